This is an optimization exercise on Yosys and OpenROAD, whose aim is a short achievable clock period and few clock cycles per item, not a production implementation. Only simulation tests tie the RTL to the original design; equivalence was not proved. Order is by start time. A run may have started before the one above it ended, and the first run may already hold edits. Some runs may be left out. An edit can pass the tests and still lose a function that they never use. Power figures rest on the tool's default switching activity, not on a simulated workload.

File: config.mk
export PLATFORM = sky130hd
export DESIGN_NAME = next_greater_wait_stack_core
export DESIGN_NICKNAME = next_greater_wait_stack_core
export VERILOG_FILES = /design/flow/design.v
export SDC_FILE = /design/flow/constraint.sdc
export NUM_CORES = 4
export LEC_CHECK = 0
export CAP_MARGIN = 20
export CORE_MARGIN = 2
export CORE_UTILIZATION = 40
export SLEW_MARGIN = 20
File: constraint.sdc
create_clock -name core_clock -period 5.0 [get_ports {clk}]
set_input_delay 1.0000 -clock core_clock [delete_from_list [all_inputs] [get_ports {clk}]]
set_output_delay 1.0000 -clock core_clock [all_outputs]
set_load 0.01 [all_outputs]
File: design.v
package nqw_pkg;
    typedef enum logic [1:0] {
        KIND_RESOLVED   = 2'd0,
        KIND_UNRESOLVED = 2'd1,
        KIND_EVICTED    = 2'd2
    } kind_t;
    localparam int QUEUE_DEPTH = 2;
    localparam int QUEUE_PTR_BITS = $clog2(QUEUE_DEPTH);
    typedef struct packed {
        logic full;
        logic not_empty;
    } q_status_t;
endpackage
module nqw_queue #(
    parameter int WIDTH = 34
) (
    input  logic                 clk,
    input  logic                 rst_n,
    input  logic                 push,
    input  logic [WIDTH-1:0]     push_data,
    input  logic                 pop,
    output logic [WIDTH-1:0]     pop_data,
    output nqw_pkg::q_status_t   status
);
    localparam int CNT_BITS = $clog2(nqw_pkg::QUEUE_DEPTH + 1);
    logic [WIDTH-1:0]          entry_reg [nqw_pkg::QUEUE_DEPTH];
    logic [nqw_pkg::QUEUE_PTR_BITS-1:0] wr_ptr_reg, wr_ptr_next;
    logic [nqw_pkg::QUEUE_PTR_BITS-1:0] rd_ptr_reg, rd_ptr_next;
    logic [CNT_BITS-1:0]       fill_reg, fill_next;
    logic                      do_push, do_pop;
    assign status.full      = (fill_reg == CNT_BITS'(nqw_pkg::QUEUE_DEPTH));
    assign status.not_empty = (fill_reg != '0);
    assign do_push = push && !status.full;
    assign do_pop  = pop && status.not_empty;
    assign pop_data = entry_reg[rd_ptr_reg];
    always_comb
    begin
        wr_ptr_next = do_push ? wr_ptr_reg + 1'b1 : wr_ptr_reg;
        rd_ptr_next = do_pop ? rd_ptr_reg + 1'b1 : rd_ptr_reg;
        fill_next   = fill_reg;
        if (do_push && !do_pop)
        begin
            fill_next = fill_reg + 1'b1;
        end
        else if (do_pop && !do_push)
        begin
            fill_next = fill_reg - 1'b1;
        end
    end
    always_ff @(posedge clk or negedge rst_n)
    begin
        if (!rst_n)
        begin
            wr_ptr_reg <= '0;
            rd_ptr_reg <= '0;
            fill_reg   <= '0;
        end
        else
        begin
            wr_ptr_reg <= wr_ptr_next;
            rd_ptr_reg <= rd_ptr_next;
            fill_reg   <= fill_next;
        end
    end
    always_ff @(posedge clk)
    begin
        if (do_push)
        begin
            entry_reg[wr_ptr_reg] <= push_data;
        end
    end
endmodule
module nqw_front #(
    parameter int SAMPLE_BITS   = 16,
    parameter int POSITION_BITS = 16
) (
    input  logic                                         clk,
    input  logic                                         rst_n,
    input  logic                                         s_valid,
    output logic                                         s_ready,
    input  logic [SAMPLE_BITS-1:0]                       s_sample,
    input  logic                                         s_last,
    input  nqw_pkg::q_status_t                           q_status,
    output logic                                         q_push,
    output logic [SAMPLE_BITS+POSITION_BITS+1:0]         q_data
);
    logic [POSITION_BITS-1:0] pos_reg, pos_next;
    logic                     wrap_reg, wrap_next;
    logic [POSITION_BITS-1:0] pos_inc;
    assign s_ready = !q_status.full;
    assign q_push = s_valid && s_ready;
    assign q_data = {s_sample, s_last, pos_reg, wrap_reg};
    assign pos_inc = pos_reg + 1'b1;
    always_comb
    begin
        pos_next  = pos_reg;
        wrap_next = wrap_reg;
        if (q_push)
        begin
            if (s_last)
            begin
                pos_next  = '0;
                wrap_next = 1'b0;
            end
            else
            begin
                pos_next = pos_inc;
                if (pos_inc == '0)
                begin
                    wrap_next = 1'b1;
                end
            end
        end
    end
    always_ff @(posedge clk or negedge rst_n)
    begin
        if (!rst_n)
        begin
            pos_reg  <= '0;
            wrap_reg <= 1'b0;
        end
        else
        begin
            pos_reg  <= pos_next;
            wrap_reg <= wrap_next;
        end
    end
endmodule
module nqw_back #(
    parameter int STACK_DEPTH   = 32,
    parameter int SAMPLE_BITS   = 16,
    parameter int POSITION_BITS = 16
) (
    input  logic                                    clk,
    input  logic                                    rst_n,
    input  nqw_pkg::q_status_t                      q_status,
    input  logic [SAMPLE_BITS+POSITION_BITS+1:0]    q_data,
    output logic                                    q_pop,
    output logic [$clog2(STACK_DEPTH+1)-1:0]        stack_count,
    output logic                                    r_valid,
    input  logic                                    r_ready,
    output logic [POSITION_BITS-1:0]                r_position,
    output logic [POSITION_BITS-1:0]                r_wait_count,
    output logic [1:0]                              r_kind,
    output logic                                    r_wrapped,
    output logic                                    r_final
);
    localparam int AW = $clog2(STACK_DEPTH);
    localparam int CW = $clog2(STACK_DEPTH + 1);
    typedef enum logic [2:0] {
        S_IDLE,
        S_CMP,
        S_EVICT,
        S_PUSH,
        S_FLUSH_RD,
        S_FLUSH
    } state_t;
    state_t state_reg, state_next;
    logic signed [SAMPLE_BITS-1:0] mem_value [STACK_DEPTH];
    logic [POSITION_BITS-1:0]      mem_pos   [STACK_DEPTH];
    logic signed [SAMPLE_BITS-1:0] cur_value_reg, cur_value_next;
    logic                          cur_last_reg, cur_last_next;
    logic [POSITION_BITS-1:0]      cur_pos_reg, cur_pos_next;
    logic                          cur_wrap_reg, cur_wrap_next;
    logic                          popped_reg, popped_next;
    logic [CW-1:0]                 count_reg, count_next;
    logic [AW-1:0]                 bottom_reg, bottom_next;
    logic [CW-1:0]                 k_reg, k_next;
    logic signed [SAMPLE_BITS-1:0] rd_value_reg;
    logic [POSITION_BITS-1:0]      rd_pos_reg;
    logic                          rd_en, wr_en;
    logic [AW-1:0]                 rd_addr, wr_addr;
    logic                          emit;
    logic [POSITION_BITS-1:0]      emit_pos, emit_wait;
    nqw_pkg::kind_t                         emit_kind;
    logic                          emit_final;
    logic                          out_free;
    logic                          out_valid_reg;
    logic [POSITION_BITS-1:0]      out_pos_reg, out_wait_reg;
    nqw_pkg::kind_t                         out_kind_reg;
    logic                          out_wrap_reg, out_final_reg;
    function automatic logic [AW-1:0] slot_at(input logic [AW-1:0] bottom,
                                              input logic [CW-1:0] k);
        logic [CW:0] sum;
        sum = (CW+1)'(bottom) + (CW+1)'(k);
        if (sum >= (CW+1)'(STACK_DEPTH))
        begin
            sum = sum - (CW+1)'(STACK_DEPTH);
        end
        slot_at = sum[AW-1:0];
    endfunction
    assign out_free    = !out_valid_reg || r_ready;
    assign stack_count = count_reg;
    assign r_valid      = out_valid_reg;
    assign r_position   = out_pos_reg;
    assign r_wait_count = out_wait_reg;
    assign r_kind       = out_kind_reg;
    assign r_wrapped    = out_wrap_reg;
    assign r_final  = out_final_reg;
    always_comb
    begin
        state_next     = state_reg;
        cur_value_next = cur_value_reg;
        cur_last_next  = cur_last_reg;
        cur_pos_next   = cur_pos_reg;
        cur_wrap_next  = cur_wrap_reg;
        popped_next    = popped_reg;
        count_next     = count_reg;
        bottom_next    = bottom_reg;
        k_next         = k_reg;
        rd_en          = 1'b0;
        rd_addr        = bottom_reg;
        wr_en          = 1'b0;
        wr_addr        = slot_at(bottom_reg, count_reg);
        emit           = 1'b0;
        emit_pos       = rd_pos_reg;
        emit_wait      = '0;
        emit_kind      = nqw_pkg::KIND_RESOLVED;
        emit_final     = 1'b0;
        q_pop          = 1'b0;
        case (state_reg)
            S_IDLE:
            begin
                if (q_status.not_empty)
                begin
                    q_pop          = 1'b1;
                    cur_value_next = q_data[SAMPLE_BITS+POSITION_BITS+1 -: SAMPLE_BITS];
                    cur_last_next  = q_data[POSITION_BITS+1];
                    cur_pos_next   = q_data[POSITION_BITS:1];
                    cur_wrap_next  = q_data[0];
                    popped_next    = 1'b0;
                    if (count_reg != '0)
                    begin
                        rd_en      = 1'b1;
                        rd_addr    = slot_at(bottom_reg, count_reg - 1'b1);
                        state_next = S_CMP;
                    end
                    else
                    begin
                        state_next = S_PUSH;
                    end
                end
            end
            S_CMP:
            begin
                if (cur_value_reg > rd_value_reg)
                begin
                    if (out_free)
                    begin
                        emit        = 1'b1;
                        emit_wait   = cur_pos_reg - rd_pos_reg;
                        emit_kind   = nqw_pkg::KIND_RESOLVED;
                        count_next  = count_reg - 1'b1;
                        popped_next = 1'b1;
                        if (count_reg != CW'(1))
                        begin
                            rd_en   = 1'b1;
                            rd_addr = slot_at(bottom_reg, count_reg - CW'(2));
                        end
                        else
                        begin
                            state_next = S_PUSH;
                        end
                    end
                end
                else if (!popped_reg && count_reg == CW'(STACK_DEPTH))
                begin
                    rd_en      = 1'b1;
                    rd_addr    = bottom_reg;
                    state_next = S_EVICT;
                end
                else
                begin
                    state_next = S_PUSH;
                end
            end
            S_EVICT:
            begin
                if (out_free)
                begin
                    emit       = 1'b1;
                    emit_kind  = nqw_pkg::KIND_EVICTED;
                    count_next = count_reg - 1'b1;
                    if (bottom_reg == AW'(STACK_DEPTH - 1))
                    begin
                        bottom_next = '0;
                    end
                    else
                    begin
                        bottom_next = bottom_reg + 1'b1;
                    end
                    state_next = S_PUSH;
                end
            end
            S_PUSH:
            begin
                wr_en      = 1'b1;
                count_next = count_reg + 1'b1;
                state_next = cur_last_reg ? S_FLUSH_RD : S_IDLE;
            end
            S_FLUSH_RD:
            begin
                rd_en      = 1'b1;
                rd_addr    = bottom_reg;
                k_next     = '0;
                state_next = S_FLUSH;
            end
            S_FLUSH:
            begin
                if (out_free)
                begin
                    emit       = 1'b1;
                    emit_kind  = nqw_pkg::KIND_UNRESOLVED;
                    emit_final = (k_reg + 1'b1 == count_reg);
                    if (emit_final)
                    begin
                        bottom_next = '0;
                        count_next  = '0;
                        state_next  = S_IDLE;
                    end
                    else
                    begin
                        k_next  = k_reg + 1'b1;
                        rd_en   = 1'b1;
                        rd_addr = slot_at(bottom_reg, k_reg + 1'b1);
                    end
                end
            end
            default:
            begin
                state_next = S_IDLE;
            end
        endcase
    end
    always_ff @(posedge clk or negedge rst_n)
    begin
        if (!rst_n)
        begin
            state_reg     <= S_IDLE;
            popped_reg    <= 1'b0;
            count_reg     <= '0;
            bottom_reg    <= '0;
            k_reg         <= '0;
            out_valid_reg <= 1'b0;
        end
        else
        begin
            state_reg  <= state_next;
            popped_reg <= popped_next;
            count_reg  <= count_next;
            bottom_reg <= bottom_next;
            k_reg      <= k_next;
            if (emit)
            begin
                out_valid_reg <= 1'b1;
            end
            else if (r_ready)
            begin
                out_valid_reg <= 1'b0;
            end
        end
    end
    always_ff @(posedge clk)
    begin
        cur_value_reg <= cur_value_next;
        cur_last_reg  <= cur_last_next;
        cur_pos_reg   <= cur_pos_next;
        cur_wrap_reg  <= cur_wrap_next;
        if (emit)
        begin
            out_pos_reg   <= emit_pos;
            out_wait_reg  <= emit_wait;
            out_kind_reg  <= emit_kind;
            out_wrap_reg  <= cur_wrap_reg;
            out_final_reg <= emit_final;
        end
    end
    always_ff @(posedge clk)
    begin
        if (wr_en)
        begin
            mem_value[wr_addr] <= cur_value_reg;
            mem_pos[wr_addr]   <= cur_pos_reg;
        end
        if (rd_en)
        begin
            rd_value_reg <= mem_value[rd_addr];
            rd_pos_reg   <= mem_pos[rd_addr];
        end
    end
endmodule
module next_greater_wait_stack_core #(
    parameter int STACK_DEPTH   = 32,
    parameter int SAMPLE_BITS   = 16,
    parameter int POSITION_BITS = 16
) (
    input  logic                     clk,
    input  logic                     rst_n,
    input  logic                     s_valid,
    output logic                     s_ready,
    input  logic [SAMPLE_BITS-1:0]   s_sample,
    input  logic                     s_last,
    output logic                     r_valid,
    input  logic                     r_ready,
    output logic [POSITION_BITS-1:0] r_position,
    output logic [POSITION_BITS-1:0] r_wait_count,
    output logic [1:0]               r_kind,
    output logic                     r_wrapped,
    output logic                     r_final
);
    localparam int QW = SAMPLE_BITS + POSITION_BITS + 2;
    localparam int CW = $clog2(STACK_DEPTH + 1);
    nqw_pkg::q_status_t       q_status;
    logic            q_push, q_pop;
    logic [QW-1:0]   q_in_data, q_out_data;
    logic [CW-1:0]   stack_count;
    nqw_front #(
        .SAMPLE_BITS   (SAMPLE_BITS),
        .POSITION_BITS (POSITION_BITS)
    ) u_front (
        .clk      (clk),
        .rst_n    (rst_n),
        .s_valid  (s_valid),
        .s_ready  (s_ready),
        .s_sample (s_sample),
        .s_last   (s_last),
        .q_status (q_status),
        .q_push   (q_push),
        .q_data   (q_in_data)
    );
    nqw_queue #(
        .WIDTH (QW)
    ) u_queue (
        .clk       (clk),
        .rst_n     (rst_n),
        .push      (q_push),
        .push_data (q_in_data),
        .pop       (q_pop),
        .pop_data  (q_out_data),
        .status    (q_status)
    );
    nqw_back #(
        .STACK_DEPTH   (STACK_DEPTH),
        .SAMPLE_BITS   (SAMPLE_BITS),
        .POSITION_BITS (POSITION_BITS)
    ) u_back (
        .clk          (clk),
        .rst_n        (rst_n),
        .q_status     (q_status),
        .q_data       (q_out_data),
        .q_pop        (q_pop),
        .stack_count  (stack_count),
        .r_valid      (r_valid),
        .r_ready      (r_ready),
        .r_position   (r_position),
        .r_wait_count (r_wait_count),
        .r_kind       (r_kind),
        .r_wrapped    (r_wrapped),
        .r_final      (r_final)
    );
endmodule
File: run.sh
#!/bin/bash
# synth_recipe.tcl (not shown) runs the flow's synth.tcl, then flattens the netlist and writes it again
# the make line also repeats each setting of config.mk as NAME=value (left out here)
make -C /OpenROAD-flow-scripts/flow DESIGN_CONFIG=/design/flow/config.mk WORK_HOME=/design/flow/orfs CLKGATE_MAP_FILE= SYNTH_SCRIPT=/design/flow/synth_recipe.tcl finish
==> impl_results.md, run 1 <==
- Syn_nets: just over 3000
- Static leakage: 20.00 nW
- Synthesis Warnings: 3
- Distinct cell type count after synthesis: 68
- Total gr overflow: 0
- Clock latency of the later-clocked register in the worst-skew pair: 0.75 ns
- Number of H-tree branching levels: 3
- Share of flip-flops with an asynchronous set or reset: 0.03476
- Top library cells by usage in the layout, fill and taps aside: 1194 x sky130_fd_sc_hd__edfxtp_1, 776 x sky130_fd_sc_hd__mux2i_1, 130 x sky130_fd_sc_hd__o22ai_1
- Routed length per instance: between 20 and 30 um
- Crit path required time: approximately 5.6 ns
- Number of pins exceeding their max-slew limit in the final report: 0
- Final hold violation count: 0
- Number of DRC violations after detailed routing: 0
- Setup TNS Final: 0 ns
- Worst clock skew: 0.02415 ns
- Floorplan Core Area: 126100 um2
- Maximum number of pins on one net before global-route repair: 47
- Finished Layout Cells: 4938
- Critical path launch point type: register
- Clock transition at the registers of the reported paths: 0.06 ns
- Final wirelength: 128900 um
- Nets: roughly 3300
- Clock tree root buffer cell: sky130_fd_sc_hd__clkbuf_16
- Routed via count: 27180
- Number of instances in the synthesized netlist: 2979
- Power density over cell area: 779.4 nW/um2
- Crit path kind: register to register
- Most common flop cell mapped by yosys: sky130_fd_sc_hd__edfxtp_1
- Antenna violations before repair: 3
- Layout Area Growth over Synthesis: 15.71%
- Cell area after synthesis: 50980 um2
- Total of flip-flops plus latches after synthesis: 1237
- Number of buffers created by CTS: 121
- Total power: 45.98 mW
- Maximum vdd drop: approximately 1.0 mV
- Setup fix buffers added after clock tree synthesis: 0
- Overall die area: roughly 130000 um2
- Number of top-level pins: 59
- Vias/cell: 5.505
- Detailed Routing Iterations Pass 1: 9
- Sum of net half-perimeters after detailed placement: ~74000 um
- Maximum clock insertion buffer count: 3
- Most common cell after layout, fill and taps aside: sky130_fd_sc_hd__edfxtp_1
- Residual antenna-violating net count after detailed routing: 0
- Initial standard-cell utilization of the core: 0.4044
- Count of flip-flops with a built-in enable after synthesis: between 1000 and 1500
- HP Class: input pin to async pin
- Max Fclk: 217.9 MHz
- Total of hold buffers inserted after clock tree synthesis: 0
- Placed insts: 4714
- Global router's overall resource usage: 0.1955
- Reported max-cap violation count: 0
- Post-CTS resize count: 0
- Run status: finished clean
- RD Place Congestion: 0.8462
- Clock tree from TritonCTS: built
- Setup violations, final: 0
- Initial DRC Count: 2846
- Sinks on Clock Net: 1237
- Placement row count: 130
- Die X-Extent: 361.0 um
- Via count of the first global-routing pass: between 20000 and 30000
- Final critical-path required period: between 4 and 5 ns
- Data arrival at the endpoint of the critical path: 5.15 ns
- Share of final-layout standard cells stronger than drive strength 1: 0.1412
- Worst r2r path cells: 18
- Vertical die dimension: 361.0 um
- Unrepaired setup endpoints after global routing: no
- Share of the clock period used by the worst path after layout: 0.9178
- Max transition margin: 0.3317
- Count of buffers from port buffering: 58
- Mean cell area of the mapped netlist: 17.11 um2
- Type of destination of the critical path: register
- Crit Path Max Fanout: 46
- Worst Tran Pin Value: between 0.9 and 1 ns
- Global-route wire length before repair: ~180000 um
- Proportion of synthesized chip area in sequential cells: 0.7244
- Fill cell total of the finished layout: 10680
[layer usage]
metal,global-route usage,vias to the layer above,wire length (um)
met5,0,-,0
met4,0.06448,0,4193
met3,0.04021,240,9537
met2,0.3019,1001,58140
met1,0.2764,13780,57000
li1,-,12160,-
[critical path, stage by stage (launching register included)]
cell and delay (ns):
sky130_fd_sc_hd__edfxtp_1 0.35, sky130_fd_sc_hd__inv_1 0.22, sky130_fd_sc_hd__ha_1 0.29, sky130_fd_sc_hd__a211oi_1 0.20, sky130_fd_sc_hd__o21ai_0 0.25, sky130_fd_sc_hd__buf_4 0.22, sky130_fd_sc_hd__a22oi_1 0.15, sky130_fd_sc_hd__buf_4 0.18
sky130_fd_sc_hd__a31oi_1 0.12, sky130_fd_sc_hd__buf_4 0.18, sky130_fd_sc_hd__o31a_1 0.27, sky130_fd_sc_hd__o211ai_1 0.37, sky130_fd_sc_hd__buf_12 0.20, sky130_fd_sc_hd__buf_12 0.28, sky130_fd_sc_hd__mux2i_1 0.13, sky130_fd_sc_hd__mux2i_1 0.37
sky130_fd_sc_hd__o22ai_1 0.17, sky130_fd_sc_hd__buf_4 0.16, sky130_fd_sc_hd__nor4_2 0.26
[final cells by class]
class / instances / area, um2 / area share
Multi-Input combinational cell: 1541 / 13380 / 0.2267
Timing Repair Buffer: 226 / 2603 / 0.04411
Sequential cell: 1237 / 36930 / 0.6260
Clock inverter: 74 / 650.6 / 0.01103
Clock buffer: 148 / 3139 / 0.05321
Tap cell: 1650 / 2064 / 0.03499
Antenna cell: 2 / 5.005 / 0.00008484
Inverter: 60 / 225.2 / 0.003818
[cell usage after synthesis (10+ instances only)]
cell type,count,share of area
sky130_fd_sc_hd__nor3_1,31,0.0030
sky130_fd_sc_hd__a31oi_1,10,0.0012
sky130_fd_sc_hd__edfxtp_1,1194,0.70
sky130_fd_sc_hd__nand2_1,61,0.0045
sky130_fd_sc_hd__a21o_1,11,0.0016
sky130_fd_sc_hd__o21ai_0,46,0.0045
sky130_fd_sc_hd__xor2_1,21,0.0036
sky130_fd_sc_hd__nor4_2,32,0.0079
sky130_fd_sc_hd__a21oi_1,43,0.0042
sky130_fd_sc_hd__o22ai_1,130,0.016
sky130_fd_sc_hd__xnor2_1,22,0.0038
sky130_fd_sc_hd__nor2b_1,10,0.0012
sky130_fd_sc_hd__inv_1,59,0.0043
sky130_fd_sc_hd__ha_1,58,0.014
sky130_fd_sc_hd__or3_1,12,0.0015
sky130_fd_sc_hd__nor2_1,91,0.0067
sky130_fd_sc_hd__dfrtp_1,43,0.021
sky130_fd_sc_hd__and3_1,13,0.0016
sky130_fd_sc_hd__mux2i_1,776,0.15
sky130_fd_sc_hd__mux2_2,35,0.0077
sky130_fd_sc_hd__clkbuf_1,45,0.0033
sky130_fd_sc_hd__buf_2,70,0.0069
sky130_fd_sc_hd__nand3_1,36,0.0035
sky130_fd_sc_hd__buf_6,14,0.0031
[worst paths after layout]
kind | start | endpoint | slack, ns
setup / recovery | u_back.rd_value_reg[5]$_DFFE_PP_ | u_back.rd_pos_reg[4]$_DFFE_PP_ | 0.41
hold / removal | rst_n | u_front.pos_reg[3]$_DFFE_PN0P_ | 0.26
setup reg to reg | u_back.rd_value_reg[5]$_DFFE_PP_ | u_back.rd_pos_reg[4]$_DFFE_PP_ | 0.41
hold reg to reg | u_back.cur_wrap_reg$_DFFE_PP_ | u_back.out_wrap_reg$_DFFE_PP_ | 0.42
max in group asynchronous | rst_n | u_back.bottom_reg[4]$_DFFE_PN0P_ | 4.29
min in group core_clock | u_back.cur_wrap_reg$_DFFE_PP_ | u_back.out_wrap_reg$_DFFE_PP_ | 0.42
[power by group]
part	switching (mW)	total, mW	internal (mW)
Clock	3.88	8.76	4.88
Sequential	0.592	14.0	13.4
Combinational	13.1	23.2	10.2
Total	17.5	46.0	28.5
[cell families after synthesis]
| logic type | share of synthesized area |
|---|---|
| flops | 0.7244 |
| mux | 0.1601 |
| simple gates | 0.03450 |
| compound gates | 0.03831 |
| buf+inv | 0.01917 |
| fa+ha+maj | 0.01620 |
| xor+xnor | 0.007387 |
[stage by stage]
step           instance area, um2  worst slack [ns]    util  hold WS [ns]
2_1_floorplan               50980            0.2862       -        0.4003
3_3_place_gp                55200            0.4139  0.4379        0.4044
3_5_place_dp                55200            0.3900  0.4379        0.4074
4_1_cts                     58990            0.4189  0.4679        0.4224
5_1_grt                     58990            0.1685  0.4680        0.2698
6_report                    58990            0.4109  0.4680        0.2574
Testbench counts, summed over its fixed seeds: cycles 66,696, items 17,297.
==> inputs of run 2 (changes only) <==
==> design.v (replaced) <==
package nqw_pkg;
    localparam int STACK_DEPTH = 32;
    localparam int OPQ_DEPTH   = 32;
    localparam int OPQ_BITS    = 5;
    localparam int OP_BITS     = 6 + 6 + 1 + 1;
    localparam int RQ_DEPTH    = 8;
    localparam int RQ_BITS     = 3;
    localparam int RES_BITS    = 16 + 16 + 2 + 1 + 1;
    localparam logic [1:0] KIND_RESOLVED   = 2'd0;
    localparam logic [1:0] KIND_UNRESOLVED = 2'd1;
    localparam logic [1:0] KIND_EVICTED    = 2'd2;
endpackage
module nqw_opq #(
    parameter int WIDTH = 14,
    parameter int DEPTH = 32,
    parameter int PB    = 5
) (
    input  logic             clk,
    input  logic             rst_n,
    input  logic             push,
    input  logic [WIDTH-1:0] push_data,
    input  logic             pop,
    output logic [WIDTH-1:0] head,
    output logic             not_empty,
    output logic [PB:0]      fill
);
    logic [DEPTH-1:0][WIDTH-1:0] entry_reg;
    logic [PB:0]                 wp_reg, rp_reg;
    logic [DEPTH-1:0]            rpx_reg;     
    logic [DEPTH-1:0]            rp_oh;
    assign rp_oh = rpx_reg ^ DEPTH'(1);
    assign not_empty = (wp_reg != rp_reg);
    assign fill      = wp_reg - rp_reg;
    always_comb
    begin
        head = '0;
        for (int i = 0; i < DEPTH; i++)
        begin
            head = head | (rp_oh[i] ? entry_reg[i] : '0);
        end
    end
    always_ff @(posedge clk or negedge rst_n)
    begin
        if (!rst_n)
        begin
            wp_reg  <= '0;
            rp_reg  <= '0;
            rpx_reg <= '0;
        end
        else
        begin
            if (push)
            begin
                wp_reg <= wp_reg + 1'b1;
            end
            if (pop && not_empty)
            begin
                rp_reg  <= rp_reg + 1'b1;
                rpx_reg <= {rp_oh[DEPTH-2:0], rp_oh[DEPTH-1]} ^ DEPTH'(1);
            end
        end
    end
    always_ff @(posedge clk)
    begin
        for (int i = 0; i < DEPTH; i++)
        begin
            if (push && wp_reg[PB-1:0] == PB'(i))
            begin
                entry_reg[i] <= push_data;
            end
        end
    end
endmodule
module nqw_queue (
    input  logic                         clk,
    input  logic                         rst_n,
    input  logic                         push,
    input  logic [nqw_pkg::RES_BITS-1:0] push_data,
    output logic [nqw_pkg::RQ_BITS:0]    fill,
    output logic                         r_valid,
    input  logic                         r_ready,
    output logic [15:0]                  r_position,
    output logic [15:0]                  r_wait_count,
    output logic [1:0]                   r_kind,
    output logic                         r_wrapped,
    output logic                         r_final
);
    localparam int Q  = nqw_pkg::RQ_DEPTH;
    localparam int PB = nqw_pkg::RQ_BITS;
    localparam int RB = nqw_pkg::RES_BITS;
    logic [Q-1:0][RB-1:0] entry_reg;
    logic [PB-1:0]        wp_reg;
    logic [Q-1:0]         rp_oh;         
    logic [PB:0]          cnt_reg;
    logic                 out_v;
    logic [RB-1:0]        out_reg, head, head1;
    logic                 deliver;
    assign deliver = out_v && r_ready;
    assign fill    = cnt_reg;
    always_comb
    begin
        head  = '0;
        head1 = '0;
        for (int i = 0; i < Q; i++)
        begin
            head  = head  | (rp_oh[i] ? entry_reg[i] : '0);
            head1 = head1 | (rp_oh[(i + Q - 1) % Q] ? entry_reg[i] : '0);
        end
    end
    always_ff @(posedge clk or negedge rst_n)
    begin
        if (!rst_n)
        begin
            wp_reg  <= '0;
            rp_oh   <= Q'(1);
            cnt_reg <= '0;
            out_v   <= 1'b0;
        end
        else
        begin
            if (push)
            begin
                wp_reg <= wp_reg + 1'b1;
            end
            if (deliver)
            begin
                rp_oh <= {rp_oh[Q-2:0], rp_oh[Q-1]};
            end
            cnt_reg <= cnt_reg + (PB+1)'(push) - (PB+1)'(deliver);
            out_v   <= push || (cnt_reg > (PB+1)'(1)) || ((cnt_reg == (PB+1)'(1)) && !deliver);
        end
    end
    always_ff @(posedge clk)
    begin
        for (int i = 0; i < Q; i++)
        begin
            if (push && wp_reg == PB'(i))
            begin
                entry_reg[i] <= push_data;
            end
        end
        if (cnt_reg == (PB+1)'(deliver))
        begin
            out_reg <= push_data;
        end
        else if (deliver)
        begin
            out_reg <= head1;
        end
        else
        begin
            out_reg <= head;
        end
    end
    assign r_valid      = out_v;
    assign r_position   = out_reg[RB-1 -: 16];
    assign r_wait_count = out_reg[RB-17 -: 16];
    assign r_kind       = out_reg[3:2];
    assign r_wrapped    = out_reg[1];
    assign r_final      = out_reg[0];
endmodule
module nqw_front (
    input  logic        clk,
    input  logic        rst_n,
    input  logic        s_valid,
    output logic        s_ready,
    input  logic [15:0] s_sample,
    input  logic        s_last,
    input  logic        quiet_done,    
    input  logic        op_taken,      
    output logic        in_v,
    output logic [15:0] in_s,
    output logic        in_last
);
    localparam int CB = nqw_pkg::OPQ_BITS + 2;
    logic          rdy_reg, acc, taken_reg;
    logic [CB-1:0] pend_reg;
    assign s_ready = rdy_reg;
    assign acc     = s_valid && rdy_reg;
    always_ff @(posedge clk or negedge rst_n)
    begin
        if (!rst_n)
        begin
            pend_reg <= '0;
            taken_reg <= 1'b0;
            in_v     <= 1'b0;
        end
        else
        begin
            taken_reg <= op_taken;
            pend_reg  <= pend_reg + CB'(acc) - CB'(quiet_done) - CB'(taken_reg);
            in_v     <= acc;
        end
    end
    always_ff @(posedge clk)
    begin
        rdy_reg <= (pend_reg + CB'(2) <= CB'(nqw_pkg::OPQ_DEPTH));
        in_s    <= s_sample;
        in_last <= s_last;
    end
endmodule
module nqw_back (
    input  logic                         clk,
    input  logic                         rst_n,
    input  logic                         in_v,
    input  logic [15:0]                  in_s,
    input  logic                         in_last,
    output logic                         quiet_done,    
    output logic                         op_push,
    output logic [nqw_pkg::OP_BITS-1:0]  op_data
);
    localparam int D = nqw_pkg::STACK_DEPTH;
    function automatic logic gt_s(input logic [15:0] a, input logic [15:0] b);
        gt_s = {~a[15], a[14:0]} > {~b[15], b[14:0]};
    endfunction
    logic [D-1:0][15:0] val_reg;
    logic [D-1:0]       vld_reg, lt_reg, top_reg;
    logic [D-1:0]       botx_reg;        
    logic               x_v, x_last;
    logic [15:0]        x_s;
    logic [D-1:0]       bot, pop, keep, keep_dn, wr, lt_next;
    logic               evict, any_pop, y_gt_x;
    always_comb
    begin
        bot  = botx_reg ^ D'(1);
        pop  = vld_reg & lt_reg;
        keep = vld_reg & ~lt_reg;
        for (int j = 0; j < D; j++)
        begin
            keep_dn[j] = keep[(j + D - 1) % D];
        end
        for (int j = 0; j < D; j++)
        begin
            wr[j] = bot[j] ? (!keep[j] || keep_dn[j]) : (keep_dn[j] && !keep[j]);
        end
        evict   = ((bot & keep_dn) != '0);
        any_pop = (pop != '0);
        y_gt_x  = gt_s(in_s, x_s);
        for (int j = 0; j < D; j++)
        begin
            lt_next[j] = (x_v && wr[j]) ? y_gt_x : gt_s(in_s, val_reg[j]);
        end
    end
    always_ff @(posedge clk or negedge rst_n)
    begin
        if (!rst_n)
        begin
            x_v     <= 1'b0;
            vld_reg <= '0;
            botx_reg <= '0;
        end
        else
        begin
            x_v <= in_v;
            if (x_v)
            begin
                if (x_last)
                begin
                    vld_reg <= '0;
                end
                else
                begin
                    vld_reg <= keep | wr;
                end
                if (evict)
                begin
                    botx_reg <= {bot[D-2:0], bot[D-1]} ^ D'(1);
                end
            end
        end
    end
    always_ff @(posedge clk)
    begin
        x_s     <= in_s;
        x_last  <= in_last;
        lt_reg  <= lt_next;
        if (x_v)
        begin
            top_reg <= wr;
        end
    end
    genvar gj;
    generate
        for (gj = 0; gj < D; gj++)
        begin : g_val
            always_ff @(posedge clk)
            begin
                if (x_v && wr[gj])
                begin
                    val_reg[gj] <= x_s;
                end
            end
        end
    endgenerate
    logic         s_v, s_any_pop, s_evict, s_last;
    logic [D-1:0] s_top, s_wr;
    always_ff @(posedge clk or negedge rst_n)
    begin
        if (!rst_n)
        begin
            s_v <= 1'b0;
        end
        else
        begin
            s_v <= x_v;
        end
    end
    always_ff @(posedge clk)
    begin
        s_any_pop <= any_pop;
        s_evict   <= evict;
        s_last    <= x_last;
        s_top     <= top_reg;
        s_wr      <= wr;
    end
    function automatic logic [4:0] enc(input logic [D-1:0] oh);
        logic [4:0] e;
        e = '0;
        for (int i = 0; i < D; i++)
        begin
            if (oh[i])
            begin
                e = e | 5'(i);
            end
        end
        enc = e;
    endfunction
    logic       a_v, a_any_pop, a_evict, a_last;
    logic [4:0] a_top, a_wr;
    always_ff @(posedge clk or negedge rst_n)
    begin
        if (!rst_n)
        begin
            a_v <= 1'b0;
        end
        else
        begin
            a_v <= s_v;
        end
    end
    always_ff @(posedge clk)
    begin
        a_any_pop <= s_any_pop;
        a_evict   <= s_evict;
        a_last    <= s_last;
        a_top     <= enc(s_top);
        a_wr      <= enc(s_wr);
    end
    logic [5:0] k_pop, run_reg;
    logic       quiet;
    assign k_pop = a_any_pop ? {1'b0, a_top - a_wr} + 6'd1 : 6'd0;
    assign quiet = !a_any_pop && !a_evict && !a_last;
    always_ff @(posedge clk or negedge rst_n)
    begin
        if (!rst_n)
        begin
            quiet_done <= 1'b0;
        end
        else
        begin
            quiet_done <= a_v && quiet;
        end
    end
    assign op_push = a_v && !quiet;
    assign op_data = {run_reg, k_pop, a_evict, a_last};
    always_ff @(posedge clk or negedge rst_n)
    begin
        if (!rst_n)
        begin
            run_reg <= '0;
        end
        else if (a_v)
        begin
            run_reg <= quiet ? run_reg + 6'd1 : 6'd0;
        end
    end
endmodule
module nqw_walker (
    input  logic                         clk,
    input  logic                         rst_n,
    input  logic [nqw_pkg::OP_BITS-1:0]  op_head,
    input  logic                         op_avail,
    output logic                         op_pop,
    input  logic [nqw_pkg::RQ_BITS:0]    rq_fill,
    output logic                         res_push,
    output logic [nqw_pkg::RES_BITS-1:0] res_data
);
    localparam int D = nqw_pkg::STACK_DEPTH;
    logic p2_take, cu_load;
    logic         p0_v, p1_v, p1_take;
    logic [nqw_pkg::OP_BITS-1:0] p0_op;
    assign op_pop  = op_avail && (!p0_v || p1_take);
    assign p1_take = p0_v && (!p1_v || p2_take);
    always_ff @(posedge clk or negedge rst_n)
    begin
        if (!rst_n)
        begin
            p0_v <= 1'b0;
        end
        else if (op_pop)
        begin
            p0_v <= 1'b1;
        end
        else if (p1_take)
        begin
            p0_v <= 1'b0;
        end
    end
    always_ff @(posedge clk)
    begin
        if (op_pop)
        begin
            p0_op <= op_head;
        end
    end
    logic [5:0]   p1_run, p1_k, p1_rp1, p1_rmk;
    logic         p1_evict, p1_last;
    logic [15:0]  p1_runp1, p1_runm1;
    logic [5:0]   h_run, h_k;
    assign h_run = p0_op[13:8];
    assign h_k   = p0_op[7:2];
    always_ff @(posedge clk or negedge rst_n)
    begin
        if (!rst_n)
        begin
            p1_v <= 1'b0;
        end
        else if (p1_take)
        begin
            p1_v <= 1'b1;
        end
        else if (p2_take)
        begin
            p1_v <= 1'b0;
        end
    end
    always_ff @(posedge clk)
    begin
        if (p1_take)
        begin
            {p1_run, p1_k, p1_evict, p1_last} <= p0_op;
            p1_runp1 <= 16'(h_run) + 16'd1;
            p1_runm1 <= 16'(h_run) - 16'd1;
            p1_rp1   <= h_run + 6'd1;
            p1_rmk   <= h_run - h_k;
        end
    end
    logic [15:0]  pn_reg;        
    logic         pw_reg;        
    logic [5:0]   cw_reg;        
    logic [16:0]  h_q17, h_p17;
    assign h_q17 = {1'b0, pn_reg} + {1'b0, p1_runp1};
    assign h_p17 = {1'b0, pn_reg} + {11'd0, p1_run};
    logic         pr_v;
    logic [5:0]   pr_k, pr_n, pr_cr, pr_cw, pr_c1, pr_run6;
    logic         pr_evict, pr_last, pr_pw, pr_run, pr_byp;
    logic [15:0]  pr_pn, pr_rb, pr_p, pr_pm1;
    logic         pr_w;
    assign p2_take = p1_v && (!pr_v || cu_load);
    always_ff @(posedge clk or negedge rst_n)
    begin
        if (!rst_n)
        begin
            pn_reg <= '0;
            pw_reg <= 1'b0;
            cw_reg <= '0;
            pr_v   <= 1'b0;
        end
        else
        begin
            if (p2_take)
            begin
                pr_v <= 1'b1;
                if (p1_last)
                begin
                    pn_reg <= '0;
                    pw_reg <= 1'b0;
                    cw_reg <= '0;
                end
                else
                begin
                    pn_reg <= h_q17[15:0];
                    pw_reg <= pw_reg || h_q17[16];
                    cw_reg <= p1_evict ? 6'(D) : cw_reg + p1_rmk + 6'd1;
                end
            end
            else if (cu_load)
            begin
                pr_v <= 1'b0;
            end
        end
    end
    always_ff @(posedge clk)
    begin
        if (p2_take)
        begin
            pr_k     <= p1_k;
            pr_n     <= p1_last ? cw_reg + p1_rp1 : (p1_evict ? 6'd1 : p1_k);
            pr_cr    <= cw_reg + p1_run;
            pr_cw    <= cw_reg;
            pr_c1    <= cw_reg + p1_rmk;
            pr_run6  <= p1_run;
            pr_evict <= p1_evict;
            pr_last  <= p1_last;
            pr_pw    <= pw_reg;
            pr_run   <= (p1_run != '0);
            pr_byp   <= (cw_reg == '0) && (p1_run != '0);
            pr_pn    <= pn_reg;
            pr_p     <= h_p17[15:0];
            pr_w     <= pw_reg || h_p17[16];
            pr_pm1   <= pn_reg + p1_runm1;
            pr_rb    <= pn_reg - {10'd0, cw_reg};
        end
    end
    logic         cu_v;
    logic [5:0]   cu_k, cu_n, i_reg;
    logic         cu_evict, cu_last, cu_w, cu_run, cu_byp;
    logic [15:0]  cu_p, cu_pm1, cu_p0, cu_rb;
    logic [10:0]  cu_rbhi1;
    logic [D-1:0] cu_carry;
    logic [D-1:0] cu_runm, cu_pushm;
    logic [4:0]   tp_reg, tf_reg;
    logic         popping_reg, last_reg, lastpop_reg, ok_reg;
    logic         issue;
    logic         w2_v, w3_v, w4_v;
    assign issue   = cu_v && ok_reg;
    assign cu_load = !cu_v || (ok_reg && last_reg);
    always_ff @(posedge clk or negedge rst_n)
    begin
        if (!rst_n)
        begin
            cu_v   <= 1'b0;
            ok_reg <= 1'b0;
        end
        else
        begin
            if (cu_load)
            begin
                cu_v <= pr_v;
            end
            ok_reg <= ((nqw_pkg::RQ_BITS+2)'(rq_fill) + (nqw_pkg::RQ_BITS+2)'(w2_v)
                       + (nqw_pkg::RQ_BITS+2)'(w3_v) + (nqw_pkg::RQ_BITS+2)'(w4_v)
                       + (nqw_pkg::RQ_BITS+2)'(issue))
                      <= (nqw_pkg::RQ_BITS+2)'(nqw_pkg::RQ_DEPTH - 1);
        end
    end
    always_ff @(posedge clk)
    begin
        if (cu_load)
        begin
            cu_k        <= pr_k;
            cu_n        <= pr_n;
            cu_evict    <= pr_evict;
            cu_last     <= pr_last;
            cu_w        <= pr_w;
            cu_run      <= pr_run;
            cu_byp      <= pr_byp;
            cu_p        <= pr_p;
            cu_pm1      <= pr_pm1;
            cu_p0       <= pr_pn;
            cu_rb       <= pr_rb;
            cu_rbhi1    <= pr_rb[15:5] + 11'd1;
            for (int t = 0; t < D; t++)
            begin
                cu_carry[t] <= (6'(pr_rb[4:0]) + 6'(t) >= 6'd32);
            end
            for (int t = 0; t < D; t++)
            begin
                cu_runm[t]  <= pr_run && (6'(t) >= pr_cw) && (6'(t) < pr_cr);
                cu_pushm[t] <= (6'(t) == pr_c1);
            end
            i_reg       <= '0;
            tp_reg      <= 5'(pr_cr - 6'd1);
            tf_reg      <= '0;
            popping_reg <= (pr_k != '0);
            lastpop_reg <= (pr_k == 6'd1);
            last_reg    <= (pr_n == 6'd1);
        end
        else if (issue)
        begin
            i_reg    <= i_reg + 6'd1;
            last_reg <= (i_reg + 6'd2 == cu_n);
            if (popping_reg)
            begin
                tp_reg      <= tp_reg - 5'd1;
                popping_reg <= !lastpop_reg;
                lastpop_reg <= (i_reg + 6'd2 == cu_k);
            end
            else
            begin
                tf_reg <= tf_reg + 5'd1;
            end
        end
    end
    logic         first;
    logic         is_evict, is_final, use_const;
    logic [15:0]  const_pos;
    logic [1:0]   kind;
    logic [4:0]   slot;
    always_comb
    begin
        first     = (i_reg == '0);
        is_evict  = !popping_reg && cu_evict && first;
        is_final  = !popping_reg && !is_evict && cu_last && last_reg;
        slot      = popping_reg ? tp_reg : tf_reg;
        use_const = 1'b0;
        const_pos = cu_p;
        kind      = nqw_pkg::KIND_UNRESOLVED;
        if (popping_reg)
        begin
            kind      = nqw_pkg::KIND_RESOLVED;
            use_const = first;
            const_pos = cu_pm1;
        end
        else if (is_final)
        begin
            use_const = 1'b1;
            const_pos = cu_p;
        end
        else
        begin
            if (is_evict)
            begin
                kind = nqw_pkg::KIND_EVICTED;
            end
            use_const = first && cu_byp;
            const_pos = cu_p0;
        end
    end
    logic [D-1:0]       w2_sel;
    logic               w2_const_v;
    logic [15:0]        w2_const, w2_p, w2_rb;
    logic [10:0]        w2_rbhi1;
    logic [D-1:0]       w2_carry;
    logic [1:0]         w2_kind;
    logic               w2_final, w2_w;
    logic               w2_shift;
    logic [D-1:0]       w2_runm, w2_pushm;
    logic [D-1:0][15:0] pos_reg, pos_run;
    logic [15:0]        rd_pos;
    always_ff @(posedge clk or negedge rst_n)
    begin
        if (!rst_n)
        begin
            w2_v <= 1'b0;
            w3_v <= 1'b0;
        end
        else
        begin
            w2_v <= issue;
            w3_v <= w2_v;
        end
    end
    always_ff @(posedge clk)
    begin
        for (int t = 0; t < D; t++)
        begin
            w2_sel[t] <= !use_const && (slot == 5'(t));
        end
        w2_const_v <= use_const;
        w2_const   <= const_pos;
        w2_p       <= cu_p;
        w2_rb      <= cu_rb;
        w2_rbhi1   <= cu_rbhi1;
        w2_carry   <= cu_carry;
        w2_kind    <= kind;
        w2_final   <= is_final;
        w2_w       <= cu_w;
        w2_runm    <= (issue && first) ? cu_runm : '0;
        w2_pushm   <= (issue && popping_reg && lastpop_reg && !cu_last) ? cu_pushm : '0;
        w2_shift   <= issue && is_evict && !cu_last;
    end
    logic [4:0] lo_sum [D];
    always_comb
    begin
        for (int t = 0; t < D; t++)
        begin
            lo_sum[t]  = w2_rb[4:0] + 5'(t);
            pos_run[t] = w2_runm[t]
                         ? {w2_carry[t] ? w2_rbhi1 : w2_rb[15:5], lo_sum[t]}
                         : pos_reg[t];
        end
        rd_pos = '0;
        for (int t = 0; t < D; t++)
        begin
            rd_pos = rd_pos | (w2_sel[t] ? pos_reg[t] : 16'd0);
        end
    end
    genvar gt;
    generate
        for (gt = 0; gt < D; gt++)
        begin : g_pos
            always_ff @(posedge clk)
            begin
                if (w2_shift)
                begin
                    pos_reg[gt] <= (gt == D - 1) ? w2_p : pos_run[(gt + 1) % D];
                end
                else if (w2_pushm[gt])
                begin
                    pos_reg[gt] <= w2_p;
                end
                else
                begin
                    pos_reg[gt] <= pos_run[gt];
                end
            end
        end
    endgenerate
    logic [15:0] w3_pos, w3_p;
    logic [1:0]  w3_kind;
    logic        w3_final, w3_w;
    always_ff @(posedge clk)
    begin
        w3_pos   <= w2_const_v ? w2_const : rd_pos;
        w3_p     <= w2_p;
        w3_kind  <= w2_kind;
        w3_final <= w2_final;
        w3_w     <= w2_w;
    end
    logic [nqw_pkg::RES_BITS-1:0] w4_res;
    always_ff @(posedge clk or negedge rst_n)
    begin
        if (!rst_n)
        begin
            w4_v <= 1'b0;
        end
        else
        begin
            w4_v <= w3_v;
        end
    end
    always_ff @(posedge clk)
    begin
        w4_res <= {w3_pos,
                   (w3_kind == nqw_pkg::KIND_RESOLVED) ? w3_p - w3_pos : 16'd0,
                   w3_kind, w3_w, w3_final};
    end
    assign res_push = w4_v;
    assign res_data = w4_res;
endmodule
module next_greater_wait_stack_core #(
    parameter int STACK_DEPTH   = 32,
    parameter int SAMPLE_BITS   = 16,
    parameter int POSITION_BITS = 16
) (
    input  logic                     clk,
    input  logic                     rst_n,
    input  logic                     s_valid,
    output logic                     s_ready,
    input  logic [SAMPLE_BITS-1:0]   s_sample,
    input  logic                     s_last,
    output logic                     r_valid,
    input  logic                     r_ready,
    output logic [POSITION_BITS-1:0] r_position,
    output logic [POSITION_BITS-1:0] r_wait_count,
    output logic [1:0]               r_kind,
    output logic                     r_wrapped,
    output logic                     r_final
);
    localparam int OB = nqw_pkg::OP_BITS;
    localparam int RB = nqw_pkg::RES_BITS;
    logic                         in_v, in_last;
    logic                         quiet_done;
    logic [15:0]                  in_s;
    logic                         op_push, op_pop, op_avail;
    logic [OB-1:0]                op_data, op_head;
    logic [nqw_pkg::OPQ_BITS:0]   opq_fill;
    logic                         res_push;
    logic [RB-1:0]                res_data;
    logic [nqw_pkg::RQ_BITS:0]    rq_fill;
    nqw_front u_front (
        .clk      (clk),
        .rst_n    (rst_n),
        .s_valid  (s_valid),
        .s_ready  (s_ready),
        .s_sample (s_sample),
        .s_last   (s_last),
        .quiet_done (quiet_done),
        .op_taken   (op_pop),
        .in_v     (in_v),
        .in_s     (in_s),
        .in_last  (in_last)
    );
    nqw_back u_back (
        .clk     (clk),
        .rst_n   (rst_n),
        .in_v    (in_v),
        .in_s    (in_s),
        .in_last (in_last),
        .quiet_done (quiet_done),
        .op_push (op_push),
        .op_data (op_data)
    );
    nqw_opq #(
        .WIDTH (OB),
        .DEPTH (nqw_pkg::OPQ_DEPTH),
        .PB    (nqw_pkg::OPQ_BITS)
    ) u_opq (
        .clk       (clk),
        .rst_n     (rst_n),
        .push      (op_push),
        .push_data (op_data),
        .pop       (op_pop),
        .head      (op_head),
        .not_empty (op_avail),
        .fill      (opq_fill)
    );
    nqw_walker u_walker (
        .clk      (clk),
        .rst_n    (rst_n),
        .op_head  (op_head),
        .op_avail (op_avail),
        .op_pop   (op_pop),
        .rq_fill  (rq_fill),
        .res_push (res_push),
        .res_data (res_data)
    );
    nqw_queue u_queue (
        .clk          (clk),
        .rst_n        (rst_n),
        .push         (res_push),
        .push_data    (res_data),
        .fill         (rq_fill),
        .r_valid      (r_valid),
        .r_ready      (r_ready),
        .r_position   (r_position),
        .r_wait_count (r_wait_count),
        .r_kind       (r_kind),
        .r_wrapped    (r_wrapped),
        .r_final      (r_final)
    );
endmodule
--- a/config.mk
+++ b/config.mk
@@ -5,7 +5,10 @@
 export SDC_FILE = /design/flow/constraint.sdc
 export NUM_CORES = 4
 export LEC_CHECK = 0
+export ABC_CLOCK_PERIOD_IN_PS = 2000
 export CAP_MARGIN = 20
 export CORE_MARGIN = 2
 export CORE_UTILIZATION = 40
+export SETUP_SLACK_MARGIN = 3.1
 export SLEW_MARGIN = 20
+export TNS_END_PERCENT = 100
==> run 2 against run 1 <==
Still clean. Flip-flop and latch count increased by 1524. Count of clock-buffer cells in the layout grew 277. Area after synthesis up 150%. Clock power increased to 2.6 times the previous value. Cell count increased to 3.2 times the previous value. Total power rose by 88%. Sequential power grew 150%. First-iteration DRC count grew to 4.7 times the previous value. Clock skew increased by 0.051 ns. Via count rose to 3.6 times the previous value. Critical endpoint is now r_valid.
==> impl_results.md, run 2 <==
- Number of instances in the synthesized netlist: 11150 (+270%)
- Number of top-level pins: 59 (unchanged)
- Number of buffers created by CTS: 305 (+150%)
- Routed via count: 98150 (+260%)
- Antenna violations before repair: 13 (+10)
- Standard cell with the maximum stage delay on the critical path: sky130_fd_sc_hd__dfrtp_2
- Detailed Routing Iterations Pass 1: 9 (unchanged)
- Number of pins exceeding their max-slew limit in the final report: 0 (unchanged)
- Worst r2r path cells: 11 (-7)
- Static leakage: 58.06 nW (+190%)
- Share of the synthesized area in the top cell type: 0.3908 (-0.3125)
- Post-route cell area: 152500 um2 (+160%)
- Routed length per instance: 29.19 um (+12%)
- Via count of the first global-routing pass: 94000 (+260%)
- Share of flip-flops with an asynchronous set or reset: 0.06302 (+0.02826)
- Max transition margin: 0.4203 (+0.08863)
- Number of buffer and inverter instances along the worst setup path: 1 (-6)
- Total of flip-flops plus latches after synthesis: 2761 (+120%)
- Placed insts: 14870 (+220%)
- Count of flip-flops with a built-in enable after synthesis: 1635 (+37%)
- Fin worst setup slack: 2.549 ns (+2.138 ns)
- Residual antenna-violating net count after detailed routing: 0 (unchanged)
- RD Place Congestion: 0.9427 (+11%)
- Finished Layout Cells: 15970 (+220%)
- Critical register-to-register path startpoint: u_front.in_s[15]$_DFF_P_
- Run status: finished clean
- Sinks on Clock Net: 2761 (+120%)
- Unrepaired setup endpoints after global routing: yes
- HP Class: input pin to async pin
- Final hold violation count: 0 (unchanged)
- Clock transition at the registers of the reported paths: 0.06 ns (about the same)
- Post-DP Area: 131100 um2 (+140%)
- Placement row count: 205 (+58%)
- Setup violations, final: 0 (unchanged)
- Top cells by area in the synthesized netlist: sky130_fd_sc_hd__edfxtp_1 39%, sky130_fd_sc_hd__dfxtp_1 15%, sky130_fd_sc_hd__ha_1 6.5%, sky130_fd_sc_hd__mux2i_1 4.2%, sky130_fd_sc_hd__dfrtp_1 3.4%
- First element of the critical path: u_queue.out_v$_DFF_PN0_
- Global-route wire length before repair: 649600 um (+250%)
- Initial standard-cell utilization of the core: 0.4025 (-0.001958)
- Total power: 86.37 mW (+88%)
- Vias/cell: 6.147 (+12%)
- Endpoint of the worst register-to-register path: u_back.lt_reg[18]$_DFF_P_
- Worst clock skew: 0.07495 ns (+0.05081 ns)
- Post-Place Setup Slack: 1.532 ns (+1.142 ns)
- Most common flop cell mapped by yosys: sky130_fd_sc_hd__edfxtp_1
- Most common cell after layout, fill and taps aside: sky130_fd_sc_hd__edfxtp_1
- List of cells traversed by the critical path: buf_6
- Type of destination of the critical path: output port
- Crit path kind: register to output port
- Total of hold buffers inserted after clock tree synthesis: 0 (unchanged)
- Clock tree root buffer cell: sky130_fd_sc_hd__clkbuf_16
- Initial DRC Count: 13420 (+370%)
- Reported max-cap violation count: 0 (unchanged)
- Synth cell count leaders: 1635 x sky130_fd_sc_hd__edfxtp_1, 952 x sky130_fd_sc_hd__dfxtp_1, 869 x sky130_fd_sc_hd__nand2_1, 852 x sky130_fd_sc_hd__o21ai_0, 699 x sky130_fd_sc_hd__a21oi_1
- Top library cells by usage in the layout, fill and taps aside: 1635 x sky130_fd_sc_hd__edfxtp_1, 825 x sky130_fd_sc_hd__nand2_1, 789 x sky130_fd_sc_hd__dfxtp_1
- Clock latency of the later-clocked register in the worst-skew pair: 0.92 ns (+0.17 ns)
- Floorplan Core Area: 312200 um2 (+150%)
- Worst path depth: 1 (-17)
- Overall die area: 318600 um2 (+140%)
- Maximum vdd drop: 0.3078 mV (-70%)
- Largest delay contributor family on the critical path: flip-flops
- Sw Share: 0.3630 (-0.01815)
- Internal power summed over all cells: 55.01 mW (+93%)
- Count of buffers from port buffering: 58 (unchanged)
- Maximum clock insertion buffer count: 4 (+1)
- Seq pwr share: 0.403 (+0.098)
- Worst Tran Pin Value: 0.8695 ns (-0.1299 ns)
- Share of power burned in the clock network: 0.259 (+0.069)
- Distinct cell type count after synthesis: 81 (+19%)
- Stage delay of the slowest cell on the critical path: 0.43 ns (+0.06 ns)
- Die X-Extent: 564.4 um (+56%)
- Global router's overall resource usage: 0.2781 (+0.08258)
- Share of the clock period used by the worst path after layout: 0.4901 (-0.4277)
- Max Fclk: 408.1 MHz (+87%)
- Worst setup path endpoint: r_valid
- Synthesis Warnings: 6 (+3)
- Number of DRC violations after detailed routing: 0 (unchanged)
- Mean cell area of the mapped netlist: 11.27 um2 (-34%)
- Crit Path Max Fanout: 2 (-96%)
- Critical path launch point type: register
- Nets: 12270 (+270%)
- Switching power summed over all nets: 31.35 mW (+79%)
- Crit path required time: 4.00 ns (-1.56 ns)
- Maximum number of pins on one net before global-route repair: 182 (+290%)
- Cell area after synthesis: 125600 um2 (+150%)
- Total gr overflow: 0 (unchanged)
- Fill cell total of the finished layout: 26880 (+150%)
- Cell with the most instances after synthesis: sky130_fd_sc_hd__edfxtp_1
- Power density over cell area: 566.4 nW/um2 (-27%)
- Layout Area Growth over Synthesis: 21.36%
- Vertical die dimension: 564.4 um (+56%)
- Number of H-tree branching levels: 5 (+2)
- Proportion of synthesized chip area in sequential cells: 0.5771 (-0.1472)
- Post-synthesis cell type with the largest combined area: sky130_fd_sc_hd__edfxtp_1
- Share of final-layout standard cells stronger than drive strength 1: 0.2024 (+0.06122)
- Register-to-register setup slack: 2.56 ns (+2.15 ns)
- Syn_nets: 11840 (+290%)
- Final critical-path required period: 2.451 ns (-2.138 ns)
- Sum of net half-perimeters after detailed placement: 251700 um (+240%)
- Final wirelength: 466100 um (+260%)
- Setup TNS Final: 0 ns (unchanged)
- Combinational fraction of design power: 0.337 (-0.168)
- Data arrival at the endpoint of the critical path: 1.45 ns (-3.70 ns)
- Clock tree from TritonCTS: built
[run 2: cell count changes in the layout (fill, tap and decap cells not counted), moves of 558 or more]
| cell | delta |
|---|---|
| sky130_fd_sc_hd__inv_1 | +558 |
| sky130_fd_sc_hd__a21oi_1 | +585 |
| sky130_fd_sc_hd__nor2_1 | +568 |
| sky130_fd_sc_hd__nand2_1 | +765 |
| sky130_fd_sc_hd__o21ai_0 | +740 |
| sky130_fd_sc_hd__dfxtp_1 | +789 |
[run 2: cell type report]
cell class / instances / area (um2) / share of cell area
diodes: 14 / 35.03 / 0.0002298
clock buffers: 425 / 8566 / 0.05618
clock inverters: 119 / 1237 / 0.008115
inverters: 673 / 2709 / 0.01777
multi-input cells: 6988 / 52500 / 0.3443
flip-flops and latches: 2761 / 72930 / 0.4783
well taps: 4140 / 5180 / 0.03397
repair buffers: 840 / 9259 / 0.06072
repair inverters: 6 / 65.06 / 0.0004267
[run 2: kinds of logic (layout without fill, tap and decap cells)]
logic type               count (synthesis)  in the layout  share of synthesized area
adder cells (fa/ha/maj)                685            685                    0.06887
AND/OR/NAND/NOR                       2428           2450                    0.08854
buffers and inverters                 1423           2063                    0.04298
AO/OA/AOI/OAI                         2961           2962                     0.1505
multiplexers                           719            719                    0.05997
other                                    0             14                          0
flip-flops                            2761           2761                     0.5771
XOR/XNOR                               172            172                    0.01199
[run 2: worst min-delay path by stage]
stage,depth (start not counted),end,from,slack [ns]
final,1,u_back.run_reg[3]$_DFFE_PN0P_,rst_n,0.1
after CTS,1,u_back.run_reg[3]$_DFFE_PN0P_,rst_n,0.12
after global placement,0,u_walker.w3_final$_DFF_P_,u_walker.w2_final$_DFF_P_,0.31
after detailed placement,0,u_walker.w3_final$_DFF_P_,u_walker.w2_final$_DFF_P_,0.31
after floorplan,0,u_back.a_evict$_DFF_P_,u_back.s_evict$_DFF_P_,0.31
after global routing,1,u_back.run_reg[3]$_DFFE_PN0P_,rst_n,0.15
[run 2: power groups by stage]
stage	sequential, mW	clock (mW)	combinational [mW]
global route	35.1	23.4	31.0
detailed placement	35.1	0	21.9
finish	34.8	22.4	29.1
floorplan	32.6	0	15.5
global placement	35.0	0	21.4
CTS	34.6	22.5	26.0
[run 2: what timing repair did]
item / in CTS / in global routing
pin swaps: 246 / 210
gates cloned: 39 / 19
setup buffers: 338 / 144
gates resized for setup: 1244 / 451
setup endpoints to repair: 2424 / 1559
[run 2: stage by stage]
| step | util | hold slack (ns) |
|---|---|---|
| after floorplan | - | 0.3089 |
| after global placement | 0.4200 | 0.3149 |
| after detailed placement | 0.4201 | 0.3121 |
| after CTS | 0.4774 | 0.1241 |
| after global routing | 0.4884 | 0.1533 |
| final | 0.4885 | 0.09991 |
[run 2: metal layers]
layer	global-route usage	wire length (um)
met1	0.3531	176700
met2	0.4285	203900
met3	0.07100	52270
met4	0.1635	33190
met5	0	23
Testbench counts for the RTL of run 2, summed over its fixed seeds: cycles 17,717, items 17,297.
==> inputs of run 3 (changes only) <==
--- a/design.v
+++ b/design.v
@@ -170,7 +170,8 @@
     input  logic        op_taken,      
     output logic        in_v,
     output logic [15:0] in_s,
-    output logic        in_last
+    output logic        in_last,
+    output logic        in_gt_prev     
 );
     localparam int CB = nqw_pkg::OPQ_BITS + 2;
     logic          rdy_reg, acc, taken_reg;
@@ -196,6 +197,7 @@
     begin
         rdy_reg <= (pend_reg + CB'(2) <= CB'(nqw_pkg::OPQ_DEPTH));
         in_s    <= s_sample;
+        in_gt_prev <= {~s_sample[15], s_sample[14:0]} > {~in_s[15], in_s[14:0]};
         in_last <= s_last;
     end
 endmodule
@@ -205,6 +207,7 @@
     input  logic                         in_v,
     input  logic [15:0]                  in_s,
     input  logic                         in_last,
+    input  logic                         in_gt_prev,
     output logic                         quiet_done,    
     output logic                         op_push,
     output logic [nqw_pkg::OP_BITS-1:0]  op_data
@@ -235,7 +238,7 @@
         end
         evict   = ((bot & keep_dn) != '0);
         any_pop = (pop != '0);
-        y_gt_x  = gt_s(in_s, x_s);
+        y_gt_x  = in_gt_prev;
         for (int j = 0; j < D; j++)
         begin
             lt_next[j] = (x_v && wr[j]) ? y_gt_x : gt_s(in_s, val_reg[j]);
@@ -760,7 +763,7 @@
 );
     localparam int OB = nqw_pkg::OP_BITS;
     localparam int RB = nqw_pkg::RES_BITS;
-    logic                         in_v, in_last;
+    logic                         in_v, in_last, in_gt_prev;
     logic                         quiet_done;
     logic [15:0]                  in_s;
     logic                         op_push, op_pop, op_avail;
@@ -780,7 +783,8 @@
         .op_taken   (op_pop),
         .in_v     (in_v),
         .in_s     (in_s),
-        .in_last  (in_last)
+        .in_last  (in_last),
+        .in_gt_prev (in_gt_prev)
     );
     nqw_back u_back (
         .clk     (clk),
@@ -788,6 +792,7 @@
         .in_v    (in_v),
         .in_s    (in_s),
         .in_last (in_last),
+        .in_gt_prev (in_gt_prev),
         .quiet_done (quiet_done),
         .op_push (op_push),
         .op_data (op_data)
==> run 3 against run 2 <==
Setup slack got worse by 0.098 ns. Fmax decreased by 3.8%. Critical path type is now register to register. Sequential share of layout area decreased by 1.5 points. Core utilization increased by 1.6 points. Flip-flop and latch count increased by 1. Cell count increased by 1.1%.
==> impl_results.md, run 3 <==
- Share of the synthesized area in the top cell type: 0.3902 (-0.0005480)
- Count of buffers from port buffering: 58 (unchanged)
- Vertical die dimension: 564.8 um (about the same)
- Number of DRC violations after detailed routing: 0 (unchanged)
- Worst hold-check slack: 0.1067 ns (+0.006841 ns)
- Clock transition at the registers of the reported paths: 0.07 ns (about the same)
- Antenna violations before repair: 15 (+2)
- Share of final-layout standard cells stronger than drive strength 1: 0.2349 (+0.03249)
- Fill cell total of the finished layout: 26500 (-1.4%)
- Routed length per instance: 29.89 um (+2.4%)
- Power density over cell area: 563.5 nW/um2 (-0.51%)
- Maximum clock insertion buffer count: 4 (unchanged)
- Run status: finished clean
- Number of instances in the synthesized netlist: 11140 (-0.099%)
- Sum of net half-perimeters after detailed placement: 254800 um (+1.2%)
- Global-route wire length before repair: 658400 um (+1.4%)
- Clock latency of the later-clocked register in the worst-skew pair: 0.94 ns (+0.02 ns)
- Total of flip-flops plus latches after synthesis: 2762 (+0.036%)
- RD Place Congestion: 0.9352 (-0.80%)
- Routed via count: 99870 (+1.8%)
- Floorplan Core Area: 312400 um2 (about the same)
- Critical path launch point type: register
- Maximum vdd drop: 0.3770 mV (+22%)
- Internal power summed over all cells: 56.09 mW (+2.0%)
- Via count of the first global-routing pass: 94540 (+0.58%)
- Mean cell area of the mapped netlist: 11.30 um2 (+0.24%)
- Initial DRC Count: 14240 (+6.1%)
- Combinational fraction of design power: 0.342 (+0.005)
- Max transition margin: 0.1785 (-0.2418)
- Detailed Routing Iterations Pass 1: 9 (unchanged)
- Placement row count: 205 (unchanged)
- Clock tree from TritonCTS: built
- Initial standard-cell utilization of the core: 0.4027 (about the same)
- Final wirelength: 482400 um (+3.5%)
- Overall die area: 319000 um2 (+0.14%)
- Static leakage: 59.79 nW (+3.0%)
- Sinks on Clock Net: 2762 (+0.036%)
- Final hold violation count: 0 (unchanged)
- Post-synthesis cell type with the largest combined area: sky130_fd_sc_hd__edfxtp_1
- Nets: 12440 (+1.4%)
- Maximum number of pins on one net before global-route repair: 243 (+34%)
- Final critical-path required period: 2.549 ns (+0.09808 ns)
- Clock tree root buffer cell: sky130_fd_sc_hd__clkbuf_16
- Worst clock skew: 0.03999 ns (-0.03496 ns)
- Max Fclk: 392.4 MHz (-3.8%)
- Share of flip-flops with an asynchronous set or reset: 0.06300 (about the same)
- Cell area after synthesis: 125800 um2 (+0.14%)
- Sw Share: 0.3685 (+0.005494)
- Synthesis Warnings: 6 (unchanged)
- Crit path kind: register to register
- Number of pins exceeding their max-slew limit in the final report: 0 (unchanged)
- Layout Area Growth over Synthesis: 25.29%
- Worst r2r path cells: 10 (-1)
- Syn_nets: 11830 (-0.093%)
- Most common flop cell mapped by yosys: sky130_fd_sc_hd__edfxtp_1
- Share of the clock period used by the worst path after layout: 0.5097 (+0.01962)
- Setup violations, final: 0 (unchanged)
- Global router's overall resource usage: 0.2828 (+0.004698)
- Vias/cell: 6.189 (+0.68%)
- Reported max-cap violation count: 0 (unchanged)
- Proportion of synthesized chip area in sequential cells: 0.5765 (-0.0006501)
- Distinct cell type count after synthesis: 80 (-1.2%)
- Number of buffers created by CTS: 298 (-2.3%)
- Type of destination of the critical path: register
- Switching power summed over all nets: 32.73 mW (+4.4%)
- Number of top-level pins: 59 (unchanged)
- Top library cells by usage in the layout, fill and taps aside: 1635 x sky130_fd_sc_hd__edfxtp_1, 801 x sky130_fd_sc_hd__nand2_1, 783 x sky130_fd_sc_hd__dfxtp_1
- Total gr overflow: 0 (unchanged)
- Number of H-tree branching levels: 5 (unchanged)
- Count of flip-flops with a built-in enable after synthesis: 1635 (unchanged)
- HP Class: input pin to async pin
- Crit path required time: 5.79 ns (+1.79 ns)
- Critical register-to-register path startpoint: u_walker.cu_v$_DFFE_PN0P_
- Data arrival at the endpoint of the critical path: 3.33 ns (+1.88 ns)
- Most common cell after layout, fill and taps aside: sky130_fd_sc_hd__edfxtp_1
- Register-to-register setup slack: 2.45 ns (-0.11 ns)
- Top cells by area in the synthesized netlist: sky130_fd_sc_hd__edfxtp_1 39%, sky130_fd_sc_hd__dfxtp_1 15%, sky130_fd_sc_hd__ha_1 6.5%, sky130_fd_sc_hd__mux2i_1 4.2%, sky130_fd_sc_hd__o21ai_0 3.4%
- Endpoint of the worst register-to-register path: u_walker.ok_reg$_DFF_PN0_
- Seq pwr share: 0.403 (about the same)
- Worst Tran Pin Value: 1.232 ns (+0.3628 ns)
- Setup TNS Final: 0 ns (unchanged)
- Synth cell count leaders: 1635 x sky130_fd_sc_hd__edfxtp_1, 953 x sky130_fd_sc_hd__dfxtp_1, 867 x sky130_fd_sc_hd__o21ai_0, 856 x sky130_fd_sc_hd__nand2_1, 698 x sky130_fd_sc_hd__nor2_1
- Residual antenna-violating net count after detailed routing: 0 (unchanged)
- Cell with the most instances after synthesis: sky130_fd_sc_hd__edfxtp_1
- Die X-Extent: 564.8 um (about the same)
- Share of power burned in the clock network: 0.255 (-0.004)
- Unrepaired setup endpoints after global routing: yes
- Crit Path Max Fanout: 3 (+1)
## run 3: worst max-delay path by stage
stage	cells past startpoint	to	start
2_1_floorplan	8	u_opq.entry_reg[105]$_DFFE_PP_	u_back.a_top[0]$_SDFF_PP1_
3_3_place_gp	7	u_queue.out_reg[13]$_DFF_P_	r_ready
3_5_place_dp	7	u_queue.out_reg[18]$_DFF_P_	r_ready
4_1_cts	1	r_valid	u_queue.out_v$_DFF_PN0_
5_1_grt	10	u_walker.ok_reg$_DFF_PN0_	u_walker.cu_v$_DFFE_PN0P_
6_report	10	u_walker.ok_reg$_DFF_PN0_	u_walker.cu_v$_DFFE_PN0P_
## run 3: cells by family (layout without fill, tap and decap cells)
logic type,after synthesis,after routing,share of synthesized area
flip-flops,2762,2762,0.5765
XOR/XNOR,177,178,0.01232
multiplexers,717,717,0.05976
AO/OA/AOI/OAI,2954,2955,0.1505
buffers and inverters,1399,2239,0.04231
other,0,5,0
AND/OR/NAND/NOR,2442,2454,0.08965
adder cells (fa/ha/maj),687,687,0.06894
## run 3: power groups by stage
stage / clock network (mW) / logic [mW] / registers, mW
finish: 22.6 / 30.4 / 35.8
global route: 23.6 / 32.2 / 35.9
CTS: 22.7 / 26.6 / 35.3
detailed placement: 0 / 21.3 / 36.0
global placement: 0 / 20.9 / 35.8
floorplan: 0 / 15.5 / 32.5
## run 3: timing repair
item                                   in CTS  in global routing
setup buffers                             467                194
endpoints found under the hold margin       0                  0
gates resized for setup                  1502                732
pin swaps                                 370                390
setup endpoints to repair                2425               1678
cloned                                     44                 45
hold buffers                                0                  0
## run 3: layer usage
layer  share of wire  GRT usage
met1            0.38     0.3679
met2            0.44     0.4339
met3            0.12    0.06566
met4           0.068     0.1583
met5         0.00013          0
## run 3: worst max-delay path: stages, from the launching register on
cell and delay [ns]:
sky130_fd_sc_hd__dfrtp_1 0.43, sky130_fd_sc_hd__nand2_4 0.11, sky130_fd_sc_hd__clkinvlp_4 0.14, sky130_fd_sc_hd__buf_12 0.16, sky130_fd_sc_hd__fa_1 0.49, sky130_fd_sc_hd__inv_1 0.06, sky130_fd_sc_hd__fa_2 0.33, sky130_fd_sc_hd__nor2b_1 0.11
sky130_fd_sc_hd__o21ai_1 0.07, sky130_fd_sc_hd__xnor2_1 0.14, sky130_fd_sc_hd__a21oi_2 0.35
## run 3: final cells by class
cell class	count	area [um2]	share of cell area
diodes	5	12.51	0.00007937
clock buffers	390	8163	0.05178
clock inverters	157	1667	0.01057
inverters	651	2611	0.01656
multi-input cells	6991	54460	0.3455
flip-flops and latches	2762	73070	0.4635
well taps	4140	5180	0.03286
repair buffers	1029	12300	0.07800
repair inverters	12	175.2	0.001111
## run 3: metrics by stage
step | total power [mW] | cells | setup WS [ns] | utilization | area [um2]
3_5_place_dp | 57.27 | 14840 | 1.900 | 0.4198 | 131200
6_report | 88.83 | 16140 | 2.451 | 0.5046 | 157600
5_1_grt | 91.80 | 16130 | 2.413 | 0.5046 | 157600
2_1_floorplan | 48.01 | 11140 | 2.670 | - | 126300
4_1_cts | 84.58 | 15890 | 2.444 | 0.4867 | 152000
3_3_place_gp | 56.70 | 14840 | 1.852 | 0.4198 | 131100
Testbench counts for the RTL of run 3, summed over its fixed seeds: cycles 17,717, items 17,297.
==> inputs of run 4 (changes only) <==
--- a/design.v
+++ b/design.v
@@ -526,7 +526,13 @@
     logic         popping_reg, last_reg, lastpop_reg, ok_reg;
     logic         issue;
     logic         w2_v, w3_v, w4_v;
-    assign issue   = cu_v && ok_reg;
+    logic [nqw_pkg::RQ_BITS+1:0] owed_res;
+    logic                        ok_if_issue, ok_if_idle;
+    assign owed_res    = (nqw_pkg::RQ_BITS+2)'(rq_fill) + (nqw_pkg::RQ_BITS+2)'(w2_v)
+                         + (nqw_pkg::RQ_BITS+2)'(w3_v) + (nqw_pkg::RQ_BITS+2)'(w4_v);
+    assign ok_if_issue = owed_res <= (nqw_pkg::RQ_BITS+2)'(nqw_pkg::RQ_DEPTH - 2);
+    assign ok_if_idle  = owed_res <= (nqw_pkg::RQ_BITS+2)'(nqw_pkg::RQ_DEPTH - 1);
+    assign issue       = cu_v && ok_reg;
     assign cu_load = !cu_v || (ok_reg && last_reg);
     always_ff @(posedge clk or negedge rst_n)
     begin
@@ -541,10 +547,7 @@
             begin
                 cu_v <= pr_v;
             end
-            ok_reg <= ((nqw_pkg::RQ_BITS+2)'(rq_fill) + (nqw_pkg::RQ_BITS+2)'(w2_v)
-                       + (nqw_pkg::RQ_BITS+2)'(w3_v) + (nqw_pkg::RQ_BITS+2)'(w4_v)
-                       + (nqw_pkg::RQ_BITS+2)'(issue))
-                      <= (nqw_pkg::RQ_BITS+2)'(nqw_pkg::RQ_DEPTH - 1);
+            ok_reg <= issue ? ok_if_issue : ok_if_idle;
         end
     end
     always_ff @(posedge clk)
==> run 4 against run 3 <==
Still clean on timing, DRC and antenna. Worst hold slack better by 0.11 ns. Synthesized cell count rose by 0.58%. Combinational power fell by 5%. Highest routed layer unchanged.
==> impl_results.md, run 4 <==
- Total area of multi-input combinational cells: 53380 um2 (-2.0%)
- Critical path launch point type: register
- Total of flip-flops plus latches after synthesis: 2762 (unchanged)
- Total of hold buffers inserted after clock tree synthesis: 0 (unchanged)
- Syn_nets: 11890 (+0.55%)
- Fill cell total of the finished layout: 26900 (+1.5%)
- Vias/cell: 6.132 (-0.91%)
- Number of top-level pins: 59 (unchanged)
- Cell with the most instances after synthesis: sky130_fd_sc_hd__edfxtp_1
- Via count of the first global-routing pass: 93600 (-0.99%)
- Run status: finished clean
- Initial standard-cell utilization of the core: 0.4028 (about the same)
- Global-route wire length before repair: 657600 um (-0.13%)
- HP Class: input pin to async pin
- Total power: 86.83 mW (-2.3%)
- Post-synthesis cell type with the largest combined area: sky130_fd_sc_hd__edfxtp_1
- Residual antenna-violating net count after detailed routing: 0 (unchanged)
- Global router's overall resource usage: 0.2828 (about the same)
- Crit Path Max Fanout: 4 (+1)
- Type of destination of the critical path: register
- RD Place Congestion: 0.9498 (+1.6%)
- Vertical die dimension: 564.9 um (about the same)
- Synthesis Warnings: 6 (unchanged)
- First element of the critical path: u_walker.pn_reg[0]$_DFFE_PN0P_
- Max transition margin: 0.1810 (+0.002489)
- Placed insts: 14920 (+0.56%)
- Final wirelength: 474400 um (-1.6%)
- Final hold violation count: 0 (unchanged)
- Number of H-tree branching levels: 5 (unchanged)
- Cell area after synthesis: 125800 um2 (about the same)
- Mean cell area of the mapped netlist: 11.23 um2 (-0.56%)
- Max Fclk: 402.7 MHz (+2.6%)
- Power density over cell area: 561.6 nW/um2 (-0.34%)
- Stage delay of the slowest cell on the critical path: 0.43 ns (-0.06 ns)
- Data arrival at the endpoint of the critical path: 3.19 ns (-0.14 ns)
- Worst Tran Pin Value: 1.227 ns (-0.005411 ns)
- Routed via count: 98870 (-1.0%)
- Count of flip-flops with a built-in enable after synthesis: 1635 (unchanged)
- Share of the clock period used by the worst path after layout: 0.4967 (-0.01307)
- Total gr overflow: 0 (unchanged)
- Static leakage: 58.60 nW (-2.0%)
- Antenna violations before repair: 16 (+1)
- Final critical-path required period: 2.483 ns (-0.06537 ns)
- Number of pins exceeding their max-slew limit in the final report: 0 (unchanged)
- Reported max-cap violation count: 0 (unchanged)
- Number of DRC violations after detailed routing: 0 (unchanged)
- Floorplan Core Area: 312400 um2 (unchanged)
- Worst clock skew: 0.07041 ns (+0.03042 ns)
- Routed length per instance: 29.43 um (-1.6%)
- Standard cell with the maximum stage delay on the critical path: sky130_fd_sc_hd__dfrtp_1
- Top cells by area in the synthesized netlist: sky130_fd_sc_hd__edfxtp_1 39%, sky130_fd_sc_hd__dfxtp_1 15%, sky130_fd_sc_hd__ha_1 6.5%, sky130_fd_sc_hd__mux2i_1 4.2%, sky130_fd_sc_hd__o21ai_0 3.5%
- Synth cell count leaders: 1635 x sky130_fd_sc_hd__edfxtp_1, 953 x sky130_fd_sc_hd__dfxtp_1, 873 x sky130_fd_sc_hd__o21ai_0, 840 x sky130_fd_sc_hd__nand2_1, 763 x sky130_fd_sc_hd__nor2_1
- Distinct cell type count after synthesis: 72 (-10%)
- Overall die area: 319100 um2 (about the same)
- Unrepaired setup endpoints after global routing: yes
- Top library cells by usage in the layout, fill and taps aside: 1635 x sky130_fd_sc_hd__edfxtp_1, 804 x sky130_fd_sc_hd__nand2_1, 795 x sky130_fd_sc_hd__o21ai_0
- Maximum vdd drop: 0.4516 mV (+20%)
- Placement row count: 205 (unchanged)
- Nets: 12420 (-0.14%)
- Setup TNS Final: 0 ns (unchanged)
- Most common flop cell mapped by yosys: sky130_fd_sc_hd__edfxtp_1
- Post-Place Setup Slack: 1.425 ns (-0.4751 ns)
- Proportion of synthesized chip area in sequential cells: 0.5763 (about the same)
- Clock transition at the registers of the reported paths: 0.06 ns (about the same)
- Maximum clock insertion buffer count: 4 (unchanged)
- Number of instances in the synthesized netlist: 11200 (+0.58%)
- Maximum number of pins on one net before global-route repair: 226 (-7.0%)
- Number of buffer and inverter instances along the worst setup path: 2 (-1)
- Critical register-to-register path startpoint: u_walker.pn_reg[0]$_DFFE_PN0P_
- Fin worst setup slack: 2.517 ns (+0.06537 ns)
- Finished Layout Cells: 16120 (-0.087%)
- Number of buffers created by CTS: 303 (+1.7%)
- Clock tree from TritonCTS: built
- Sum of net half-perimeters after detailed placement: 255200 um (+0.18%)
- Share of the synthesized area in the top cell type: 0.3901 (about the same)
- Crit path required time: 5.70 ns (-0.09 ns)
- Layout Area Growth over Synthesis: 22.86%
- Die X-Extent: 564.9 um (about the same)
- Sinks on Clock Net: 2762 (unchanged)
- List of cells traversed by the critical path: ha_2 -> inv_2 -> fa_2 -> nor2b_2 -> o21ai_2 -> a21boi_2 -> o21ai_4 -> buf_4 -> a211oi_4 -> a21o_1
- Most common cell after layout, fill and taps aside: sky130_fd_sc_hd__edfxtp_1
- Setup violations, final: 0 (unchanged)
- Register-to-register setup slack: 2.52 ns (+0.07 ns)
- Detailed Routing Iterations Pass 1: 10 (+1)
- Crit path kind: register to register
- Count of buffers from port buffering: 58 (unchanged)
- Footprint of the flip-flops and latches: 72990 um2 (-0.11%)
- Initial DRC Count: 14280 (+0.29%)
- Largest delay contributor family on the critical path: compound AO/OA/AOI/OAI gates
- Share of final-layout standard cells stronger than drive strength 1: 0.2192 (-0.01568)
- Share of flip-flops with an asynchronous set or reset: 0.06300 (unchanged)
- Clock tree root buffer cell: sky130_fd_sc_hd__clkbuf_16
- Clock latency of the later-clocked register in the worst-skew pair: 0.92 ns (-0.02 ns)
==> run 4: cell count changes after synthesis, moves of 21 or more <==
cell                       delta
sky130_fd_sc_hd__nor4_1      +29
sky130_fd_sc_hd__o21a_1      -26
sky130_fd_sc_hd__a21o_1      -36
sky130_fd_sc_hd__nand3_1     +29
sky130_fd_sc_hd__nor2_1      +65
sky130_fd_sc_hd__a211oi_1    +21
==> run 4: final cells by class <==
cell class / instances / share of cell area
Inverter: 666 / 0.01732
Antenna cell: 9 / 0.0001457
Sequential cell: 2762 / 0.4721
Multi-Input combinational cell: 7041 / 0.3453
Timing Repair Buffer: 948 / 0.06681
Clock inverter: 141 / 0.008804
Timing Repair inverter: 5 / 0.0002913
Clock buffer: 411 / 0.05579
Tap cell: 4140 / 0.03350
==> run 4: path summary, 6_finish.rpt <==
kind | end | cells past startpoint
max reg2reg | u_walker.pr_w$_DFFE_PP_ | 10
max in group asynchronous | u_back.x_v$_DFF_PN0_ | 2
min reg2reg | u_walker.w2_carry[10]$_DFF_P_ | 0
min in group core_clock | u_walker.w2_carry[10]$_DFF_P_ | 0
min | u_opq.rpx_reg[13]$_DFFE_PN0P_ | 1
max | u_walker.pr_w$_DFFE_PP_ | 10
==> run 4: per-layer routing <==
layer  global-route usage  part of all wire  vias up
li1                     -                 -    42400
met1               0.3644              0.38    48070
met3              0.07049              0.12     1738
met4               0.1825             0.076       14
met5                    0           0.00039        -
met2               0.4237              0.43     6651
==> run 4: cells by family (layout without fill, tap and decap cells) <==
family                     after synthesis  in the layout  share of synthesized area
adders and majority gates              696            696                    0.06958
muxes                                  714            714                    0.05947
other                                    0              9                          0
and+or+nand+nor                       2514           2530                    0.09184
DFF                                   2762           2762                     0.5763
AOI/OAI and AO/OA                     2922           2923                     0.1479
buffers and inverters                 1417           2171                    0.04251
xor gates and xnor gates               178            178                    0.01239
==> run 4: report_power, final <==
| group | internal [mW] | switching, mW |
|---|---|---|
| Clock | 13.2 | 9.54 |
| Combinational | 11.8 | 17.2 |
| Sequential | 30.3 | 4.84 |
| Total | 55.2 | 31.6 |
==> run 4: timing repair <==
action / 4_1_cts / 5_1_grt
cloned: 35 / 15
setup buffers: 420 / 174
resized for setup: 1322 / 546
pin swaps: 327 / 307
setup endpoints to repair: 2245 / 1509
==> run 4: stage by stage <==
stage | hold WS (ns) | util | area, um2
after global placement | 0.3117 | 0.4201 | 131200
after floorplan | 0.3089 | - | 126300
after CTS | 0.2666 | 0.4816 | 150400
final | 0.2132 | 0.4949 | 154600
after detailed placement | 0.3128 | 0.4202 | 131300
after global routing | 0.2552 | 0.4949 | 154600
Testbench counts for the RTL of run 4, summed over its fixed seeds: cycles 17,717, items 17,297.

-- static timing again, ports no longer ideal --
Ports are ideal in the flow. The routed layouts listed here were re-timed in OpenROAD. Step 1 (the two cells are an assumption about what drives the block):
set clk [get_ports {clk}]
set_driving_cell -lib_cell sky130_fd_sc_hd__clkbuf_16 $clk
set_driving_cell -lib_cell sky130_fd_sc_hd__buf_2 [delete_from_list [all_inputs] $clk]
Step 2 adds t to the input delays and takes it off the output delays; t is the mean of the earliest and latest rising clock arrival at the registers after step 1. Input paths then give back, and output paths get back, about the clock's delay inside the block. Three values: ideal, step 1, step 2; two values: the first two.
| run | t (ns) | slack for setup (ns) | hold WS [ns] | worst setup path after step 2 | pins driven straight from the clock port |
|---|---|---|---|---|---|
| run 1 | 0.808 | 0.411 / 0.411 / 0.377 | 0.257 / 0.213 / 0.420 | input to register | 1 |
| run 2 | 0.985 | 2.549 / 2.442 / 2.176 | 0.100 / 0.027 / 0.317 | input to register | 1 |
| run 3 | 1.020 | 2.451 / 2.373 / 2.155 | 0.107 / 0.126 / 0.309 | input to register | 1 |
| run 4 | 0.982 | 2.517 / 2.494 / 2.152 | 0.213 / 0.142 / 0.300 | input to register | 1 |
After both steps setup and hold are still met in every run listed. For run 2, which loses most, drivers alone change the setup slack by -0.107 ns; drivers and shift together by -0.373 ns.
